Source: an optimization exercise on an open RTL-to-GDS flow (aim: a short achievable clock period and few clock cycles). Production flows keep margins and buffers that such runs may drop.
Where RTL was checked, it was by simulation tests only, not by an equivalence proof against the original.
The runs stand in the order in which they began. Some may have run side by side, so a run need not build on the results above it, and the first need not be the original design.
Some runs may be left out. An edit can pass the tests and still lose a function that they never use.
For runs 2 and 3, only the layout was checked, not whether the RTL still works.
Power and IR drop assume default switching activity.

--- flow/run.sh ---
#!/bin/bash
# synth_recipe.tcl (not shown) runs the flow's synth.tcl, then flattens the netlist and writes it again
# the make line also repeats each setting of config.mk as NAME=value (left out here)
make -C /OpenROAD-flow-scripts/flow DESIGN_CONFIG=/design/flow/config.mk WORK_HOME=/design/flow/orfs CLKGATE_MAP_FILE= SYNTH_SCRIPT=/design/flow/synth_recipe.tcl finish
--- flow/config.mk ---
export PLATFORM = sky130hd
export DESIGN_NAME = icache_top
export DESIGN_NICKNAME = icache_top
export VERILOG_FILES = /design/flow/design.v
export SDC_FILE = /design/flow/constraint.sdc
export NUM_CORES = 4
export LEC_CHECK = 0
export CAP_MARGIN = 20
export CORE_MARGIN = 2
export CORE_UTILIZATION = 40
export SLEW_MARGIN = 20
--- flow/design.v ---
package icache_pkg;
    localparam int addr_w = 32;
    localparam int data_w = 32;
    typedef logic [addr_w-1:0] addr_t;    
    typedef logic [data_w-1:0] data_t;    
    typedef enum logic [1:0] {
        s_idle     = 2'b00,
        s_compare  = 2'b01,
        s_allocate = 2'b11
    } cache_state_t;
endpackage
module icache_top
#(
    parameter int sets       = 8,
    parameter int line_words = 4
) (
    input  logic        clk,
    input  logic        nrst,
    input  logic        cpu_req,
    input  logic [31:0] cpu_addr,
    input  logic        flush,
    output logic        cpu_ack,
    output logic        cpu_busy,
    output logic [31:0] cpu_rdata,
    output logic        wb_cyc,
    output logic        wb_stb,
    output logic        wb_we,
    output logic [31:0] wb_adr,
    input  logic [31:0] wb_dat_i,
    input  logic        wb_ack
);
    localparam int off_w   = $clog2(line_words);
    localparam int idx_w   = $clog2(sets);
    localparam int idx_lsb = off_w + 2;
    localparam int tag_lsb = idx_lsb + idx_w;
    localparam int tag_w   = 32 - tag_lsb;
    localparam int ent     = sets * 2;           
    logic [tag_w-1:0]      tag_mem [ent];
    logic [ent-1:0]        valid;
    logic [sets-1:0]       lru;                  
    logic [31:0]           data_mem [ent * line_words];  
    logic                  ack_q;                
    logic [31:0]           rdata_q;              
    logic                  busy_q;               
    logic                  f_act;                
    logic [31-idx_lsb:0]   f_line;               
    logic [off_w-1:0]      f_word;               
    logic [off_w-1:0]      f_cnt;                
    logic [idx_w:0]        f_ent;                
    logic [line_words-1:0] f_got;                
    logic                  f_inst;               
    logic                  t_q;                  
    logic [idx_w-1:0]      t_set;
    logic                  t_way;
    logic [idx_w-1:0]      a_set;
    logic [tag_w-1:0]      a_tag;
    logic [off_w-1:0]      a_word;
    logic [ent-1:0]        match;
    logic                  hit0, hit1, hit, hit_way;
    logic                  victim;
    logic                  on_fill;              
    logic                  ready;                
    logic                  look;                 
    logic                  answer;
    logic                  start;
    logic [31:0]           word0, word1, word_rd;
    assign a_set  = cpu_addr[tag_lsb-1:idx_lsb];
    assign a_tag  = cpu_addr[31:tag_lsb];
    assign a_word = cpu_addr[idx_lsb-1:2];
    always_comb
        for (int e = 0; e < ent; e++)
            match[e] = valid[e] && (tag_mem[e] == a_tag);
    assign hit0    = match[{a_set, 1'b0}];
    assign hit1    = match[{a_set, 1'b1}];
    assign hit     = hit0 | hit1;
    assign hit_way = ~hit0;                      
    assign victim = !valid[{a_set, 1'b0}] ? 1'b0 :
                    !valid[{a_set, 1'b1}] ? 1'b1 : lru[a_set];
    assign on_fill = f_act && (cpu_addr[31:idx_lsb] == f_line);
    assign ready   = !on_fill || f_got[a_word] || (wb_ack && (f_word == a_word));
    assign look   = cpu_req && !ack_q;
    assign answer = look && hit && ready;
    assign start  = look && !hit && !f_act;
    assign word0   = data_mem[{a_set, 1'b0, a_word}];
    assign word1   = data_mem[{a_set, 1'b1, a_word}];
    assign word_rd = (on_fill && !f_got[a_word]) ? wb_dat_i :
                     hit_way ? word1 : word0;
    always_ff @(posedge clk or negedge nrst)
    begin
        if (!nrst)
        begin
            ack_q  <= 1'b0;
            busy_q <= 1'b0;
        end
        else
        begin
            ack_q  <= answer;
            busy_q <= look || start || (f_act && !(wb_ack && (f_cnt == off_w'(line_words - 1))));
        end
    end
    always_ff @(posedge clk)
        rdata_q <= word_rd;
    always_ff @(posedge clk or negedge nrst)
    begin
        if (!nrst)
        begin
            f_act  <= 1'b0;
            f_inst <= 1'b0;
            f_got  <= '0;
            f_cnt  <= '0;
        end
        else
        begin
            f_inst <= start;
            if (start)
            begin
                f_act <= 1'b1;
                f_got <= '0;
                f_cnt <= '0;
            end
            else if (f_act && wb_ack)
            begin
                f_got[f_word] <= 1'b1;
                f_cnt         <= f_cnt + 1'b1;
                if (f_cnt == off_w'(line_words - 1))
                    f_act <= 1'b0;
            end
        end
    end
    always_ff @(posedge clk)
    begin
        if (!f_act)
        begin
            f_line <= cpu_addr[31:idx_lsb];
            f_word <= a_word;
            f_ent  <= {a_set, victim};
        end
        else if (wb_ack)
            f_word <= f_word + 1'b1;
    end
    always_ff @(posedge clk)
    begin
        for (int k = 0; k < ent * line_words; k++)
            if (f_act && (f_ent == k[idx_w+off_w:off_w]) && (f_word == k[off_w-1:0]))
                data_mem[k] <= wb_dat_i;
    end
    always_ff @(posedge clk)
    begin
        if (f_inst)
            tag_mem[f_ent] <= f_line[31-idx_lsb:idx_w];
    end
    always_ff @(posedge clk or negedge nrst)
    begin
        if (!nrst)
            valid <= '0;
        else if (flush)
            valid <= '0;             
        else if (f_inst)
            valid[f_ent] <= 1'b1;
    end
    always_ff @(posedge clk or negedge nrst)
    begin
        if (!nrst)
        begin
            t_q <= 1'b0;
            lru <= '0;
        end
        else
        begin
            t_q <= answer;
            if (t_q)
                lru[t_set] <= ~t_way;
            else if (f_inst)
                lru[f_ent[idx_w:1]] <= ~f_ent[0];
        end
    end
    always_ff @(posedge clk)
    begin
        t_set <= a_set;
        t_way <= hit_way;
    end
    assign cpu_ack   = ack_q;
    assign cpu_busy  = busy_q;
    assign cpu_rdata = rdata_q;
    assign wb_cyc    = f_act;
    assign wb_stb    = f_act;
    assign wb_we     = 1'b0;
    assign wb_adr    = {f_line, f_word, 2'b00};
endmodule
--- flow/constraint.sdc ---
create_clock -name core_clock -period 7.0 [get_ports {clk}]
set_input_delay 1.4000 -clock core_clock [delete_from_list [all_inputs] [get_ports {clk}]]
set_output_delay 1.4000 -clock core_clock [all_outputs]
set_load 0.01 [all_outputs]
==> flow_metrics.py, run 1 <==
metrics = {
    "drt": {
        "via_per_inst": 6.44,
        "drc": 0,
        "wl_mm": 354,
        "ant_nets": 0,
        "vias": 61800,
        "drtIter0Drc": 10800,
        "first_pass_iters": 6,
        "wl_per_cell_um": 36.9,
    },
    "sta": {
        "tns_ns": 0,
        "fin_crit_sh": 0.711,
        "period_minus_slack_ns": 4.98,
        "finalClockSkew_ns": 0.141,
        "grt_setup_unrepaired": "no",
        "relSlewSlack": 0.205,
        "fmax_mhz": 201,
        "drv_slew": 0,
        "timing_hold_violations_final": 0,
        "tightest_slew_ns": 1.19,
        "final-setup-viol-count": 0,
    },
    "clocking": {
        "hold_buffers": 0,
        "cts_inserted_buffers": 236,
        "clock_path_buffers": 3,
        "cts_tree": "built",
        "clock_sinks": 2549,
        "clkTransAtPathRegs_ns": 0.06,
        "clk_latency_ns": 0.95,
        "cts_root_buf": "clkbuf_16",
        "cts_setup_buffers": 0,
        "htree_levels": 4,
        "cts-resized-gates": 0,
    },
    "floorplanning": {
        "die_y_um": 500,
        "rows": 181,
        "die-area_um2": 250000,
        "start_util": 0.403,
        "ios": 138,
        "coreArea_um2": 244000,
        "die_w_um": 500,
    },
    "worst_setup_path": {
        "crit_slowest_cell": "clkdlybuf4s50_1",
        "critical_path.max_stage_delay_ns": 1.03,
        "reg2reg_depth": 8,
        "crit_path_cell_trace": "clkdlybuf4s50_1, xnor2_1, nand4_1, or4_1, o22ai_1, mux4_4, buf_4, mux2_2, a21oi_1",
        "timing.setup.critical_path_class": "in2reg",
        "cp_max_fo": 25,
        "cp-start-kind": "input port",
        "worstPathArrival_ns": 5.82,
        "endpoint_kind": "register",
        "path_buf_inv": 2,
        "crit_family": "buffers and inverters",
        "worstSetupPathDepth": 9,
        "critPathRequiredTime_ns": 7.84,
    },
    "synth": {
        "synth_area_leaders": "edfxtp_1, a22oi_1, xor2_1",
        "synthTopCellsByCount": "edfxtp_1, a22oi_1, and3_1",
        "syn_area_um2": 98300,
        "postSynthAreaPerCell_um2": 16.7,
        "synth_top_cell_area_share": 0.757,
        "post-synth-top-area-cell": "edfxtp_1",
        "synthCells": 5886,
        "synth-edff-count": 2479,
        "yosysMostFrequentCell": "edfxtp_1",
        "ys_ff_latch": 2549,
        "seq_area_frac_synth": 0.773,
        "ys.flop_type": "edfxtp_1",
        "ys_warn_count": 2,
        "synthArstFlopShare": 0.0133,
        "ys_types": 75,
    },
    "place": {
        "dp_cells": 9128,
        "portBuffers": 132,
        "hpwl_mm": 190,
        "place.gp.congestion": 0.846,
    },
    "cells_and_area": {
        "nets": 6255,
        "areaGrowthSynthToFinish_pct": 13.9,
        "n_fill_cell": 20800,
        "drive_gt1_frac": 0.134,
        "layout.cells.non_filler": 9589,
    },
    "worst_hold_path": {
        "holdPathStages": 2,
        "hold_class": "reg2reg",
    },
    "pwr": {
        "p_total_mw": 33.4,
        "powerDensity_nw_per_um2": 298,
        "peakVddDrop_mv": 0.238,
        "p_leak_nw": 37.1,
    },
    "global_route": {
        "use_met2": 0.420,
        "grt_overflow": 0,
        "grtUsageMet3": 0.0593,
        "antenna_found_initial": 25,
        "busiest_layer": "met2",
        "grt_pass1_vias": 57400,
        "grt_usage": 0.277,
        "grt_max_degree": 88,
        "grt_pass1_wl_mm": 479,
        "use_met1": 0.387,
    },
    "outcome": {
        "status": "no timing/DRC/antenna violations",
    },
    "flow_run": {
        "maxCapViolations": 0,
    },
}
registers in the layout, summed over array words and instances, names as in the netlist, 2 cells and up:
signal / cells
f_word: 2
t_set: 3
f_line: 26
valid: 16
f_ent: 3
rdata_q: 32
data_mem: 2048
lru: 8
f_got: 4
tag_mem: 400
f_cnt: 2
tightest hold or removal path, delay by kind of cell, from the launching register on:
family	cells	cell delay [ns]
AND/OR/NAND/NOR	1	0.07
flip-flops	1	0.34
AO/OA/AOI/OAI	1	0.04
placed cells by master, fill, tap and decap left out, types with 14 or more instances in the layout:
master           count
clkbuf_16          239
nand3b_1            15
nor4_1             119
a22o_1              45
nor2_4              33
or4_1               31
nand3_1            420
buf_4              300
nor2_2              14
buf_2               19
xnor2_1            115
dfrtp_1             34
nor3_1              26
clkinv_1            60
clkdlybuf4s50_1     93
a31oi_1             19
xor2_1             322
a222oi_1            17
nor2_1              87
nand2_1             61
and3_1             386
nand4_1            177
mux2i_1             48
o21ai_0             31
clkbuf_8            15
and3_2              36
edfxtp_1          2479
ha_1                20
a2111oi_0          130
clkbuf_1            51
and2_2              22
a21oi_1             62
a22oi_1            475
dfxtp_1             36
o22ai_1             16
clkinv_2            49
inv_1               25
buf_12              21
mux2_2              32
layer usage:
layer,vias to the layer above,part of all wire
li1,24200,-
met1,32000,0.38
met2,4815,0.45
met3,782,0.13
met4,8,0.046
met5,-,0.00013
stage by stage:
step | hold slack [ns] | utilization | setup slack [ns] | area (um^2)
6_report | 0.491 | 0.460 | 2.02 | 112000
5_1_grt | 0.524 | 0.459 | 2.01 | 112000
4_1_cts | 0.493 | 0.459 | 2.22 | 112000
3_5_place_dp | 0.479 | 0.428 | 1.25 | 104000
3_3_place_gp | 0.471 | 0.428 | 1.24 | 104000
2_1_floorplan | 0.457 | - | 3.44 | 98300
final cells by class:
cell class,count,area [um^2],share of cell area
Multi-Input combinational cell,2919,20600,0.184
Timing Repair Buffer,434,3730,0.0333
Antenna cell,13,32.5,0.000290
Clock inverter,141,1170,0.0104
Clock buffer,305,6380,0.0570
Inverter,26,97.6,0.000871
Tap cell,3202,4010,0.0358
Sequential cell,2549,76000,0.679
worst paths after layout:
path                               start         end  slack (ns)
setup / recovery            cpu_addr[18]  rdata_q[3]        2.02
hold / removal                  f_got[3]    f_got[3]        0.49
setup reg to reg           tag_mem[6][3]  rdata_q[3]        3.33
hold reg to reg                 f_got[3]    f_got[3]        0.49
max in group asynchronous           nrst       f_act        5.79
min in group asynchronous           nrst    valid[3]        0.59
logic make-up (layout without fill, tap and decap cells):
logic type                 count (synthesis)  in the layout  synth area share
AOI/OAI and AO/OA                        857            857            0.0661
and+or+nand+nor                         1518           1518            0.0875
muxes                                     84             84           0.00947
DFF                                     2549           2549             0.773
adders and majority gates                 20             20           0.00255
buffers and inverters                    420            906            0.0220
other                                      1             16         0.0000382
xor gates and xnor gates                 437            437            0.0389
power by group:
| part | leakage [nW] | internal [mW] | switching (mW) | total (mW) |
|---|---|---|---|---|
| registers | 23.1 | 17.5 | 0.292 | 17.8 |
| clock network | 3.70 | 6.87 | 5.76 | 12.6 |
| logic | 10.3 | 0.698 | 2.21 | 2.91 |
| total | 37.1 | 25.1 | 8.26 | 33.4 |
Testbench counts, summed over its fixed seeds: cycles 29,893.
==> run 2, diff against run 1 <==
--- a/flow/design.v
+++ b/flow/design.v
@@ -65,2 +65,3 @@
     logic                  start;
+    logic                  f_end;                
     logic [31:0]           word0, word1, word_rd;
@@ -82,3 +83,4 @@
     assign answer = look && hit && ready;
-    assign start  = look && !hit && !f_act;
+    assign f_end  = f_act && wb_ack && (f_cnt == off_w'(line_words - 1));
+    assign start  = look && !hit && (!f_act || f_end);
     assign word0   = data_mem[{a_set, 1'b0, a_word}];
@@ -97,3 +99,3 @@
             ack_q  <= answer;
-            busy_q <= look || start || (f_act && !(wb_ack && (f_cnt == off_w'(line_words - 1))));
+            busy_q <= look || start || (f_act && !f_end);
         end
@@ -124,3 +126,3 @@
                 f_cnt         <= f_cnt + 1'b1;
-                if (f_cnt == off_w'(line_words - 1))
+                if (f_end)
                     f_act <= 1'b0;
@@ -131,3 +133,3 @@
     begin
-        if (!f_act)
+        if (!f_act || f_end)
         begin
--- a/flow/config.mk
+++ b/flow/config.mk
@@ -7,2 +7,3 @@
 export LEC_CHECK = 0
+export ABC_CLOCK_PERIOD_IN_PS = 2700
 export CAP_MARGIN = 20
@@ -10,2 +11,3 @@
 export CORE_UTILIZATION = 40
+export SETUP_SLACK_MARGIN = 4.3
 export SLEW_MARGIN = 20
==> run 2 against run 1 <==
Flip-flop and latch count unchanged. Utilization rose by 3.4 points. Largest power group unchanged. Area after synthesis fell by 2.3%. Clock-buffer cell count up 57. Highest routed layer unchanged. Synthesized cell count down 7.7%. Sequential share of layout area fell by 3.2 points.
==> flow_metrics.py, run 2 <==
metrics = {
    "outcome": {
        "status": "no timing/DRC/antenna violations",
    },
    "sta": {
        "grt_setup_unrepaired": "yes",
        "tns_ns": 0,
        "final-setup-viol-count": 0,
        "period_minus_slack_ns": 3.25,
        "fmax_mhz": 308,
        "finalClockSkew_ns": 0.0934,
        "drv_slew": 0,
        "relSlewSlack": 0.230,
        "timing_hold_violations_final": 0,
        "fin_crit_sh": 0.464,
        "tightest_slew_ns": 1.16,
        "whs_ns": 0.506,
    },
    "worst_setup_path": {
        "crit_slowest_cell": "nor3b_4",
        "rr_startpoint": "f_line[13]",
        "crit_family": "simple AND/OR/NAND/NOR gates",
        "cp-start-kind": "input port",
        "startpoint": "cpu_addr[2]",
        "path_buf_inv": 4,
        "cp_max_fo": 7,
        "endpoint_kind": "register",
        "critical_path.max_stage_delay_ns": 0.46,
        "worstPathArrival_ns": 4.15,
        "timing.setup.critical_path_class": "in2reg",
        "critPathRequiredTime_ns": 7.90,
        "crit_path_cell_trace": "buf_16, buf_12, nor3b_4, and2_4, buf_4, buf_4, a22oi_1, and4_1, nand4_1, nor4_1, o21ai_2, o221a_4",
        "cp_common_cell": "buf_4",
    },
    "place": {
        "dp_cells": 8640,
        "portBuffers": 132,
        "hpwl_mm": 171,
        "place.gp.congestion": 0.812,
        "dpl_cell_area_um2": 102000,
    },
    "cells_and_area": {
        "layout_commonest_cell": "edfxtp_1",
        "layout_common_cells": "edfxtp_1, a22oi_1, buf_4",
        "regMostFlops": "data_mem",
        "largest_reg_flops": 2048,
        "fin_area_um2": 118000,
        "areaGrowthSynthToFinish_pct": 22.6,
        "n_fill_cell": 19300,
        "top_regs": "data_mem (2048), tag_mem (400), rdata_q (32)",
        "layout.cells.non_filler": 9556,
        "nets": 6277,
        "drive_gt1_frac": 0.235,
    },
    "pwr": {
        "powerDensity_nw_per_um2": 307,
        "swShare": 0.244,
        "p_clk_frac": 0.392,
        "peakVddDrop_mv": 0.294,
        "internal-power_mw": 27.3,
        "power_frac_comb": 0.111,
        "sequentialPowerShare": 0.497,
        "p_leak_nw": 38.9,
        "p_sw_mw": 8.81,
    },
    "floorplanning": {
        "ios": 138,
        "coreArea_um2": 238000,
        "die_w_um": 494,
        "die-area_um2": 244000,
        "rows": 179,
        "die_y_um": 494,
        "start_util": 0.403,
    },
    "drt": {
        "drtIter0Drc": 11300,
        "wl_per_cell_um": 38.6,
        "ant_nets": 0,
        "vias": 62200,
        "drc": 0,
        "first_pass_iters": 8,
        "via_per_inst": 6.51,
        "wl_mm": 369,
    },
    "synth": {
        "seq_area_frac_synth": 0.792,
        "postSynthAreaPerCell_um2": 17.7,
        "synth-edff-count": 2479,
        "syn_area_um2": 96000,
        "synth_top_cell_area_share": 0.775,
        "synthArstFlopShare": 0.0133,
        "ys_ff_latch": 2549,
        "ys_warn_count": 2,
        "ys.flop_type": "edfxtp_1",
        "synthCells": 5433,
        "ys_types": 71,
        "synthTopCellsByCount": "edfxtp_1, a22oi_1, nand2_1",
        "post-synth-top-area-cell": "edfxtp_1",
        "synth_area_leaders": "edfxtp_1, a22oi_1, xnor2_1",
        "yosysMostFrequentCell": "edfxtp_1",
    },
    "global_route": {
        "grt_pass1_vias": 56900,
        "grt_max_degree": 66,
        "antenna_found_initial": 34,
        "grt_overflow": 0,
        "grt_usage": 0.295,
        "grt_pass1_wl_mm": 491,
    },
    "clocking": {
        "cts_tree": "built",
        "clock_path_buffers": 4,
        "cts_root_buf": "clkbuf_16",
        "clkTransAtPathRegs_ns": 0.06,
        "clk_latency_ns": 0.97,
        "htree_levels": 5,
        "cts_inserted_buffers": 278,
        "clock_sinks": 2549,
    },
    "worst_hold_path": {
        "hold_class": "reg2reg",
        "min_from": "f_got[0]",
    },
    "flow_run": {
        "maxCapViolations": 0,
    },
}
-- run 2: cell count changes in the layout (fill, tap and decap cells not counted), moves of 95 or more --
cell / before / now
xor2_1: 322 / 202
a22oi_1: 475 / 801
nand2_1: 61 / 225
nand3_1: 420 / 40
xnor2_1: 115 / 210
buf_6: 0 / 138
buf_12: 21 / 129
and3_1: 386 / 5
a2111oi_0: 130 / 1
-- run 2: repair_timing --
item | 4_1_cts | 5_1_grt
setup endpoints to repair | 2114 | 751
pin swaps | 129 | 27
hold buffers | 0 | 0
gates resized for setup | 1120 | 68
cloned | 54 | 5
setup buffers | 336 | 38
-- run 2: power groups by stage --
stage | logic, mW | registers, mW | clock network (mW)
global placement | 2.90 | 18.3 | 0
finish | 4.00 | 17.9 | 14.2
floorplan | 1.13 | 18.3 | 0
global route | 4.02 | 18.0 | 14.8
detailed placement | 2.95 | 18.3 | 0
CTS | 3.78 | 17.9 | 14.2
-- run 2: worst reg2reg max path, cell delays in order (launching register included) --
cell and delay [ns]:
edfxtp_1 0.42, buf_12 0.15, buf_8 0.13, xnor2_2 0.12
nand4_1 0.18, nor4_4 0.41, nand4_1 0.20, or4_4 0.71
buf_12 0.28, buf_16 0.18, o221a_2 0.29
-- run 2: final timing paths --
| path | to | slack [ns] | cells after the start |
|---|---|---|---|
| max | rdata_q[27] | 3.75 | 12 |
| min | f_got[0] | 0.51 | 2 |
| max reg2reg | rdata_q[19] | 3.81 | 10 |
| min reg2reg | f_got[0] | 0.51 | 2 |
| max in group asynchronous | f_act | 5.83 | 1 |
| min in group asynchronous | f_cnt[1] | 0.59 | 1 |
-- run 2: per-layer routing --
layer / wire [um] / vias to the layer above / global-route usage
li1: - / 23600 / -
met1: 131000 / 31900 / 0.400
met2: 160000 / 5624 / 0.432
met3: 56600 / 1111 / 0.0924
met4: 20100 / 30 / 0.137
met5: 234 / - / 0
-- run 2: cell type report --
cell class / instances / area, um^2 / area share
antenna: 14 / 35.0 / 0.000298
tap: 3167 / 3960 / 0.0337
timing repair buffer: 764 / 8850 / 0.0752
multi-input combinational: 2572 / 20000 / 0.170
inverter: 23 / 103 / 0.000872
clock buffer: 362 / 7580 / 0.0644
clock inverter: 105 / 1010 / 0.00857
sequential: 2549 / 76100 / 0.647
-- run 2: cell families (layout without fill, tap and decap cells) --
logic type / Yosys count / after routing / share of synthesized area
AO/OA/AOI/OAI: 1134 / 1134 / 0.0911
XOR/XNOR: 435 / 435 / 0.0397
adder cells (fa/ha/maj): 20 / 20 / 0.00261
buffers and inverters: 350 / 1254 / 0.0192
flip-flops: 2549 / 2549 / 0.792
multiplexers: 11 / 11 / 0.00143
other: 1 / 17 / 0.0000391
AND/OR/NAND/NOR: 933 / 969 / 0.0540
-- run 2: through the flow --
stage                     setup slack, ns   util  total power [mW]
after floorplan                      3.62      -              19.4
after global placement               1.30  0.426              21.2
after detailed placement             1.29  0.427              21.2
after CTS                            3.88  0.490              35.9
after global routing                 3.80  0.494              36.8
final                                3.75  0.494              36.1
==> run 3, diff against run 2 <==
--- a/flow/design.v
+++ b/flow/design.v
@@ -51,2 +51,4 @@
     logic                  f_inst;               
+    logic [idx_w+off_w-1:0] rp;                  
+    logic [sets*line_words-1:0] rp_oh;           
     logic                  t_q;                  
@@ -66,2 +68,5 @@
     logic                  f_end;                
+    logic                  at_rp;                
+    logic [idx_w+off_w-1:0] a_idx, a_nxt;
+    logic [sets*line_words-1:0] a_oh, a_nxt_oh;
     logic [31:0]           word0, word1, word_rd;
@@ -70,2 +75,10 @@
     assign a_word = cpu_addr[idx_lsb-1:2];
+    assign a_idx  = cpu_addr[tag_lsb-1:2];
+    assign a_nxt  = a_idx + 1'b1;
+    always_comb
+    begin
+        a_oh = '0;
+        a_oh[a_idx] = 1'b1;
+    end
+    assign a_nxt_oh = {a_oh[sets*line_words-2:0], a_oh[sets*line_words-1]};
     always_comb
@@ -82,7 +95,16 @@
     assign look   = cpu_req && !ack_q;
-    assign answer = look && hit && ready;
+    assign at_rp  = (a_idx == rp);
+    assign answer = look && hit && ready && (at_rp || (on_fill && !f_got[a_word]));
     assign f_end  = f_act && wb_ack && (f_cnt == off_w'(line_words - 1));
     assign start  = look && !hit && (!f_act || f_end);
-    assign word0   = data_mem[{a_set, 1'b0, a_word}];
-    assign word1   = data_mem[{a_set, 1'b1, a_word}];
+    always_comb
+    begin
+        word0 = '0;
+        word1 = '0;
+        for (int k = 0; k < sets * line_words; k++)
+        begin
+            word0 |= {32{rp_oh[k]}} & data_mem[{k[idx_w+off_w-1:off_w], 1'b0, k[off_w-1:0]}];
+            word1 |= {32{rp_oh[k]}} & data_mem[{k[idx_w+off_w-1:off_w], 1'b1, k[off_w-1:0]}];
+        end
+    end
     assign word_rd = (on_fill && !f_got[a_word]) ? wb_dat_i :
@@ -104,2 +126,15 @@
         rdata_q <= word_rd;
+    always_ff @(posedge clk or negedge nrst)
+    begin
+        if (!nrst)
+        begin
+            rp    <= '0;
+            rp_oh <= 1;
+        end
+        else if (look)
+        begin
+            rp    <= answer ? a_nxt : a_idx;
+            rp_oh <= answer ? a_nxt_oh : a_oh;
+        end
+    end
     always_ff @(posedge clk or negedge nrst)
==> run 3 against run 2 <==
First-iteration DRC count decreased by 18%. Utilization decreased by 1.0 points. Wire length decreased by 6.4%. Maximum frequency increased by 0.62%. Power increased by 2.2%. Design area decreased by 1.2%. Still clean. Via count decreased by 4.0%. Register-to-register slack about the same.
==> flow_metrics.py, run 3 <==
metrics = {
    "clocking": {
        "clk_latency_ns": 0.93,
        "htree_levels": 5,
        "cts_root_buf": "clkbuf_16",
        "cts_tree": "built",
        "cts_inserted_buffers": 276,
        "hold_buffers": 0,
        "clock_sinks": 2586,
        "clock_path_buffers": 4,
        "clkTransAtPathRegs_ns": 0.06,
    },
    "sta": {
        "relSlewSlack": 0.0887,
        "fin_crit_sh": 0.461,
        "period_minus_slack_ns": 3.23,
        "whs_ns": 0.503,
        "tns_ns": 0,
        "fmax_mhz": 310,
        "final-setup-viol-count": 0,
        "finalClockSkew_ns": 0.0919,
        "tightest_slew_ns": 1.35,
        "timing_hold_violations_final": 0,
        "drv_slew": 0,
        "grt_setup_unrepaired": "yes",
    },
    "worst_hold_path": {
        "hold_class": "reg2reg",
        "holdPathStages": 2,
        "whs_endpoint": "valid[13]",
        "min_from": "valid[13]",
    },
    "synth": {
        "synthCells": 5354,
        "synth_area_leaders": "edfxtp_1, a22oi_1, a22o_1",
        "ys_ff_latch": 2586,
        "postSynthAreaPerCell_um2": 18.0,
        "synthArstFlopShare": 0.0275,
        "synth-edff-count": 2479,
        "ys_types": 61,
        "synthTopCellsByCount": "edfxtp_1, a22oi_1, a22o_1",
        "post-synth-top-area-cell": "edfxtp_1",
        "syn_area_um2": 96600,
        "yosysMostFrequentCell": "edfxtp_1",
        "seq_area_frac_synth": 0.797,
        "ys.flop_type": "edfxtp_1",
        "synth_top_cell_area_share": 0.771,
        "ys_warn_count": 2,
    },
    "drt": {
        "first_pass_iters": 7,
        "via_per_inst": 6.43,
        "vias": 59700,
        "wl_per_cell_um": 37.2,
        "ant_nets": 0,
        "wl_mm": 345,
        "drtIter0Drc": 9269,
        "drc": 0,
    },
    "global_route": {
        "grt_usage": 0.274,
        "antenna_found_initial": 27,
        "grt_max_degree": 72,
        "grt_pass1_wl_mm": 464,
        "grt_pass1_vias": 56400,
        "grt_overflow": 0,
    },
    "floorplanning": {
        "die-area_um2": 245000,
        "die_w_um": 495,
        "coreArea_um2": 240000,
        "die_y_um": 495,
        "rows": 180,
        "start_util": 0.402,
        "ios": 138,
    },
    "outcome": {
        "status": "no timing/DRC/antenna violations",
    },
    "cells_and_area": {
        "drive_gt1_frac": 0.214,
        "layout_common_cells": "edfxtp_1, a22oi_1, clkbuf_16",
        "regMostFlops": "data_mem",
        "nets": 5972,
        "largest_reg_flops": 2048,
        "layout_commonest_cell": "edfxtp_1",
        "areaGrowthSynthToFinish_pct": 20.3,
        "n_fill_cell": 19600,
        "top_regs": "data_mem (2048), tag_mem (400)",
    },
    "pwr": {
        "powerDensity_nw_per_um2": 317,
        "peakVddDrop_mv": 0.194,
        "p_leak_nw": 37.5,
    },
    "worst_setup_path": {
        "worstPathArrival_ns": 4.04,
        "timing.setup.critical_path_class": "in2reg",
        "cp-start-kind": "input port",
        "cp_max_fo": 4,
        "rr_startpoint": "rp_oh[16]",
        "reg2reg_depth": 7,
        "endpoint_kind": "register",
        "startpoint": "cpu_addr[16]",
        "r2r-end": "rdata_q[23]",
        "critPathRequiredTime_ns": 7.81,
        "reg2reg_slack_ns": 3.82,
    },
    "flow_run": {
        "maxCapViolations": 0,
    },
    "place": {
        "place.gp.congestion": 0.815,
        "portBuffers": 132,
        "hpwl_mm": 166,
    },
}
[run 3: worst max-delay path, cell delays in order]
cell and delay [ns]:
buf_8 0.11, buf_12 0.14, buf_8 0.12, buf_6 0.11, xor2_1 0.14, nor4_1 0.22, nand3_1 0.23, nor4_4 0.37
nor3_4 0.12, o32a_4 0.41, or4_4 0.50, a31oi_4 0.17
[run 3: metal layers]
layer / vias to the layer above / track usage / share of wire
li1: 23100 / - / -
met1: 31400 / 0.364 / 0.37
met2: 4260 / 0.436 / 0.47
met3: 874 / 0.0656 / 0.12
met4: 18 / 0.104 / 0.043
met5: - / 0 / 0.00040
[run 3: kinds of logic (layout without fill, tap and decap cells)]
group	count (synthesis)	in the layout	share of synthesized area
multiplexers	73	74	0.00814
AND/OR/NAND/NOR	704	707	0.0405
flip-flops	2586	2586	0.797
AO/OA/AOI/OAI	1170	1173	0.0965
adder cells (fa/ha/maj)	20	20	0.00259
other	1	22	0.0000388
buffers and inverters	357	1067	0.0155
XOR/XNOR	443	443	0.0402
[run 3: worst max path at each step]
stage / endpoint / slack [ns]
3_5_place_dp: rp[2] / 1.31
2_1_floorplan: rp_oh[14] / 3.42
6_report: rp[2] / 3.77
5_1_grt: rp[2] / 3.78
4_1_cts: wb_adr[9] / 3.88
3_3_place_gp: rp[2] / 1.34
[run 3: final cells by class]
class / instances / area (um^2) / area share
Sequential cell: 2586 / 77100 / 0.664
Multi-Input combinational cell: 2420 / 20000 / 0.172
Clock buffer: 375 / 7570 / 0.0651
Timing Repair Buffer: 575 / 6600 / 0.0568
Tap cell: 3185 / 3990 / 0.0343
Clock inverter: 93 / 737 / 0.00634
Inverter: 24 / 101 / 0.000872
Antenna cell: 19 / 47.5 / 0.000409
[run 3: repair_timing]
item                                    CTS  global route
pin swaps                               116            60
gates cloned                             18             2
setup buffers                           194            34
resized for setup                      1044           177
endpoints found under the hold margin     0             0
setup endpoints to repair              2108           619
[run 3: per-stage QoR]
stage	cells	total power [mW]	area [um^2]	utilization	setup slack, ns
3_3_place_gp	8540	22.2	102000	0.425	1.34
5_1_grt	9264	37.6	116000	0.483	3.78
4_1_cts	9220	36.6	115000	0.478	3.88
6_report	9277	36.9	116000	0.484	3.77
3_5_place_dp	8540	22.3	102000	0.425	1.31
2_1_floorplan	5356	20.1	97000	-	3.42
[run 3: where the power goes]
| part | total (mW) | internal, mW | switching [mW] |
|---|---|---|---|
| combinational | 4.55 | 1.49 | 3.07 |
| sequential | 18.5 | 18.1 | 0.462 |
| clock | 13.8 | 7.95 | 5.86 |
| total | 36.9 | 27.5 | 9.39 |
==> run 4, diff against run 3 <==
==> flow/design.v (replaced) <==
package icache_pkg;
    localparam int addr_w = 32;
    localparam int data_w = 32;
    typedef logic [addr_w-1:0] addr_t;    
    typedef logic [data_w-1:0] data_t;    
    typedef enum logic [1:0] {
        s_idle     = 2'b00,
        s_compare  = 2'b01,
        s_allocate = 2'b11
    } cache_state_t;
endpackage
module icache_top
#(
    parameter int sets       = 8,
    parameter int line_words = 4
) (
    input  logic        clk,
    input  logic        nrst,
    input  logic        cpu_req,
    input  logic [31:0] cpu_addr,
    input  logic        flush,
    output logic        cpu_ack,
    output logic        cpu_busy,
    output logic [31:0] cpu_rdata,
    output logic        wb_cyc,
    output logic        wb_stb,
    output logic        wb_we,
    output logic [31:0] wb_adr,
    input  logic [31:0] wb_dat_i,
    input  logic        wb_ack
);
    localparam int off_w   = $clog2(line_words);
    localparam int idx_w   = $clog2(sets);
    localparam int idx_lsb = off_w + 2;
    localparam int tag_lsb = idx_lsb + idx_w;
    localparam int tag_w   = 32 - tag_lsb;
    localparam int ent     = sets * 2;               
    localparam int slots   = sets * line_words;      
    logic [tag_w-1:0]      tag_mem [ent];
    logic [ent-1:0]        valid;
    logic [sets-1:0]       lru;                      
    logic [31:0]           data0 [slots];            
    logic [31:0]           data1 [slots];            
    logic                  ack_o;                    
    logic                  ack_q;                    
    logic [31:0]           rdata_o;                  
    logic                  busy_o;                   
    logic                  cyc_o;                    
    logic                  stb_o;                    
    logic [31:0]           adr_o;                    
    logic                  f_act;                    
    logic [31-idx_lsb:0]   f_line;                   
    logic [off_w-1:0]      f_word;                   
    logic [off_w-1:0]      f_cnt;                    
    logic [idx_w:0]        f_ent;                    
    logic [line_words-1:0] f_got;                    
    logic                  f_inst;                   
    logic [idx_w+off_w-1:0] rp;                      
    logic [slots-1:0]      rp_oh;                    
    logic                  rp_way;                   
    logic                  t_q;                      
    logic [idx_w-1:0]      t_set;
    logic                  t_way;
    logic [idx_w-1:0]      a_set, r_set, n_set;
    logic [tag_w-1:0]      a_tag;
    logic [off_w-1:0]      a_word;
    logic [idx_w+off_w-1:0] a_idx, a_nxt;
    logic [slots-1:0]      a_oh, a_nxt_oh;
    logic [ent-1:0]        match;
    logic                  hit0, hit1, hit, hit_way;
    logic                  victim;
    logic                  n_way;                    
    logic                  look;                     
    logic                  at_idx;                   
    logic                  r_hit;                    
    logic                  to_nxt;                   
    logic                  rp_fill;                  
    logic                  ready;
    logic                  answer;
    logic                  f_end;                    
    logic                  start;
    logic [31:0]           rd0, rd1, rd;
    assign a_set  = cpu_addr[tag_lsb-1:idx_lsb];
    assign a_tag  = cpu_addr[31:tag_lsb];
    assign a_word = cpu_addr[idx_lsb-1:2];
    assign a_idx  = cpu_addr[tag_lsb-1:2];
    assign a_nxt  = a_idx + 1'b1;
    assign r_set  = rp[idx_w+off_w-1:off_w];
    assign n_set  = r_set + 1'b1;
    always_comb
    begin
        a_oh = '0;
        a_oh[a_idx] = 1'b1;
    end
    assign a_nxt_oh = {a_oh[slots-2:0], a_oh[slots-1]};
    always_comb
        for (int e = 0; e < ent; e++)
            match[e] = valid[e] && (tag_mem[e] == a_tag);
    assign hit0    = match[{a_set, 1'b0}];
    assign hit1    = match[{a_set, 1'b1}];
    assign hit     = hit0 | hit1;
    assign hit_way = ~hit0;                          
    assign n_way   = ~match[{n_set, 1'b0}];
    assign victim = !valid[{a_set, 1'b0}] ? 1'b0 :
                    !valid[{a_set, 1'b1}] ? 1'b1 : lru[a_set];
    assign look    = cpu_req && !ack_q;
    assign r_hit   = rp_way ? hit1 : hit0;          
    assign at_idx  = (a_idx == rp);
    assign rp_fill = f_act && (f_ent == {rp[idx_w+off_w-1:off_w], rp_way}) &&
                     (f_inst || !f_got[rp[off_w-1:0]]);    
    assign ready   = !rp_fill || (wb_ack && (f_word == rp[off_w-1:0]));
    assign answer  = look && at_idx && r_hit && ready;
    assign to_nxt  = at_idx && ready;
    assign f_end  = f_act && wb_ack && (f_cnt == off_w'(line_words - 1));
    assign start  = look && !hit && (!f_act || f_end);
    always_comb
    begin
        rd0 = '0;
        rd1 = '0;
        for (int k = 0; k < slots; k++)
        begin
            rd0 |= {32{rp_oh[k]}} & data0[k];
            rd1 |= {32{rp_oh[k]}} & data1[k];
        end
    end
    assign rd = rp_fill ? wb_dat_i : rp_way ? rd1 : rd0;
    always_ff @(posedge clk or negedge nrst)
    begin
        if (!nrst)
        begin
            ack_o  <= 1'b0;
            busy_o <= 1'b0;
        end
        else
        begin
            ack_o  <= answer;
            busy_o <= look || (f_act && !f_end);
        end
    end
    always_ff @(posedge clk)
        ack_q <= answer;
    always_ff @(posedge clk)
        rdata_o <= rd;
    always_ff @(posedge clk or negedge nrst)
    begin
        if (!nrst)
        begin
            rp     <= '0;
            rp_oh  <= 1;
            rp_way <= 1'b0;
        end
        else if (look)
        begin
            rp     <= to_nxt ? a_nxt : a_idx;
            rp_oh  <= to_nxt ? a_nxt_oh : a_oh;
            if (answer)
                rp_way <= (a_word == off_w'(line_words - 1)) ? n_way : rp_way;
            else
                rp_way <= hit ? hit_way : victim;
        end
    end
    always_ff @(posedge clk or negedge nrst)
    begin
        if (!nrst)
        begin
            f_act  <= 1'b0;
            cyc_o  <= 1'b0;
            stb_o  <= 1'b0;
            f_inst <= 1'b0;
            f_got  <= '0;
            f_cnt  <= '0;
        end
        else
        begin
            f_inst <= start;
            cyc_o  <= start || (cyc_o && !f_end);
            stb_o  <= start || (stb_o && !f_end);
            if (start)
                f_act <= 1'b1;
            else if (f_act && wb_ack && f_end)
                f_act <= 1'b0;
            if (f_inst)
            begin
                f_got <= '0;
                f_cnt <= '0;
            end
            else if (f_act && wb_ack)
            begin
                f_got[f_word] <= 1'b1;
                f_cnt         <= f_cnt + 1'b1;
            end
        end
    end
    always_ff @(posedge clk)
    begin
        if (!f_act || f_end)
        begin
            f_line <= cpu_addr[31:idx_lsb];
            f_word <= a_word;
            f_ent  <= {a_set, victim};
        end
        else if (wb_ack)
            f_word <= f_word + 1'b1;
    end
    always_ff @(posedge clk)
    begin
        if ((!cyc_o || f_end) && cpu_req)
            adr_o <= {cpu_addr[31:2], 2'b00};
        else if (cyc_o && wb_ack)
            adr_o[idx_lsb-1:2] <= adr_o[idx_lsb-1:2] + 1'b1;
    end
    always_ff @(posedge clk)
    begin
        for (int k = 0; k < slots; k++)
        begin
            if (f_act && (f_ent == {k[idx_w+off_w-1:off_w], 1'b0}) && (f_word == k[off_w-1:0]))
                data0[k] <= wb_dat_i;
            if (f_act && (f_ent == {k[idx_w+off_w-1:off_w], 1'b1}) && (f_word == k[off_w-1:0]))
                data1[k] <= wb_dat_i;
        end
    end
    always_ff @(posedge clk)
    begin
        if (f_inst)
            tag_mem[f_ent] <= f_line[31-idx_lsb:idx_w];
    end
    always_ff @(posedge clk or negedge nrst)
    begin
        if (!nrst)
            valid <= '0;
        else if (flush)
            valid <= '0;             
        else if (f_inst)
            valid[f_ent] <= 1'b1;
    end
    always_ff @(posedge clk or negedge nrst)
    begin
        if (!nrst)
        begin
            t_q <= 1'b0;
            lru <= '0;
        end
        else
        begin
            t_q <= answer;
            if (t_q)
                lru[t_set] <= ~t_way;
            else if (f_inst)
                lru[f_ent[idx_w:1]] <= ~f_ent[0];
        end
    end
    always_ff @(posedge clk)
    begin
        t_set <= r_set;
        t_way <= rp_way;
    end
    assign cpu_ack   = ack_o;
    assign cpu_busy  = busy_o;
    assign cpu_rdata = rdata_o;
    assign wb_cyc    = cyc_o;
    assign wb_stb    = stb_o;
    assign wb_we     = 1'b0;
    assign wb_adr    = adr_o;
endmodule
--- a/flow/config.mk
+++ b/flow/config.mk
@@ -7,3 +7,3 @@
 export LEC_CHECK = 0
-export ABC_CLOCK_PERIOD_IN_PS = 2700
+export ABC_CLOCK_PERIOD_IN_PS = 2500
 export CAP_MARGIN = 20
@@ -11,3 +11,3 @@
 export CORE_UTILIZATION = 40
-export SETUP_SLACK_MARGIN = 4.3
+export SETUP_SLACK_MARGIN = 4.5
 export SLEW_MARGIN = 20
==> run 4 against run 3 <==
Die area increased by 1.2%. Power decreased by 0.42%. Final cell count increased by 2.5%. Area after synthesis increased by 1.2%. Combinational power decreased by 14%. Worst setup slack improved by 0.31 ns. Synthesized cell count increased by 2.9%. Global-route usage increased by 1.3 points. Wire length increased by 6.8%. Critical path type unchanged. Largest cell class unchanged.
==> flow_metrics.py, run 4 <==
metrics = {
    "clocking": {
        "hold_buffers": 0,
        "clock_sinks": 2620,
        "cts_inserted_buffers": 277,
        "cts_tree": "built",
        "clock_path_buffers": 4,
        "htree_levels": 5,
        "clk_latency_ns": 0.95,
        "cts_root_buf": "clkbuf_16",
        "clkTransAtPathRegs_ns": 0.06,
    },
    "sta": {
        "timing_hold_violations_final": 0,
        "fin_crit_sh": 0.417,
        "period_minus_slack_ns": 2.92,
        "finalClockSkew_ns": 0.0801,
        "fmax_mhz": 343,
        "tns_ns": 0,
        "drv_slew": 0,
        "relSlewSlack": 0.173,
        "final-setup-viol-count": 0,
        "tightest_slew_ns": 1.24,
        "fin_ws_ns": 4.08,
        "grt_setup_unrepaired": "yes",
    },
    "cells_and_area": {
        "utilization": 0.490,
        "drive_gt1_frac": 0.230,
        "top_regs": "data0 (1024), data1 (1024), tag_mem (400)",
        "layout_common_cells": "edfxtp_1, a22oi_1, clkbuf_16",
        "areaGrowthSynthToFinish_pct": 21.9,
        "layout_commonest_cell": "edfxtp_1",
        "nets": 6200,
        "layout.cells.non_filler": 9506,
        "fin_area_um2": 119000,
    },
    "drt": {
        "ant_nets": 0,
        "drc": 0,
        "vias": 62400,
        "wl_per_cell_um": 38.8,
        "via_per_inst": 6.57,
        "first_pass_iters": 8,
        "wl_mm": 369,
        "drtIter0Drc": 11600,
    },
    "synth": {
        "synthCells": 5511,
        "ys_types": 64,
        "synth_top_cell_area_share": 0.770,
        "synthTopCellsByCount": "edfxtp_1, a22oi_1, a221oi_1",
        "post-synth-top-area-cell": "edfxtp_1",
        "syn_area_um2": 97800,
        "ys_warn_count": 3,
        "synth_area_leaders": "edfxtp_1, a22oi_1, a221oi_1",
        "ys.flop_type": "edfxtp_1",
        "ys_ff_latch": 2620,
        "postSynthAreaPerCell_um2": 17.7,
        "synthArstFlopShare": 0.0282,
        "synth-edff-count": 2509,
        "yosysMostFrequentCell": "edfxtp_1",
        "seq_area_frac_synth": 0.797,
    },
    "worst_setup_path": {
        "worstPathArrival_ns": 3.73,
        "timing.setup.critical_path_class": "in2reg",
        "cp_max_fo": 12,
        "critPathRequiredTime_ns": 7.82,
        "endpoint_kind": "register",
        "cp-start-kind": "input port",
    },
    "floorplanning": {
        "die_y_um": 498,
        "coreArea_um2": 243000,
        "ios": 138,
        "die-area_um2": 248000,
        "rows": 181,
        "start_util": 0.402,
        "die_w_um": 498,
    },
    "pwr": {
        "peakVddDrop_mv": 0.275,
        "p_leak_nw": 38.2,
        "powerDensity_nw_per_um2": 308,
    },
    "place": {
        "place.gp.congestion": 0.860,
        "pre_cts_ws_ns": 1.86,
        "portBuffers": 132,
        "hpwl_mm": 165,
        "dpl_cell_area_um2": 104000,
        "dp_cells": 8694,
    },
    "outcome": {
        "status": "no timing/DRC/antenna violations",
    },
    "global_route": {
        "grt_overflow": 0,
        "grt_pass1_wl_mm": 491,
        "grt_max_degree": 66,
        "grt_pass1_vias": 58300,
        "antenna_found_initial": 32,
        "grt_usage": 0.287,
    },
    "flow_run": {
        "maxCapViolations": 0,
    },
    "worst_hold_path": {
        "hold_class": "in2async",
    },
}
run 4: cell count changes in the layout (fill, tap and decap cells not counted), sizes merged, moves of 65 or more:
cell / before / now
a21oi: 33 / 100
a222oi: 0 / 65
a22oi: 516 / 356
nand2: 68 / 141
nand3: 31 / 156
xnor2: 199 / 284
xor2: 244 / 140
run 4: stage by stage:
stage | hold slack, ns | power [mW]
after global placement | 0.474 | 22.2
after floorplan | 0.345 | 20.3
after CTS | 0.339 | 36.5
after global routing | 0.366 | 37.5
final | 0.384 | 36.7
after detailed placement | 0.481 | 22.4
run 4: layout make-up:
class | count | area (um^2)
antenna | 6 | 15.0
clock buffer | 363 | 7540
clock inverter | 108 | 833
fill | 20000 | 124000
inverter | 40 | 169
multi-input combinational | 2527 | 20600
sequential | 2620 | 78100
tap | 3202 | 4010
timing repair buffer | 640 | 8000
run 4: path summary, 6_finish.rpt:
check	startpoint	endpoint	slack, ns	cells past startpoint
max	cpu_addr[15]	rp_way	4.08	10
min	nrst	valid[1]	0.38	1
max reg2reg	rp_oh[15]	rdata_o[21]	4.36	8
min reg2reg	f_got[3]	f_got[3]	0.50	2
max in group asynchronous	nrst	rp_oh[16]	5.48	2
min in group core_clock	f_got[3]	f_got[3]	0.50	2
run 4: power breakdown:
part / switching [mW] / internal [mW]
clock network: 5.94 / 8.02
registers: 0.621 / 18.2
logic: 2.69 / 1.24
run 4: timing repair:
| item | CTS | global route |
|---|---|---|
| pin swaps | 104 | 130 |
| hold endpoints to repair | 0 | 0 |
| gates resized for setup | 927 | 250 |
| setup buffers | 248 | 57 |
| endpoints found under the setup margin | 2308 | 1572 |
| cloned | 17 | 8 |
run 4: cells by family (layout without fill, tap and decap cells):
logic type      count (synthesis)  count (layout)  synth area share
other cells                     1               9         0.0000383
buf+inv                       370            1151            0.0151
fa+ha+maj                      25              25           0.00320
compound gates               1171            1172            0.0947
flops                        2620            2620             0.797
mux                            44              44           0.00522
xor+xnor                      424             424            0.0380
simple gates                  856             859            0.0468
run 4: routing by layer:
metal / GRT usage / part of all wire / vias to the layer above
li1: - / - / 23800
met3: 0.0718 / 0.14 / 1069
met5: 0 / 0.00054 / -
met2: 0.432 / 0.44 / 5205
met4: 0.150 / 0.062 / 30
met1: 0.387 / 0.35 / 32300
run 4: critical path, cell delays in order:
cell	delay, ns
buf_6	0.22
buf_6	0.24
xnor2_2	0.16
nand4_1	0.13
or4_1	0.57
or4_1	0.50
o2111ai_2	0.12
o21ai_2	0.08
o2bb2ai_1	0.15
a22oi_2	0.13
Testbench counts for the RTL of run 4, summed over its fixed seeds: cycles 29,932.
==> run 5, diff against run 4 <==
--- a/flow/design.v
+++ b/flow/design.v
@@ -60,3 +60,2 @@
     logic                  rp_way;                   
-    logic                  t_q;                      
     logic [idx_w-1:0]      t_set;
@@ -155,3 +154,3 @@
             rp_oh  <= to_nxt ? a_nxt_oh : a_oh;
-            if (answer)
+            if (to_nxt)
                 rp_way <= (a_word == off_w'(line_words - 1)) ? n_way : rp_way;
@@ -238,14 +237,7 @@
         if (!nrst)
-        begin
-            t_q <= 1'b0;
             lru <= '0;
-        end
-        else
-        begin
-            t_q <= answer;
-            if (t_q)
-                lru[t_set] <= ~t_way;
-            else if (f_inst)
-                lru[f_ent[idx_w:1]] <= ~f_ent[0];
-        end
+        else if (ack_q)              
+            lru[t_set] <= ~t_way;
+        else if (f_inst)
+            lru[f_ent[idx_w:1]] <= ~f_ent[0];
     end
==> run 5 against run 4 <==
Final cell count shrank 2.3%. Sequential share of layout area grew 0.92 points. Utilization is 0.24 points lower. Clock power about the same. Critical path depth did not move.
==> flow_metrics.py, run 5 <==
metrics = {
    "outcome": {
        "status": "no timing/DRC/antenna violations",
    },
    "drt": {
        "first_pass_iters": 7,
        "drc": 0,
        "wl_per_cell_um": 38.4,
        "wl_mm": 356,
        "vias": 60400,
        "ant_nets": 0,
        "drtIter0Drc": 10600,
        "via_per_inst": 6.51,
    },
    "sta": {
        "tns_ns": 0,
        "tightest_slew_ns": 1.19,
        "period_minus_slack_ns": 2.96,
        "final-setup-viol-count": 0,
        "drv_slew": 0,
        "fmax_mhz": 338,
        "fin_ws_ns": 4.04,
        "fin_crit_sh": 0.423,
        "grt_setup_unrepaired": "yes",
        "timing_hold_violations_final": 0,
        "finalClockSkew_ns": 0.0710,
        "relSlewSlack": 0.204,
    },
    "pwr": {
        "swShare": 0.250,
        "sequentialPowerShare": 0.512,
        "internal-power_mw": 27.6,
        "peakVddDrop_mv": 0.247,
        "p_leak_nw": 37.7,
        "powerDensity_nw_per_um2": 313,
        "p_clk_frac": 0.381,
        "power_frac_comb": 0.106,
        "p_sw_mw": 9.22,
    },
    "synth": {
        "synth_top_cell_area_share": 0.776,
        "yosysMostFrequentCell": "edfxtp_1",
        "synthArstFlopShare": 0.0282,
        "synthTopCellsByCount": "edfxtp_1, a22oi_1, a221oi_1",
        "synth_area_leaders": "edfxtp_1, a22oi_1, a221oi_1",
        "synth-edff-count": 2509,
        "ys_warn_count": 3,
        "seq_area_frac_synth": 0.802,
        "post-synth-top-area-cell": "edfxtp_1",
        "postSynthAreaPerCell_um2": 18.1,
        "ys.flop_type": "edfxtp_1",
        "syn_area_um2": 97100,
        "ys_types": 60,
        "ys_ff_latch": 2620,
        "synthCells": 5376,
    },
    "worst_setup_path": {
        "timing.setup.critical_path_class": "in2reg",
        "cp_common_cell": "or4_4",
        "cp-start-kind": "input port",
        "reg2reg_depth": 9,
        "worstPathArrival_ns": 3.75,
        "critPathRequiredTime_ns": 7.79,
        "endpoint_kind": "register",
        "crit_path_cell_trace": "buf_6, buf_12, xnor2_2, nand4_1, or4_4, or4_4, a21oi_4, nor4_4, nor2b_4, a2111oi_4",
        "critical_path.max_stage_delay_ns": 0.57,
        "cp_max_fo": 10,
        "crit_slowest_cell": "or4_4",
    },
    "clocking": {
        "clk_latency_ns": 0.91,
        "clock_path_buffers": 4,
        "cts_tree": "built",
        "cts_root_buf": "clkbuf_16",
        "clkTransAtPathRegs_ns": 0.06,
        "clock_sinks": 2620,
        "cts_inserted_buffers": 274,
        "htree_levels": 5,
    },
    "global_route": {
        "grt_max_degree": 66,
        "busiest_layer": "met2",
        "grt_overflow": 0,
        "use_met1": 0.382,
        "grt_pass1_wl_mm": 476,
        "use_met2": 0.434,
        "grt_usage": 0.282,
        "grt_pass1_vias": 56700,
        "antenna_found_initial": 26,
        "grtUsageMet3": 0.0693,
    },
    "floorplanning": {
        "rows": 180,
        "die-area_um2": 247000,
        "die_y_um": 497,
        "coreArea_um2": 241000,
        "start_util": 0.403,
        "die_w_um": 497,
        "ios": 138,
    },
    "flow_run": {
        "maxCapViolations": 0,
    },
    "cells_and_area": {
        "nets": 6002,
        "n_fill_cell": 19700,
        "drive_gt1_frac": 0.223,
        "areaGrowthSynthToFinish_pct": 21.0,
        "top_regs": "data0 (1024), data1 (1024), tag_mem (400)",
        "layout_commonest_cell": "edfxtp_1",
        "layout_common_cells": "edfxtp_1, a22oi_1, clkbuf_16",
    },
    "place": {
        "hpwl_mm": 162,
        "portBuffers": 132,
        "pre_cts_ws_ns": 1.87,
        "place.gp.congestion": 0.802,
    },
    "worst_hold_path": {
        "hold_class": "in2async",
    },
}
## run 5: worst max-delay path, delay by kind of cell
family	cells	cell delay (ns)
simple gates	5	1.45
buf+inv	2	0.38
compound gates	2	0.38
xor+xnor	1	0.12
## run 5: layout make-up
class / count / area (um^2) / share of cell area
Sequential cell: 2620 / 78100 / 0.664
Multi-Input combinational cell: 2397 / 19700 / 0.167
Clock buffer: 360 / 7440 / 0.0633
Timing Repair Buffer: 579 / 7220 / 0.0614
Tap cell: 3185 / 3990 / 0.0339
Clock inverter: 106 / 950 / 0.00808
Inverter: 34 / 154 / 0.00131
Antenna cell: 7 / 17.5 / 0.000149
Timing Repair inverter: 2 / 15.0 / 0.000128
## run 5: logic make-up after synthesis
| family | synth area share |
|---|---|
| AOI/OAI and AO/OA | 0.0944 |
| adders and majority gates | 0.00322 |
| muxes | 0.00556 |
| other | 0.0000386 |
| and+or+nand+nor | 0.0411 |
| DFF | 0.802 |
| buffers and inverters | 0.0153 |
| xor gates and xnor gates | 0.0380 |
## run 5: power groups by stage
stage | Sequential (mW) | Clock, mW | Combinational (mW)
6_report | 18.9 | 14.0 | 3.91
5_1_grt | 18.9 | 14.6 | 4.00
4_1_cts | 18.9 | 14.1 | 3.63
3_5_place_dp | 19.3 | 0 | 3.06
3_3_place_gp | 19.3 | 0 | 2.97
2_1_floorplan | 18.9 | 0 | 1.42
## run 5: timing repair
| item | in CTS | in global routing |
|---|---|---|
| gates cloned | 24 | 4 |
| endpoints found under the setup margin | 2518 | 1299 |
| hold buffers | 0 | 0 |
| setup buffers | 209 | 30 |
| pin swaps | 95 | 110 |
| resized for setup | 898 | 283 |
## run 5: path summary, 6_finish.rpt
path | from | endpoint | slack [ns]
max in group asynchronous | nrst | rp_oh[30] | 5.49
max reg2reg | rp_oh[8] | rdata_o[17] | 4.37
min reg2reg | f_got[2] | f_got[2] | 0.49
max | cpu_addr[29] | ack_o | 4.04
min in group core_clock | f_got[2] | f_got[2] | 0.49
min | nrst | busy_o | 0.37
## run 5: metrics by stage
step           std cells  area [um^2]  total power [mW]  hold WS [ns]  utilization
3_3_place_gp        8543       103000              22.3         0.475        0.426
3_5_place_dp        8547       103000              22.3         0.483        0.427
2_1_floorplan       5378        97600              20.3         0.345            -
4_1_cts             9246       116000              36.6         0.334        0.481
6_report            9290       118000              36.8         0.367        0.488
5_1_grt             9284       118000              37.5         0.362        0.488
## run 5: per-layer routing
| layer | vias to the layer above | share of wire |
|---|---|---|
| met5 | - | 0.00031 |
| met1 | 31500 | 0.36 |
| met4 | 16 | 0.053 |
| met3 | 913 | 0.14 |
| li1 | 23200 | - |
| met2 | 4869 | 0.45 |
Testbench counts for the RTL of run 5, summed over its fixed seeds: cycles 29,932.
==> run 6, diff against run 5 <==
--- a/flow/config.mk
+++ b/flow/config.mk
@@ -10,3 +10,4 @@
 export CORE_MARGIN = 2
-export CORE_UTILIZATION = 40
+export CORE_UTILIZATION = 55
+export PLACE_DENSITY = 0.7
 export SETUP_SLACK_MARGIN = 4.5
==> run 6 against run 5 <==
Still clean. Maximum frequency decreased by 4.9%. Clock-buffer cell count down 36. Global-route usage increased by 9.6 points. Non-clock buffer count increased by 6. First-iteration DRC count rose by 17%. Sequential share of layout area up 0.52 points. Register-to-register slack lost 0.24 ns. Power is 2.0% lower. Sequential power is essentially flat. Flip-flop and latch count did not move. Largest cell class unchanged.
==> flow_metrics.py, run 6 <==
metrics = {
    "cells_and_area": {
        "areaGrowthSynthToFinish_pct": 20.1,
        "nets": 5979,
        "layout_commonest_cell": "edfxtp_1",
        "drive_gt1_frac": 0.232,
        "n_fill_cell": 11100,
        "layout_common_cells": "edfxtp_1, a22oi_1, a22o_1",
        "utilization": 0.664,
        "top_regs": "data0 (1024), data1 (1024), tag_mem (400)",
    },
    "floorplanning": {
        "die_y_um": 424,
        "die-area_um2": 180000,
        "start_util": 0.553,
        "coreArea_um2": 176000,
        "die_w_um": 424,
        "ios": 138,
        "rows": 154,
    },
    "worst_setup_path": {
        "r2r-end": "ack_o",
        "startpoint": "cpu_addr[8]",
        "critPathRequiredTime_ns": 7.76,
        "cp-start-kind": "input port",
        "worstPathArrival_ns": 3.87,
        "cp_max_fo": 5,
        "reg2reg_slack_ns": 4.13,
        "timing.setup.critical_path_class": "in2reg",
        "reg2reg_depth": 8,
        "endpoint_kind": "register",
        "rr_startpoint": "tag_mem[12][1]",
        "cp-endpoint": "ack_o",
    },
    "synth": {
        "postSynthAreaPerCell_um2": 18.1,
        "ys_types": 60,
        "post-synth-top-area-cell": "edfxtp_1",
        "ys_warn_count": 3,
        "synthArstFlopShare": 0.0282,
        "synth-edff-count": 2509,
        "synth_top_cell_area_share": 0.776,
        "seq_area_frac_synth": 0.802,
        "syn_area_um2": 97100,
        "synthCells": 5376,
        "synthTopCellsByCount": "edfxtp_1, a22oi_1, a221oi_1",
        "yosysMostFrequentCell": "edfxtp_1",
        "ys_ff_latch": 2620,
        "synth_area_leaders": "edfxtp_1, a22oi_1, a221oi_1",
        "ys.flop_type": "edfxtp_1",
    },
    "sta": {
        "drv_slew": 0,
        "fin_crit_sh": 0.445,
        "tightest_slew_ns": 1.19,
        "timing_hold_violations_final": 0,
        "fmax_mhz": 321,
        "relSlewSlack": 0.208,
        "grt_setup_unrepaired": "yes",
        "finalClockSkew_ns": 0.0694,
        "period_minus_slack_ns": 3.11,
        "final-setup-viol-count": 0,
        "tns_ns": 0,
    },
    "clocking": {
        "cts_inserted_buffers": 241,
        "clock_path_buffers": 3,
        "cts_root_buf": "clkbuf_16",
        "clkTransAtPathRegs_ns": 0.07,
        "htree_levels": 4,
        "clk_latency_ns": 0.93,
        "cts_tree": "built",
        "clock_sinks": 2620,
    },
    "global_route": {
        "grt_pass1_vias": 57100,
        "antenna_found_initial": 32,
        "grt_overflow": 0,
        "grt_pass1_wl_mm": 465,
        "grt_usage": 0.378,
        "grt_max_degree": 66,
    },
    "pwr": {
        "peakVddDrop_mv": 0.314,
        "powerDensity_nw_per_um2": 309,
        "p_leak_nw": 37.6,
    },
    "outcome": {
        "status": "no timing/DRC/antenna violations",
    },
    "flow_run": {
        "maxCapViolations": 0,
    },
    "place": {
        "hpwl_mm": 161,
        "place.gp.congestion": 0.877,
        "portBuffers": 132,
    },
    "drt": {
        "drtIter0Drc": 12400,
        "via_per_inst": 7.29,
        "wl_per_cell_um": 41.7,
        "wl_mm": 353,
        "first_pass_iters": 10,
        "drc": 0,
        "vias": 61700,
        "ant_nets": 0,
    },
    "worst_hold_path": {
        "hold_class": "in2async",
    },
}
[run 6: changes by cell type in the layout (fill, tap and decap cells not counted), moves of 13 or more]
cell	before	now
buf_4	215	229
clkbuf_16	287	258
a221oi_2	70	85
buf_6	78	97
diode_2	7	20
buf_8	47	29
nor3_4	33	47
a221oi_1	218	203
[run 6: logic make-up after synthesis]
family	count (synthesis)	share of synthesized area
AOI/OAI and AO/OA	1147	0.0944
xor gates and xnor gates	422	0.0380
adders and majority gates	25	0.00322
buffers and inverters	363	0.0153
DFF	2620	0.802
muxes	47	0.00556
other	1	0.0000386
and+or+nand+nor	751	0.0411
[run 6: per-stage QoR]
stage	std cells	worst slack, ns	hold slack, ns	total power, mW	area, um^2
final	8459	3.89	0.311	36.1	117000
after global routing	8453	3.96	0.301	36.7	117000
after CTS	8352	4.01	0.279	35.5	114000
after detailed placement	7694	1.66	0.491	22.2	102000
after global placement	7693	1.68	0.474	22.2	102000
after floorplan	5378	3.66	0.345	20.3	97600
[run 6: critical path, cell delays in order]
cell       delay [ns]
buf_12           0.10
buf_12           0.14
buf_4            0.17
buf_4            0.18
xnor2_1          0.17
nand4_1          0.17
nor2_1           0.42
nand4_1          0.27
o22ai_2          0.28
nor4_4           0.10
nor2b_4          0.15
a2111oi_4        0.31
[run 6: where the power goes]
| part | internal [mW] | switching [mW] |
|---|---|---|
| Combinational | 1.24 | 2.69 |
| Clock | 7.35 | 5.90 |
| Sequential | 18.3 | 0.648 |
| Total | 26.9 | 9.24 |
[run 6: repair_timing]
action,4_1_cts,5_1_grt
setup endpoints to repair,2265,1034
gates cloned,22,15
gates resized for setup,918,310
pin swaps,98,158
setup buffers,179,68
hold buffers,0,0
[run 6: worst min path at each step]
| stage | startpoint | to | slack [ns] | cells after the start |
|---|---|---|---|---|
| 6_report | nrst | rp_oh[21] | 0.31 | 1 |
| 5_1_grt | nrst | rp_oh[21] | 0.30 | 1 |
| 4_1_cts | nrst | rp_oh[13] | 0.28 | 1 |
| 3_5_place_dp | f_got[1] | f_got[1] | 0.49 | 2 |
| 3_3_place_gp | f_got[2] | f_got[2] | 0.47 | 2 |
| 2_1_floorplan | rp_way | t_way | 0.35 | 0 |
[run 6: final cells by class]
| class | count | area (um^2) | share of cell area |
|---|---|---|---|
| repair inverters | 2 | 15.0 | 0.000129 |
| clock inverters | 133 | 1410 | 0.0121 |
| clock buffers | 324 | 6540 | 0.0560 |
| inverters | 34 | 156 | 0.00134 |
| multi-input cells | 2401 | 20200 | 0.173 |
| repair buffers | 585 | 7290 | 0.0625 |
| well taps | 2340 | 2930 | 0.0251 |
| diodes | 20 | 50.0 | 0.000429 |
| flip-flops and latches | 2620 | 78100 | 0.669 |
[run 6: metal layers]
| layer | vias to the layer above | GRT usage | part of all wire | wire, um |
|---|---|---|---|---|
| met5 | - | 0 | 0.00054 | 189 |
| met4 | 12 | 0.221 | 0.078 | 27500 |
| met3 | 1480 | 0.117 | 0.17 | 59600 |
| met2 | 6273 | 0.574 | 0.44 | 154000 |
| met1 | 30800 | 0.484 | 0.32 | 111000 |
| li1 | 23200 | - | - | - |
==> run 7, diff against run 6 <==
--- a/flow/config.mk
+++ b/flow/config.mk
@@ -7,8 +7,7 @@
 export LEC_CHECK = 0
-export ABC_CLOCK_PERIOD_IN_PS = 2500
+export ABC_CLOCK_PERIOD_IN_PS = 2800
 export CAP_MARGIN = 20
 export CORE_MARGIN = 2
-export CORE_UTILIZATION = 55
-export PLACE_DENSITY = 0.7
-export SETUP_SLACK_MARGIN = 4.5
+export CORE_UTILIZATION = 40
+export SETUP_SLACK_MARGIN = 4.2
 export SLEW_MARGIN = 20
==> run 7 against run 6 <==
Design area is 1.9% lower. Non-clock buffer count is 147 lower. Still clean. Power is 1.6% higher. Utilization is 19 points lower. Hold slack better by 0.0045 ns. Area after synthesis stayed put. Register-to-register slack better by 0.03 ns. Critical endpoint unchanged. Maximum frequency is 3.5% higher. Synthesized cell count stayed put. Clock-buffer cell count is 32 higher. Critical path depth is 1 lower.
==> flow_metrics.py, run 7 <==
metrics = {
    "global_route": {
        "grt_pass1_vias": 55800,
        "antenna_found_initial": 24,
        "grt_overflow": 0,
        "grt_max_degree": 66,
        "grt_usage": 0.272,
        "grt_pass1_wl_mm": 462,
    },
    "sta": {
        "fmax_mhz": 333,
        "tightest_slew_ns": 1.19,
        "timing_hold_violations_final": 0,
        "drv_slew": 0,
        "tns_ns": 0,
        "period_minus_slack_ns": 3.01,
        "finalClockSkew_ns": 0.0883,
        "fin_crit_sh": 0.430,
        "grt_setup_unrepaired": "yes",
        "final-setup-viol-count": 0,
        "relSlewSlack": 0.208,
    },
    "drt": {
        "wl_per_cell_um": 37.4,
        "vias": 59100,
        "via_per_inst": 6.45,
        "drtIter0Drc": 10400,
        "first_pass_iters": 6,
        "ant_nets": 0,
        "drc": 0,
        "wl_mm": 343,
    },
    "cells_and_area": {
        "top_regs": "data0 (1024), data1 (1024), tag_mem (400)",
        "n_fill_cell": 20000,
        "areaGrowthSynthToFinish_pct": 17.8,
        "nets": 5866,
        "drive_gt1_frac": 0.182,
        "layout_commonest_cell": "edfxtp_1",
        "layout_common_cells": "edfxtp_1, a22oi_1, clkbuf_16",
        "layout.cells.non_filler": 9173,
    },
    "pwr": {
        "sequentialPowerShare": 0.516,
        "p_total_mw": 36.7,
        "power_frac_comb": 0.092,
        "swShare": 0.247,
        "p_clk_frac": 0.392,
        "powerDensity_nw_per_um2": 321,
        "p_sw_mw": 9.06,
        "peakVddDrop_mv": 0.206,
        "internal-power_mw": 27.6,
        "p_leak_nw": 36.3,
    },
    "synth": {
        "synthTopCellsByCount": "edfxtp_1, a22oi_1, a221oi_1",
        "synth_area_leaders": "edfxtp_1, a22oi_1, a221oi_1",
        "ys.flop_type": "edfxtp_1",
        "ys_ff_latch": 2620,
        "seq_area_frac_synth": 0.802,
        "synthCells": 5376,
        "postSynthAreaPerCell_um2": 18.1,
        "ys_types": 60,
        "syn_area_um2": 97100,
        "yosysMostFrequentCell": "edfxtp_1",
        "post-synth-top-area-cell": "edfxtp_1",
        "synth-edff-count": 2509,
        "ys_warn_count": 3,
        "synthArstFlopShare": 0.0282,
        "synth_top_cell_area_share": 0.776,
    },
    "clocking": {
        "cts_inserted_buffers": 282,
        "cts_tree": "built",
        "clock_path_buffers": 4,
        "clk_latency_ns": 0.96,
        "cts_root_buf": "clkbuf_16",
        "clkTransAtPathRegs_ns": 0.06,
        "htree_levels": 5,
        "clock_sinks": 2620,
    },
    "worst_setup_path": {
        "endpoint_kind": "register",
        "critPathRequiredTime_ns": 7.83,
        "worstPathArrival_ns": 3.84,
        "timing.setup.critical_path_class": "in2reg",
        "cp-start-kind": "input port",
        "cp_max_fo": 3,
    },
    "place": {
        "hpwl_mm": 164,
        "place.gp.congestion": 0.818,
        "portBuffers": 132,
        "dp_cells": 8550,
    },
    "worst_hold_path": {
        "hold_class": "in2async",
    },
    "floorplanning": {
        "start_util": 0.403,
        "die_w_um": 497,
        "die-area_um2": 247000,
        "ios": 138,
        "rows": 180,
        "die_y_um": 497,
        "coreArea_um2": 241000,
    },
    "flow_run": {
        "maxCapViolations": 0,
    },
    "outcome": {
        "status": "no timing/DRC/antenna violations",
    },
}
-- run 7: cell count changes in the layout (fill, tap and decap cells not counted), sizes merged --
| cell | previous run | this run |
|---|---|---|
| and2 | 20 | 19 |
| and3 | 72 | 68 |
| buf | 553 | 420 |
| bufbuf | 10 | 1 |
| bufinv | 21 | 19 |
| clkbuf | 341 | 365 |
| clkdlybuf4s18 | 0 | 1 |
| clkinv | 100 | 97 |
| clkinvlp | 11 | 13 |
| diode | 20 | 14 |
| dlygate4sd2 | 0 | 1 |
| dlymetal6s2s | 0 | 1 |
| inv | 37 | 36 |
| o2111ai | 2 | 1 |
-- run 7: per-layer routing --
metal	global-route usage	vias to the layer above	share of wire	routed length (um)
met5	0	-	0.00022	75
met4	0.0956	10	0.041	14200
met2	0.422	4472	0.45	156000
met1	0.381	31000	0.37	128000
met3	0.0555	728	0.13	45300
li1	-	22900	-	-
-- run 7: path summary, 6_finish.rpt --
| path | slack, ns | depth (start not counted) | start | endpoint |
|---|---|---|---|---|
| min in group core_clock | 0.45 | 0 | f_line[12] | tag_mem[15][9] |
| hold / removal | 0.32 | 1 | nrst | f_got[0] |
| setup reg to reg | 4.16 | 7 | rp_oh[10] | rdata_o[2] |
| max in group asynchronous | 5.46 | 2 | nrst | rp_oh[13] |
| hold reg to reg | 0.45 | 0 | f_line[12] | tag_mem[15][9] |
| setup / recovery | 3.99 | 11 | cpu_addr[12] | ack_o |
-- run 7: cell families (layout without fill, tap and decap cells) --
group                    Yosys count  after routing  share of synthesized area
AO/OA/AOI/OAI                   1147           1147                     0.0944
buffers and inverters            363            959                     0.0153
other                              1             17                  0.0000386
AND/OR/NAND/NOR                  751            751                     0.0411
flip-flops                      2620           2620                      0.802
adder cells (fa/ha/maj)           25             25                    0.00322
XOR/XNOR                         422            422                     0.0380
multiplexers                      47             47                    0.00556
-- run 7: final cells by class --
type                            instances  area [um^2]  area share
Antenna cell                           14         35.0    0.000306
Tap cell                             3185         3990      0.0348
Timing Repair inverter                  1         7.51   0.0000656
Sequential cell                      2620        78100       0.683
Clock buffer                          356         7610      0.0665
Timing Repair Buffer                  438         4780      0.0417
Clock inverter                        130         1110     0.00970
Multi-Input combinational cell       2395        18600       0.163
Inverter                               34          145     0.00127
-- run 7: repair_timing --
action / CTS / global route
hold buffers: 0 / 0
cloned: 2 / 3
gates resized for setup: 739 / 86
setup endpoints to repair: 2069 / 1347
pin swaps: 49 / 18
setup buffers: 85 / 29
-- run 7: critical path, cell delays in order --
cell	delay, ns
buf_8	0.10
buf_12	0.13
buf_12	0.12
buf_4	0.14
xor2_1	0.17
nor4_2	0.26
nand3_1	0.19
nor4_4	0.43
o41ai_2	0.10
or3_4	0.40
a2111oi_4	0.40
-- run 7: power groups by stage --
stage / clock, mW / combinational [mW] / sequential (mW)
2_1_floorplan: 0 / 1.39 / 18.9
3_3_place_gp: 0 / 2.94 / 19.3
3_5_place_dp: 0 / 2.97 / 19.3
4_1_cts: 14.4 / 3.20 / 18.9
5_1_grt: 15.0 / 3.48 / 19.0
6_report: 14.4 / 3.38 / 18.9
-- run 7: through the flow --
| step | setup WS (ns) | hold slack (ns) | area [um^2] | utilization |
|---|---|---|---|---|
| floorplan | 3.66 | 0.345 | 97400 | - |
| global placement | 1.78 | 0.431 | 103000 | 0.426 |
| detailed placement | 1.88 | 0.439 | 103000 | 0.426 |
| CTS | 4.08 | 0.277 | 114000 | 0.471 |
| global route | 3.94 | 0.305 | 114000 | 0.475 |
| finish | 3.99 | 0.316 | 114000 | 0.475 |
==> run 8, diff against run 7 <==
--- a/flow/config.mk
+++ b/flow/config.mk
@@ -7,3 +7,3 @@
 export LEC_CHECK = 0
-export ABC_CLOCK_PERIOD_IN_PS = 2800
+export ABC_CLOCK_PERIOD_IN_PS = 2500
 export CAP_MARGIN = 20
@@ -11,3 +11,5 @@
 export CORE_UTILIZATION = 40
-export SETUP_SLACK_MARGIN = 4.2
+export CTS_CLUSTER_DIAMETER = 60
+export CTS_CLUSTER_SIZE = 30
+export SETUP_SLACK_MARGIN = 4.5
 export SLEW_MARGIN = 20
==> run 8 against run 7 <==
Sequential power about the same. Global-route usage grew 0.42 points. Sequential share of layout area up 0.31 points. Largest cell class unchanged.
==> flow_metrics.py, run 8 <==
metrics = {
    "outcome": {
        "status": "no timing/DRC/antenna violations",
    },
    "floorplanning": {
        "ios": 138,
        "rows": 180,
        "start_util": 0.403,
        "coreArea_um2": 241000,
        "die-area_um2": 247000,
        "die_y_um": 497,
        "die_w_um": 497,
    },
    "drt": {
        "wl_mm": 351,
        "vias": 59500,
        "via_per_inst": 6.55,
        "ant_nets": 0,
        "drc": 0,
        "first_pass_iters": 7,
        "wl_per_cell_um": 38.6,
        "drtIter0Drc": 10300,
    },
    "synth": {
        "synth-edff-count": 2509,
        "ys_warn_count": 3,
        "post-synth-top-area-cell": "edfxtp_1",
        "postSynthAreaPerCell_um2": 18.1,
        "ys.flop_type": "edfxtp_1",
        "seq_area_frac_synth": 0.802,
        "synthArstFlopShare": 0.0282,
        "syn_area_um2": 97100,
        "yosysMostFrequentCell": "edfxtp_1",
        "synth_area_leaders": "edfxtp_1, a22oi_1, a221oi_1",
        "ys_types": 60,
        "ys_ff_latch": 2620,
        "synthTopCellsByCount": "edfxtp_1, a22oi_1, a221oi_1",
        "synth_top_cell_area_share": 0.776,
        "synthCells": 5376,
    },
    "clocking": {
        "clk_latency_ns": 0.85,
        "clock_path_buffers": 3,
        "htree_levels": 4,
        "cts_tree": "built",
        "clock_sinks": 2620,
        "clkTransAtPathRegs_ns": 0.09,
        "cts_root_buf": "clkbuf_16",
        "cts_inserted_buffers": 139,
    },
    "sta": {
        "tightest_slew_ns": 1.19,
        "grt_setup_unrepaired": "yes",
        "finalClockSkew_ns": 0.0592,
        "timing_hold_violations_final": 0,
        "fmax_mhz": 332,
        "drv_slew": 0,
        "fin_crit_sh": 0.431,
        "relSlewSlack": 0.206,
        "final-setup-viol-count": 0,
        "tns_ns": 0,
        "period_minus_slack_ns": 3.01,
        "whs_ns": 0.445,
    },
    "cells_and_area": {
        "utilization": 0.473,
        "nets": 5870,
        "top_regs": "data0 (1024), data1 (1024), tag_mem (400)",
        "layout_commonest_cell": "edfxtp_1",
        "areaGrowthSynthToFinish_pct": 17.2,
        "layout_common_cells": "edfxtp_1, a22oi_1, a22o_1",
        "drive_gt1_frac": 0.213,
    },
    "worst_hold_path": {
        "hold_class": "in2async",
    },
    "worst_setup_path": {
        "timing.setup.critical_path_class": "in2reg",
        "critPathRequiredTime_ns": 7.71,
        "crit_slowest_cell": "or4_4",
        "crit_path_cell_trace": "buf_6, buf_12, buf_12, xnor2_2, nand4_1, or4_4, or4_4, a21oi_4, nor4_4, nor2b_4, a2111oi_4",
        "reg2reg_depth": 7,
        "worstSetupPathDepth": 11,
        "worstPathArrival_ns": 3.72,
        "cp-start-kind": "input port",
        "crit_family": "simple AND/OR/NAND/NOR gates",
        "critical_path.max_stage_delay_ns": 0.56,
        "endpoint_kind": "register",
        "cp_max_fo": 6,
        "path_buf_inv": 3,
    },
    "global_route": {
        "grt_pass1_wl_mm": 466,
        "antenna_found_initial": 17,
        "grt_max_degree": 66,
        "grt_pass1_vias": 55300,
        "grt_overflow": 0,
        "grt_usage": 0.276,
    },
    "pwr": {
        "p_leak_nw": 35.9,
        "p_total_mw": 32.6,
        "peakVddDrop_mv": 0.229,
        "powerDensity_nw_per_um2": 286,
    },
    "place": {
        "portBuffers": 132,
        "hpwl_mm": 162,
        "place.gp.congestion": 0.802,
    },
    "flow_run": {
        "maxCapViolations": 0,
    },
}
==> run 8: through the flow <==
step	setup WS [ns]	instance area, um^2	std cells
floorplan	3.66	97600	5378
global placement	1.89	103000	8543
detailed placement	1.87	103000	8547
CTS	4.05	112000	9018
global route	3.95	114000	9076
finish	3.99	114000	9089
==> run 8: power by group <==
group / internal (mW) / total [mW] / leakage [nW] / switching [mW]
Sequential: 18.2 / 18.8 / 23.8 / 0.605
Clock: 4.34 / 9.85 / 2.36 / 5.51
Combinational: 1.22 / 3.88 / 9.68 / 2.66
==> run 8: path summary, 6_finish.rpt <==
kind | from | endpoint | slack (ns)
worst min-delay path | nrst | busy_o | 0.45
max in group asynchronous | nrst | rp_oh[26] | 5.41
min in group core_clock | f_got[2] | f_got[2] | 0.50
worst max-delay path | cpu_addr[30] | ack_o | 3.99
worst max register to register | tag_mem[15][7] | ack_o | 4.40
worst min register to register | f_got[2] | f_got[2] | 0.50
==> run 8: final cells by class <==
class | count | area (um^2)
Fill cell | 20100 | 127000
Timing Repair Buffer | 583 | 7030
Antenna cell | 14 | 35.0
Multi-Input combinational cell | 2397 | 19700
Tap cell | 3185 | 3990
Clock inverter | 102 | 1300
Timing Repair inverter | 1 | 7.51
Sequential cell | 2620 | 78100
Inverter | 34 | 154
Clock buffer | 153 | 3600
==> run 8: routing by layer <==
| layer | vias up | track usage | share of wire |
|---|---|---|---|
| met5 | - | 0 | 0.000046 |
| met4 | 2 | 0.105 | 0.045 |
| met3 | 731 | 0.0646 | 0.13 |
| met2 | 4645 | 0.427 | 0.45 |
| met1 | 31300 | 0.380 | 0.37 |
| li1 | 22800 | - | - |
==> run 8: cells by family after synthesis <==
kind of cell	synth area share
AOI/OAI and AO/OA	0.0944
xor gates and xnor gates	0.0380
adders and majority gates	0.00322
buffers and inverters	0.0153
DFF	0.802
muxes	0.00556
other	0.0000386
and+or+nand+nor	0.0411
==> run 8: repair_timing <==
action,CTS,global route
pin swaps,93,110
endpoints found under the hold margin,0,0
setup buffers,199,45
hold buffers,0,0
gates cloned,17,8
endpoints found under the setup margin,2513,1890
resized for setup,909,266
==> run 8: worst reg2reg max path, stage by stage (launching register included) <==
cell and delay [ns]:
edfxtp_1 0.39, xor2_1 0.15, nor4_1 0.41, nand3_1 0.23, nor4_4 0.44, nor3_2 0.07, or3_4 0.46, a2111oi_4 0.33
==> run 9, diff against run 8 <==
--- a/flow/design.v
+++ b/flow/design.v
@@ -59,21 +59,23 @@
     logic [slots-1:0]      rp_oh;                    
-    logic                  rp_way;                   
-    logic [idx_w-1:0]      t_set;
+    logic [tag_w-1:0]      rt0, rt1;                 
+    logic                  rv0, rv1;                 
+    logic                  miss_q;                   
+    logic [idx_w-1:0]      t_set;                    
     logic                  t_way;
     logic [idx_w-1:0]      a_set, r_set, n_set;
-    logic [tag_w-1:0]      a_tag;
-    logic [off_w-1:0]      a_word;
+    logic [tag_w-1:0]      a_tag, f_tag;
+    logic [off_w-1:0]      a_word, r_word;
     logic [idx_w+off_w-1:0] a_idx, a_nxt;
     logic [slots-1:0]      a_oh, a_nxt_oh;
-    logic [ent-1:0]        match;
-    logic                  hit0, hit1, hit, hit_way;
-    logic                  victim;
-    logic                  n_way;                    
+    logic                  at_idx;                   
+    logic                  at_set;                   
+    logic                  h0, h1, hit, hit_way;     
+    logic                  victim;                   
     logic                  look;                     
-    logic                  at_idx;                   
-    logic                  r_hit;                    
-    logic                  to_nxt;                   
-    logic                  rp_fill;                  
+    logic                  fill_here;                
+    logic                  fill_hit;                 
+    logic                  word_now;                 
     logic                  ready;
     logic                  answer;
+    logic                  to_nxt;                   
     logic                  f_end;                    
@@ -86,4 +88,6 @@
     assign a_nxt  = a_idx + 1'b1;
+    assign n_set  = a_nxt[idx_w+off_w-1:off_w];
     assign r_set  = rp[idx_w+off_w-1:off_w];
-    assign n_set  = r_set + 1'b1;
+    assign r_word = rp[off_w-1:0];
+    assign f_tag  = f_line[31-idx_lsb:idx_w];
     always_comb
@@ -94,22 +98,18 @@
     assign a_nxt_oh = {a_oh[slots-2:0], a_oh[slots-1]};
-    always_comb
-        for (int e = 0; e < ent; e++)
-            match[e] = valid[e] && (tag_mem[e] == a_tag);
-    assign hit0    = match[{a_set, 1'b0}];
-    assign hit1    = match[{a_set, 1'b1}];
-    assign hit     = hit0 | hit1;
-    assign hit_way = ~hit0;                          
-    assign n_way   = ~match[{n_set, 1'b0}];
-    assign victim = !valid[{a_set, 1'b0}] ? 1'b0 :
-                    !valid[{a_set, 1'b1}] ? 1'b1 : lru[a_set];
-    assign look    = cpu_req && !ack_q;
-    assign r_hit   = rp_way ? hit1 : hit0;          
     assign at_idx  = (a_idx == rp);
-    assign rp_fill = f_act && (f_ent == {rp[idx_w+off_w-1:off_w], rp_way}) &&
-                     (f_inst || !f_got[rp[off_w-1:0]]);    
-    assign ready   = !rp_fill || (wb_ack && (f_word == rp[off_w-1:0]));
-    assign answer  = look && at_idx && r_hit && ready;
-    assign to_nxt  = at_idx && ready;
+    assign at_set  = (a_set == r_set);
+    assign h0      = rv0 && (rt0 == a_tag);
+    assign h1      = rv1 && (rt1 == a_tag);
+    assign hit     = h0 | h1;
+    assign hit_way = ~h0;                            
+    assign victim = !rv0 ? 1'b0 : !rv1 ? 1'b1 : lru[r_set];
+    assign look      = cpu_req && !ack_q;
+    assign fill_here = f_act && (f_ent[idx_w:1] == r_set) && (f_inst || !f_got[r_word]);
+    assign fill_hit  = fill_here && (f_ent[0] == hit_way);
+    assign word_now  = wb_ack && (f_word == r_word);   
+    assign ready     = !fill_hit || word_now;
+    assign answer    = look && at_idx && hit && ready;
+    assign to_nxt    = at_idx && (fill_here ? word_now : !miss_q);
     assign f_end  = f_act && wb_ack && (f_cnt == off_w'(line_words - 1));
-    assign start  = look && !hit && (!f_act || f_end);
+    assign start  = look && at_set && !hit && (!f_act || f_end);
     always_comb
@@ -124,3 +124,3 @@
     end
-    assign rd = rp_fill ? wb_dat_i : rp_way ? rd1 : rd0;
+    assign rd = fill_hit ? wb_dat_i : hit_way ? rd1 : rd0;
     always_ff @(posedge clk or negedge nrst)
@@ -131,2 +131,3 @@
             busy_o <= 1'b0;
+            miss_q <= 1'b0;
         end
@@ -136,2 +137,3 @@
             busy_o <= look || (f_act && !f_end);
+            miss_q <= look && (miss_q || (at_set && !hit));
         end
@@ -146,5 +148,4 @@
         begin
-            rp     <= '0;
-            rp_oh  <= 1;
-            rp_way <= 1'b0;
+            rp    <= '0;
+            rp_oh <= 1;
         end
@@ -152,8 +153,43 @@
         begin
-            rp     <= to_nxt ? a_nxt : a_idx;
-            rp_oh  <= to_nxt ? a_nxt_oh : a_oh;
-            if (to_nxt)
-                rp_way <= (a_word == off_w'(line_words - 1)) ? n_way : rp_way;
-            else
-                rp_way <= hit ? hit_way : victim;
+            rp    <= to_nxt ? a_nxt : a_idx;
+            rp_oh <= to_nxt ? a_nxt_oh : a_oh;
+        end
+    end
+    logic [tag_w-1:0] c_t [3][2];
+    logic             c_v [3][2];
+    logic [idx_w-1:0] c_set [3];
+    assign c_set[0] = a_set;
+    assign c_set[1] = n_set;
+    assign c_set[2] = r_set;
+    always_comb
+        for (int c = 0; c < 3; c++)
+            for (int w = 0; w < 2; w++)
+            begin
+                if (f_inst && (f_ent == {c_set[c], w[0]}))
+                begin
+                    c_t[c][w] = f_tag;
+                    c_v[c][w] = 1'b1;
+                end
+                else
+                begin
+                    c_t[c][w] = tag_mem[{c_set[c], w[0]}];
+                    c_v[c][w] = valid[{c_set[c], w[0]}];
+                end
+            end
+    always_ff @(posedge clk)
+    begin
+        rt0 <= !look ? c_t[2][0] : to_nxt ? c_t[1][0] : c_t[0][0];
+        rt1 <= !look ? c_t[2][1] : to_nxt ? c_t[1][1] : c_t[0][1];
+    end
+    always_ff @(posedge clk or negedge nrst)
+    begin
+        if (!nrst)
+        begin
+            rv0 <= 1'b0;
+            rv1 <= 1'b0;
+        end
+        else
+        begin
+            rv0 <= !flush && (!look ? c_v[2][0] : to_nxt ? c_v[1][0] : c_v[0][0]);
+            rv1 <= !flush && (!look ? c_v[2][1] : to_nxt ? c_v[1][1] : c_v[0][1]);
         end
@@ -178,3 +214,3 @@
                 f_act <= 1'b1;
-            else if (f_act && wb_ack && f_end)
+            else if (f_end)
                 f_act <= 1'b0;
@@ -198,3 +234,3 @@
             f_word <= a_word;
-            f_ent  <= {a_set, victim};
+            f_ent  <= {r_set, victim};               
         end
@@ -223,3 +259,3 @@
         if (f_inst)
-            tag_mem[f_ent] <= f_line[31-idx_lsb:idx_w];
+            tag_mem[f_ent] <= f_tag;
     end
@@ -238,3 +274,3 @@
             lru <= '0;
-        else if (ack_q)              
+        else if (ack_q)
             lru[t_set] <= ~t_way;
@@ -246,3 +282,3 @@
         t_set <= r_set;
-        t_way <= rp_way;
+        t_way <= hit_way;
     end
--- a/flow/config.mk
+++ b/flow/config.mk
@@ -11,4 +11,2 @@
 export CORE_UTILIZATION = 40
-export CTS_CLUSTER_DIAMETER = 60
-export CTS_CLUSTER_SIZE = 30
 export SETUP_SLACK_MARGIN = 4.5
==> run 9 against run 8 <==
Maximum frequency grew 4.0%. Clock-buffer cell count grew 224. Die area grew 9.0%. Flip-flop and latch count grew 52. Clock power grew 48%. Largest cell class unchanged. Clock skew grew 0.043 ns. Design area grew 12%. Power grew 20%.
==> flow_metrics.py, run 9 <==
metrics = {
    "drt": {
        "ant_nets": 0,
        "wl_met2_mm": 187,
        "drc": 0,
        "first_pass_iters": 8,
        "drtIter0Drc": 12200,
        "wl_per_cell_um": 39.4,
        "vias": 70900,
        "wl_mm": 411,
        "highest_layer": "met5",
        "wl_met3_mm": 55.8,
        "via_per_inst": 6.80,
        "wl_met1_mm": 142,
    },
    "pwr": {
        "sequentialPowerShare": 0.494,
        "swShare": 0.263,
        "powerDensity_nw_per_um2": 304,
        "power_frac_comb": 0.130,
        "p_clk_frac": 0.376,
        "p_sw_mw": 10.2,
        "peakVddDrop_mv": 0.304,
        "p_total_mw": 38.9,
        "p_leak_nw": 40.9,
        "internal-power_mw": 28.7,
    },
    "floorplanning": {
        "die_w_um": 519,
        "rows": 188,
        "ios": 138,
        "coreArea_um2": 263000,
        "die_y_um": 519,
        "die-area_um2": 269000,
        "start_util": 0.403,
    },
    "synth": {
        "synth_area_leaders": "edfxtp_1, a22oi_1, mux4_2",
        "synthCells": 6257,
        "synth_top_cell_area_share": 0.711,
        "seq_area_frac_synth": 0.745,
        "ys_ff_latch": 2672,
        "post-synth-top-area-cell": "edfxtp_1",
        "ys.flop_type": "edfxtp_1",
        "postSynthAreaPerCell_um2": 16.9,
        "synthArstFlopShare": 0.0284,
        "syn_area_um2": 106000,
        "synth-edff-count": 2509,
        "synthTopCellsByCount": "edfxtp_1, a22oi_1, clkbuf_1",
        "ys_warn_count": 6,
        "ys_types": 74,
        "yosysMostFrequentCell": "edfxtp_1",
    },
    "worst_setup_path": {
        "crit_path_cell_trace": "buf_6",
        "cp_max_fo": 1,
        "cp-start-kind": "register",
        "crit_family": "flip-flops",
        "endpoint_kind": "output pin",
        "critPathRequiredTime_ns": 5.60,
        "timing.setup.critical_path_class": "reg2out",
        "worstPathArrival_ns": 1.50,
        "path_buf_inv": 1,
        "crit_slowest_cell": "dfxtp_4",
        "critical_path.max_stage_delay_ns": 0.41,
        "worstSetupPathDepth": 1,
        "reg2reg_depth": 7,
        "reg2reg_slack_ns": 4.19,
    },
    "sta": {
        "fin_crit_sh": 0.414,
        "whs_ns": 0.441,
        "grt_setup_unrepaired": "yes",
        "finalClockSkew_ns": 0.102,
        "relSlewSlack": 0.218,
        "period_minus_slack_ns": 2.90,
        "timing_hold_violations_final": 0,
        "fmax_mhz": 345,
        "final-setup-viol-count": 0,
        "tns_ns": 0,
        "drv_slew": 0,
        "tightest_slew_ns": 1.17,
    },
    "clocking": {
        "clock_path_buffers": 4,
        "clkTransAtPathRegs_ns": 0.06,
        "clk_latency_ns": 0.96,
        "htree_levels": 5,
        "clock_sinks": 2672,
        "cts_tree": "built",
        "cts_inserted_buffers": 287,
        "cts_root_buf": "clkbuf_16",
    },
    "worst_hold_path": {
        "hold_class": "in2async",
    },
    "place": {
        "hpwl_mm": 188,
        "dpl_cell_area_um2": 112000,
        "portBuffers": 132,
        "place.gp.congestion": 0.821,
    },
    "cells_and_area": {
        "drive_gt1_frac": 0.238,
        "layout_common_cells": "edfxtp_1, a22oi_1, clkbuf_16",
        "fin_area_um2": 128000,
        "nets": 6797,
        "areaGrowthSynthToFinish_pct": 20.8,
        "top_regs": "data0 (1024), data1 (1024), tag_mem (400)",
        "layout_commonest_cell": "edfxtp_1",
    },
    "global_route": {
        "grt_usage": 0.294,
        "antenna_found_initial": 21,
        "grt_pass1_wl_mm": 550,
        "grt_overflow": 0,
        "grt_pass1_vias": 66800,
        "grt_max_degree": 67,
    },
    "outcome": {
        "status": "no timing/DRC/antenna violations",
    },
    "flow_run": {
        "maxCapViolations": 0,
    },
}
==> run 9: changes by cell type in the layout (fill, tap and decap cells not counted), moves of 105 or more <==
cell       delta
nor2_1      +114
mux2i_1     +251
a221oi_1    -226
nand3_1     -140
a22oi_1     +676
mux4_2      +211
clkbuf_16   +157
a22o_1      -260
xnor2_1     -190
nand4_1     +105
xor2_1      -164
==> run 9: final cells by class <==
class	count	area, um^2
Antenna cell	17	42.5
Clock buffer	377	7790
Clock inverter	112	1020
Fill cell	21600	135000
Inverter	17	96.3
Multi-Input combinational cell	3141	27700
Sequential cell	2672	79200
Tap cell	3515	4400
Timing Repair Buffer	584	7760
==> run 9: metal layers <==
metal  vias up  track usage
met3      1351       0.0720
met4        10        0.155
met2      6048        0.461
li1      27000            -
met5         -            0
met1     36500        0.377
==> run 9: kinds of logic (layout without fill, tap and decap cells) <==
kind of cell	after synthesis	in the layout	synth area share
simple gates	960	977	0.0479
fa+ha+maj	25	25	0.00295
other cells	1	20	0.0000354
xor+xnor	83	83	0.00714
mux	495	495	0.0722
buf+inv	463	1090	0.0182
flops	2672	2672	0.745
compound gates	1558	1558	0.106
==> run 9: final timing paths <==
check | from | endpoint
max | rdata_o[30] | cpu_rdata[30]
min in group core_clock | f_got[2] | f_got[2]
min reg2reg | f_got[2] | f_got[2]
max in group asynchronous | nrst | rp_oh[6]
max reg2reg | rp_oh[21] | rdata_o[11]
min | nrst | ack_o
==> run 9: stage by stage <==
stage | std cells | utilization | setup WS [ns]
finish | 10400 | 0.487 | 4.10
global route | 10400 | 0.487 | 4.08
CTS | 10400 | 0.480 | 4.08
detailed placement | 9633 | 0.426 | 1.93
global placement | 9633 | 0.426 | 1.97
floorplan | 6259 | - | 3.97
==> run 9: power groups by stage <==
stage | Sequential (mW) | Combinational [mW] | Clock [mW]
floorplan | 19.2 | 2.08 | 0
global placement | 19.5 | 3.67 | 0
detailed placement | 19.6 | 3.71 | 0
CTS | 19.2 | 4.58 | 14.7
global route | 19.3 | 5.16 | 15.3
finish | 19.2 | 5.08 | 14.6
==> run 9: what timing repair did <==
item | 4_1_cts | 5_1_grt
endpoints found under the hold margin | 0 | 0
setup endpoints to repair | 2644 | 1712
cloned | 60 | 13
hold buffers | 0 | 0
pin swaps | 116 | 148
setup buffers | 174 | 49
resized for setup | 1031 | 183
Testbench counts for the RTL of run 9, summed over its fixed seeds: cycles 30,115.
==> run 10, diff against run 9 <==
--- a/flow/config.mk
+++ b/flow/config.mk
@@ -11,2 +11,4 @@
 export CORE_UTILIZATION = 40
+export CTS_CLUSTER_DIAMETER = 100
+export CTS_CLUSTER_SIZE = 20
 export SETUP_SLACK_MARGIN = 4.5
==> run 10 against run 9 <==
Worst setup slack improved by 0.021 ns. Clock skew decreased by 0.026 ns. Synthesized cell count unchanged. Final cell count decreased by 1.9%. Flip-flop and latch count unchanged. Utilization decreased by 1.2 points. Non-clock buffer count increased by 39. Critical path type is now in2reg.
==> flow_metrics.py, run 10 <==
metrics = {
    "outcome": {
        "status": "no timing/DRC/antenna violations",
    },
    "floorplanning": {
        "ios": 138,
        "die-area_um2": 269000,
        "die_y_um": 519,
        "start_util": 0.403,
        "coreArea_um2": 263000,
        "die_w_um": 519,
        "rows": 188,
    },
    "worst_setup_path": {
        "reg2reg_depth": 7,
        "critical_path.max_stage_delay_ns": 0.76,
        "crit_family": "simple AND/OR/NAND/NOR gates",
        "crit_slowest_cell": "or4_4",
        "worstPathArrival_ns": 3.65,
        "cp_max_fo": 7,
        "cp_common_cell": "buf_12",
        "cp-start-kind": "input port",
        "startpoint": "cpu_addr[14]",
        "endpoint_kind": "register",
        "rr_startpoint": "rp_oh[4]",
        "crit_path_cell_trace": "buf_12, xnor2_2, nand4_1, or4_4, nor3_4, buf_6, buf_12, a211oi_2, o21ai_1",
        "reg2reg_slack_ns": 4.14,
        "cp-endpoint": "rdata_o[2]",
        "worstSetupPathDepth": 9,
        "timing.setup.critical_path_class": "in2reg",
        "critPathRequiredTime_ns": 7.77,
        "r2r-end": "rdata_o[26]",
        "path_buf_inv": 3,
    },
    "synth": {
        "yosysMostFrequentCell": "edfxtp_1",
        "synth_area_leaders": "edfxtp_1, a22oi_1, mux4_2",
        "post-synth-top-area-cell": "edfxtp_1",
        "synth_top_cell_area_share": 0.711,
        "ys_warn_count": 6,
        "syn_area_um2": 106000,
        "ys_ff_latch": 2672,
        "seq_area_frac_synth": 0.745,
        "ys_types": 74,
        "postSynthAreaPerCell_um2": 16.9,
        "synth-edff-count": 2509,
        "synthArstFlopShare": 0.0284,
        "synthTopCellsByCount": "edfxtp_1, a22oi_1, clkbuf_1",
        "ys.flop_type": "edfxtp_1",
        "synthCells": 6257,
    },
    "sta": {
        "relSlewSlack": 0.162,
        "fmax_mhz": 348,
        "tns_ns": 0,
        "timing_hold_violations_final": 0,
        "tightest_slew_ns": 1.26,
        "period_minus_slack_ns": 2.88,
        "grt_setup_unrepaired": "yes",
        "finalClockSkew_ns": 0.0764,
        "fin_crit_sh": 0.411,
        "final-setup-viol-count": 0,
        "drv_slew": 0,
    },
    "place": {
        "portBuffers": 132,
        "hpwl_mm": 188,
        "place.gp.congestion": 0.821,
    },
    "cells_and_area": {
        "layout_commonest_cell": "edfxtp_1",
        "layout_common_cells": "edfxtp_1, a22oi_1, nand4_1",
        "drive_gt1_frac": 0.229,
        "nets": 6704,
        "top_regs": "data0 (1024), data1 (1024), tag_mem (400)",
        "areaGrowthSynthToFinish_pct": 17.7,
    },
    "worst_hold_path": {
        "hold_class": "in2async",
    },
    "global_route": {
        "grt_usage": 0.294,
        "grt_pass1_vias": 65700,
        "grt_max_degree": 67,
        "grt_overflow": 0,
        "grt_pass1_wl_mm": 549,
        "antenna_found_initial": 31,
    },
    "drt": {
        "drc": 0,
        "wl_mm": 411,
        "via_per_inst": 6.89,
        "first_pass_iters": 9,
        "wl_per_cell_um": 40.1,
        "drtIter0Drc": 12400,
        "ant_nets": 0,
        "vias": 70600,
    },
    "clocking": {
        "cts_inserted_buffers": 152,
        "cts_root_buf": "clkbuf_16",
        "clock_sinks": 2672,
        "htree_levels": 4,
        "clkTransAtPathRegs_ns": 0.09,
        "clock_path_buffers": 3,
        "cts_tree": "built",
        "clk_latency_ns": 0.88,
    },
    "pwr": {
        "p_leak_nw": 39.1,
        "peakVddDrop_mv": 0.289,
        "p_total_mw": 33.9,
        "powerDensity_nw_per_um2": 272,
    },
    "flow_run": {
        "maxCapViolations": 0,
    },
}
-- run 10: cell types whose count changed in the layout (fill, tap and decap cells not counted), moves of 11 or more --
cell	delta
clkinv_2	-40
nor3_2	+13
buf_4	+26
buf_12	+22
buf_6	-17
o22ai_1	-24
mux2i_1	-17
mux2i_4	+11
clkbuf_16	-145
nor3_1	-14
o22ai_2	+17
buf_16	+15
clkinv_1	-37
bufinv_16	-18
-- run 10: metal layers --
layer	GRT usage	vias up	routed length (um)
met5	0	-	133
met1	0.379	36500	143000
met3	0.0728	1251	56000
met4	0.145	18	24100
met2	0.463	6028	188000
li1	-	26700	-
-- run 10: worst min-delay path by stage --
stage / from / to / slack [ns]
3_5_place_dp: stb_o / stb_o / 0.48
4_1_cts: nrst / ack_o / 0.47
2_1_floorplan: rp[2] / t_set[0] / 0.36
6_report: nrst / ack_o / 0.49
3_3_place_gp: stb_o / stb_o / 0.47
5_1_grt: nrst / ack_o / 0.50
-- run 10: cells by family (layout without fill, tap and decap cells) --
kind of cell | Yosys count | count (layout) | synth area share
AOI/OAI and AO/OA | 1558 | 1558 | 0.106
xor gates and xnor gates | 83 | 83 | 0.00714
adders and majority gates | 25 | 25 | 0.00295
buffers and inverters | 463 | 891 | 0.0182
DFF | 2672 | 2672 | 0.745
muxes | 495 | 495 | 0.0722
other | 1 | 21 | 0.0000354
and+or+nand+nor | 960 | 980 | 0.0479
-- run 10: metrics by stage --
step | cells | cell area (um^2) | hold slack, ns | worst slack [ns] | utilization
after floorplan | 6259 | 107000 | 0.358 | 3.97 | -
after global placement | 9633 | 112000 | 0.475 | 1.97 | 0.426
after detailed placement | 9633 | 112000 | 0.476 | 1.93 | 0.426
after CTS | 10200 | 123000 | 0.474 | 4.13 | 0.467
after global routing | 10200 | 125000 | 0.496 | 4.13 | 0.474
final | 10200 | 125000 | 0.487 | 4.12 | 0.474
-- run 10: where the power goes --
group          internal (mW)  leakage, nW  switching (mW)
combinational           1.85         12.7            3.39
clock                   4.17         2.12            5.31
sequential              18.5         24.3           0.735
total                   24.5         39.1            9.43
-- run 10: repair_timing --
item | in CTS | in global routing
setup buffers | 200 | 57
resized for setup | 1078 | 247
pin swaps | 162 | 108
hold buffers | 0 | 0
endpoints found under the setup margin | 2644 | 1585
cloned | 70 | 11
-- run 10: layout make-up --
cell class                 instances  area (um^2)
inverter                          17          101
antenna                           18         45.0
sequential                      2672        79200
timing repair buffer             623         8400
tap                             3515         4400
multi-input combinational       3144        28200
clock inverter                    17          315
fill                           21900       138000
clock buffer                     234         4150
==> run 11, diff against run 10 <==
--- a/flow/design.v
+++ b/flow/design.v
@@ -58,3 +58,3 @@
     logic [idx_w+off_w-1:0] rp;                      
-    logic [slots-1:0]      rp_oh;                    
+    logic [slots-1:0]      rp_oh0, rp_oh1;           
     logic [tag_w-1:0]      rt0, rt1;                 
@@ -120,4 +120,4 @@
         begin
-            rd0 |= {32{rp_oh[k]}} & data0[k];
-            rd1 |= {32{rp_oh[k]}} & data1[k];
+            rd0 |= {32{rp_oh0[k]}} & data0[k];
+            rd1 |= {32{rp_oh1[k]}} & data1[k];
         end
@@ -148,4 +148,4 @@
         begin
-            rp    <= '0;
-            rp_oh <= 1;
+            rp     <= '0;
+            rp_oh0 <= 1;
         end
@@ -153,5 +153,10 @@
         begin
-            rp    <= to_nxt ? a_nxt : a_idx;
-            rp_oh <= to_nxt ? a_nxt_oh : a_oh;
-        end
+            rp     <= to_nxt ? a_nxt : a_idx;
+            rp_oh0 <= to_nxt ? a_nxt_oh : a_oh;
+        end
+    end
+    always_ff @(posedge clk)
+    begin
+        if (look)
+            rp_oh1 <= to_nxt ? a_nxt_oh : a_oh;
     end
--- a/flow/config.mk
+++ b/flow/config.mk
@@ -11,4 +11,2 @@
 export CORE_UTILIZATION = 40
-export CTS_CLUSTER_DIAMETER = 100
-export CTS_CLUSTER_SIZE = 20
 export SETUP_SLACK_MARGIN = 4.5
==> run 11 against run 10 <==
Power is 15% higher. Area after synthesis is 0.75% higher. Hold slack better by 0.010 ns. Critical endpoint is now cpu_ack. Maximum frequency is 3.1% lower.
==> flow_metrics.py, run 11 <==
metrics = {
    "floorplanning": {
        "ios": 138,
        "start_util": 0.402,
        "rows": 189,
        "die_w_um": 521,
        "die_y_um": 521,
        "die-area_um2": 271000,
        "coreArea_um2": 265000,
    },
    "pwr": {
        "p_total_mw": 39.1,
        "p_leak_nw": 42.2,
        "peakVddDrop_mv": 0.222,
        "powerDensity_nw_per_um2": 298,
    },
    "clocking": {
        "cts_tree": "built",
        "cts_root_buf": "clkbuf_16",
        "clock_sinks": 2704,
        "clk_latency_ns": 0.89,
        "clock_path_buffers": 4,
        "cts_inserted_buffers": 291,
        "hold_buffers": 0,
        "clkTransAtPathRegs_ns": 0.06,
        "htree_levels": 5,
    },
    "global_route": {
        "grt_overflow": 0,
        "busiest_layer": "met2",
        "use_met1": 0.372,
        "grt_max_degree": 67,
        "grt_pass1_vias": 67200,
        "grt_pass1_wl_mm": 560,
        "grtUsageMet3": 0.0697,
        "antenna_found_initial": 24,
        "grt_usage": 0.299,
        "use_met2": 0.473,
    },
    "place": {
        "hpwl_mm": 185,
        "place.gp.congestion": 0.802,
        "portBuffers": 132,
        "dp_cells": 9501,
    },
    "synth": {
        "synth_comb_area_leader": "compound AO/OA/AOI/OAI gates",
        "synth_xor_area_frac": 0.00696,
        "synthCells": 6076,
        "ys_types": 76,
        "synthAdderAreaFrac": 0.00293,
        "postSynthAreaPerCell_um2": 17.6,
        "synthArstFlopShare": 0.0281,
        "synth-edff-count": 2541,
        "ys_warn_count": 6,
        "ys_ff_latch": 2704,
        "yosysMostFrequentCell": "edfxtp_1",
        "synth_area_leaders": "edfxtp_1, a22oi_1, mux4_2",
        "post-synth-top-area-cell": "edfxtp_1",
        "syn_area_um2": 107000,
        "seq_area_frac_synth": 0.749,
        "yosys.area_share.simple": 0.0444,
        "synthTopCellsByCount": "edfxtp_1, a22oi_1, clkbuf_1",
        "synth_top_cell_area_share": 0.714,
        "ys.flop_type": "edfxtp_1",
        "synth_mux_area_frac": 0.0798,
        "synth_compound_area_frac": 0.100,
    },
    "worst_setup_path": {
        "critPathRequiredTime_ns": 5.60,
        "cp-endpoint": "cpu_ack",
        "r2r-end": "rt0[22]",
        "reg2reg_depth": 10,
        "crit_family": "flip-flops",
        "timing.setup.critical_path_class": "reg2out",
        "crit_slowest_cell": "dfrtp_2",
        "rr_startpoint": "rp[1]",
        "critical_path.max_stage_delay_ns": 0.57,
        "crit_path_cell_trace": "buf_6",
        "cp_max_fo": 1,
        "worstPathArrival_ns": 1.57,
        "endpoint_kind": "output pin",
        "cp-start-kind": "register",
        "path_buf_inv": 1,
        "reg2reg_slack_ns": 4.12,
        "worstSetupPathDepth": 1,
        "startpoint": "ack_o",
    },
    "cells_and_area": {
        "nets": 6787,
        "drive_gt1_frac": 0.286,
        "layout.cells.non_filler": 10500,
        "layout_commonest_cell": "edfxtp_1",
        "areaGrowthSynthToFinish_pct": 23.0,
        "layout_common_cells": "edfxtp_1, a22oi_1, buf_4",
        "top_regs": "data0 (1024), data1 (1024), tag_mem (400)",
        "n_fill_cell": 21500,
    },
    "sta": {
        "relSlewSlack": 0.348,
        "finalClockSkew_ns": 0.102,
        "period_minus_slack_ns": 2.97,
        "final-setup-viol-count": 0,
        "tns_ns": 0,
        "drv_slew": 0,
        "fmax_mhz": 337,
        "tightest_slew_ns": 0.977,
        "fin_crit_sh": 0.424,
        "grt_setup_unrepaired": "yes",
        "timing_hold_violations_final": 0,
    },
    "outcome": {
        "status": "no timing/DRC/antenna violations",
    },
    "flow_run": {
        "maxCapViolations": 0,
    },
    "drt": {
        "via_per_inst": 6.79,
        "wl_mm": 418,
        "drc": 0,
        "drtIter0Drc": 12100,
        "wl_per_cell_um": 39.9,
        "vias": 71000,
        "ant_nets": 0,
        "first_pass_iters": 9,
    },
    "worst_hold_path": {
        "hold_class": "in2async",
    },
}
run 11: worst min-delay path by stage:
stage,from,to,slack [ns],depth (start not counted)
finish,nrst,busy_o,0.50,1
global route,f_got[3],f_got[3],0.52,2
CTS,f_got[3],f_got[3],0.49,2
detailed placement,f_got[3],f_got[3],0.48,2
global placement,f_got[3],f_got[3],0.47,2
floorplan,rp[2],t_set[0],0.36,0
run 11: kinds of logic (layout without fill, tap and decap cells):
family,Yosys count,count (layout)
AOI/OAI and AO/OA,1450,1451
xor gates and xnor gates,84,84
adders and majority gates,25,25
buffers and inverters,462,1266
DFF,2704,2704
muxes,461,461
other,1,21
and+or+nand+nor,889,922
run 11: stage by stage:
step                      area [um^2]  hold WS [ns]  worst slack, ns   util
after global placement         113000         0.471             1.82  0.427
after global routing           131000         0.519             4.03  0.495
after CTS                      129000         0.495             4.01  0.488
after floorplan                108000         0.358             3.71      -
after detailed placement       113000         0.482             1.82  0.427
final                          131000         0.497             4.03  0.495
run 11: metal layers:
layer | part of all wire | routed length [um] | vias up
li1 | - | - | 26900
met1 | 0.34 | 141000 | 36600
met2 | 0.46 | 191000 | 6009
met3 | 0.13 | 53200 | 1507
met4 | 0.077 | 32100 | 14
met5 | 0.00022 | 92 | -
run 11: cell type report:
cell class,instances,area (um^2),area share
diodes,18,45.0,0.000343
well taps,3533,4420,0.0336
repair buffers,726,9240,0.0703
repair inverters,3,27.5,0.000209
inverters,21,114,0.000866
clock buffers,381,7890,0.0601
flip-flops and latches,2704,80100,0.610
multi-input cells,2946,28300,0.216
clock inverters,135,1230,0.00940
run 11: where the power goes:
group	switching [mW]	total [mW]	internal (mW)
sequential	0.534	19.1	18.5
combinational	3.26	5.01	1.75
clock	6.37	15.1	8.69
total	10.2	39.1	29.0
run 11: timing repair:
| item | CTS | global route |
|---|---|---|
| endpoints found under the setup margin | 2756 | 1352 |
| cloned | 95 | 6 |
| pin swaps | 167 | 84 |
| setup buffers | 243 | 85 |
| resized for setup | 1108 | 173 |
Testbench counts for the RTL of run 11, summed over its fixed seeds: cycles 30,115.
==> run 12, diff against run 11 <==
--- a/flow/design.v
+++ b/flow/design.v
@@ -58,3 +58,3 @@
     logic [idx_w+off_w-1:0] rp;                      
-    logic [slots-1:0]      rp_oh0, rp_oh1;           
+    logic [slots-1:0]      rp_oh;                    
     logic [tag_w-1:0]      rt0, rt1;                 
@@ -120,4 +120,4 @@
         begin
-            rd0 |= {32{rp_oh0[k]}} & data0[k];
-            rd1 |= {32{rp_oh1[k]}} & data1[k];
+            rd0 |= {32{rp_oh[k]}} & data0[k];
+            rd1 |= {32{rp_oh[k]}} & data1[k];
         end
@@ -148,4 +148,4 @@
         begin
-            rp     <= '0;
-            rp_oh0 <= 1;
+            rp    <= '0;
+            rp_oh <= 1;
         end
@@ -153,10 +153,5 @@
         begin
-            rp     <= to_nxt ? a_nxt : a_idx;
-            rp_oh0 <= to_nxt ? a_nxt_oh : a_oh;
-        end
-    end
-    always_ff @(posedge clk)
-    begin
-        if (look)
-            rp_oh1 <= to_nxt ? a_nxt_oh : a_oh;
+            rp    <= to_nxt ? a_nxt : a_idx;
+            rp_oh <= to_nxt ? a_nxt_oh : a_oh;
+        end
     end
--- a/flow/config.mk
+++ b/flow/config.mk
@@ -11,2 +11,3 @@
 export CORE_UTILIZATION = 40
+export PLACE_DENSITY = 0.5
 export SETUP_SLACK_MARGIN = 4.5
==> run 12 against run 11 <==
Final cell count grew 0.75%. Non-clock buffer count shrank 74. Still clean on timing, DRC and antenna. Clock power is essentially flat. Largest power group unchanged. Critical path depth is the same. Clock-buffer cell count grew 48. Combinational power grew 7.0%. Sequential share of layout area shrank 0.65 points. Flip-flop and latch count shrank 32.
==> flow_metrics.py, run 12 <==
metrics = {
    "synth": {
        "seq_area_frac_synth": 0.745,
        "synthCells": 6257,
        "ys_warn_count": 6,
        "ys_ff_latch": 2672,
        "synthArstFlopShare": 0.0284,
        "ys.flop_type": "edfxtp_1",
        "synthTopCellsByCount": "edfxtp_1, a22oi_1, clkbuf_1",
        "synth_area_leaders": "edfxtp_1, a22oi_1, mux4_2",
        "synth-edff-count": 2509,
        "post-synth-top-area-cell": "edfxtp_1",
        "syn_area_um2": 106000,
        "synth_top_cell_area_share": 0.711,
        "ys_types": 74,
        "yosysMostFrequentCell": "edfxtp_1",
        "postSynthAreaPerCell_um2": 16.9,
    },
    "clocking": {
        "cts_tree": "built",
        "clock_sinks": 2672,
        "cts_inserted_buffers": 310,
        "hold_buffers": 0,
        "clock_path_buffers": 4,
        "clk_latency_ns": 0.98,
        "cts_root_buf": "clkbuf_16",
        "htree_levels": 5,
        "clkTransAtPathRegs_ns": 0.06,
    },
    "global_route": {
        "antenna_found_initial": 15,
        "grt_overflow": 0,
        "grt_max_degree": 67,
        "grt_pass1_wl_mm": 581,
        "grt_pass1_vias": 67000,
        "grt_usage": 0.314,
    },
    "cells_and_area": {
        "nets": 6889,
        "drive_gt1_frac": 0.275,
        "top_regs": "data0 (1024), data1 (1024), tag_mem (400)",
        "multi_input_area_um2": 29300,
        "n_fill_cell": 21800,
        "areaGrowthSynthToFinish_pct": 23.9,
        "register_area_um2": 79200,
        "layout_common_cells": "edfxtp_1, a22oi_1, clkbuf_16",
        "utilization": 0.499,
        "layout_commonest_cell": "edfxtp_1",
    },
    "floorplanning": {
        "coreArea_um2": 263000,
        "die-area_um2": 269000,
        "die_y_um": 519,
        "start_util": 0.403,
        "rows": 188,
        "die_w_um": 519,
        "ios": 138,
    },
    "place": {
        "hpwl_mm": 201,
        "place.gp.congestion": 0.798,
        "portBuffers": 132,
    },
    "pwr": {
        "peakVddDrop_mv": 0.287,
        "powerDensity_nw_per_um2": 305,
        "p_leak_nw": 42.1,
    },
    "sta": {
        "relSlewSlack": 0.380,
        "drv_slew": 0,
        "grt_setup_unrepaired": "yes",
        "finalClockSkew_ns": 0.100,
        "tns_ns": 0,
        "tightest_slew_ns": 0.930,
        "timing_hold_violations_final": 0,
        "period_minus_slack_ns": 2.97,
        "final-setup-viol-count": 0,
        "fin_crit_sh": 0.425,
        "fmax_mhz": 337,
    },
    "worst_setup_path": {
        "worstPathArrival_ns": 1.57,
        "crit_path_cell_trace": "buf_6",
        "cp-start-kind": "register",
        "path_buf_inv": 1,
        "crit_family": "flip-flops",
        "critPathRequiredTime_ns": 5.60,
        "endpoint_kind": "output pin",
        "critical_path.max_stage_delay_ns": 0.51,
        "timing.setup.critical_path_class": "reg2out",
        "cp_max_fo": 1,
        "crit_slowest_cell": "dfrtp_2",
    },
    "drt": {
        "wl_per_cell_um": 41.5,
        "first_pass_iters": 6,
        "drc": 0,
        "via_per_inst": 6.70,
        "vias": 70700,
        "ant_nets": 0,
        "drtIter0Drc": 10400,
        "wl_mm": 438,
    },
    "worst_hold_path": {
        "hold_class": "in2async",
    },
    "outcome": {
        "status": "no timing/DRC/antenna violations",
    },
    "flow_run": {
        "maxCapViolations": 0,
    },
}
[run 12: changes by cell type in the layout (fill, tap and decap cells not counted), sizes merged, moves of 47 or more]
cell / change
clkbuf: +49
mux2i: +132
buf: -69
nor3: +50
a211oi: +71
o22ai: +54
mux4: -95
o21ai: +47
[run 12: stage by stage]
stage | setup slack [ns] | hold WS (ns) | std cells | total power, mW | cell area [um^2]
after global placement | 1.92 | 0.474 | 9641 | 23.4 | 112000
final | 4.03 | 0.412 | 10500 | 40.0 | 131000
after detailed placement | 1.89 | 0.476 | 9643 | 23.4 | 112000
after global routing | 4.00 | 0.389 | 10500 | 40.9 | 131000
after CTS | 3.97 | 0.362 | 10500 | 39.7 | 128000
after floorplan | 3.97 | 0.358 | 6259 | 21.2 | 107000
[run 12: layout make-up]
cell class,instances,area share
clock buffer,429,0.0652
multi-input combinational,3141,0.223
sequential,2672,0.603
timing repair buffer,652,0.0670
clock inverter,112,0.00727
tap,3515,0.0335
timing repair inverter,1,0.000124
inverter,17,0.000857
antenna,7,0.000133
[run 12: power breakdown]
part           total (mW)  leakage (nW)  internal, mW  switching (mW)
Sequential           19.2          24.3          18.5           0.718
Combinational        5.36          13.2          1.87            3.49
Clock                15.4          4.64          9.06            6.37
Total                40.0          42.1          29.4            10.6
[run 12: worst reg2reg max path, cell delays in order (launching register included)]
cell	delay [ns]
dfrtp_4	0.68
buf_12	0.30
a22oi_1	0.35
nand4_1	0.22
nor4_4	0.59
a21oi_1	0.14
a211oi_2	0.22
o21ai_1	0.08
[run 12: path summary, 6_finish.rpt]
kind | start | end | cells past startpoint | slack, ns
setup / recovery | ack_o | cpu_ack | 1 | 4.03
hold / removal | nrst | busy_o | 1 | 0.41
setup reg to reg | rp_oh[19] | rdata_o[7] | 7 | 4.29
hold reg to reg | f_got[1] | f_got[1] | 2 | 0.50
max in group asynchronous | nrst | rp_oh[13] | 2 | 5.36
min in group core_clock | f_got[1] | f_got[1] | 2 | 0.50
[run 12: layer usage]
layer	wire length, um	vias up	GRT usage
met3	40500	1033	0.0502
met1	169000	37800	0.421
met4	22700	4	0.141
met2	206000	4528	0.506
met5	27	-	0
li1	-	27300	-
[run 12: what timing repair did]
action,CTS,global route
endpoints found under the setup margin,2619,999
pin swaps,203,128
resized for setup,1134,385
gates cloned,73,9
setup buffers,216,57
[run 12: cells by family after synthesis]
| kind of cell | Yosys count | synth area share |
|---|---|---|
| other cells | 1 | 0.0000354 |
| simple gates | 960 | 0.0479 |
| xor+xnor | 83 | 0.00714 |
| buf+inv | 463 | 0.0182 |
| fa+ha+maj | 25 | 0.00295 |
| flops | 2672 | 0.745 |
| mux | 495 | 0.0722 |
| compound gates | 1558 | 0.106 |
Testbench counts for the RTL of run 12, summed over its fixed seeds: cycles 30,115.
==> run 13, diff against run 12 <==
--- a/flow/config.mk
+++ b/flow/config.mk
@@ -7,3 +7,3 @@
 export LEC_CHECK = 0
-export ABC_CLOCK_PERIOD_IN_PS = 2500
+export ABC_CLOCK_PERIOD_IN_PS = 2200
 export CAP_MARGIN = 20
@@ -11,4 +11,3 @@
 export CORE_UTILIZATION = 40
-export PLACE_DENSITY = 0.5
-export SETUP_SLACK_MARGIN = 4.5
+export SETUP_SLACK_MARGIN = 5
 export SLEW_MARGIN = 20
==> run 13 against run 12 <==
Still clean. Combinational power increased by 41%. Flip-flop and latch count did not move. Wire length increased by 10%. Sequential power is essentially flat. Clock power shrank 3%. Worst setup slack got worse by 0.15 ns. Power increased by 4.3%. Area after synthesis is the same. Synthesized cell count is the same. Sequential share of layout area shrank 3.9 points. Critical path type is now in2reg. Largest cell class unchanged.
==> flow_metrics.py, run 13 <==
metrics = {
    "clocking": {
        "clk_latency_ns": 0.99,
        "cts_tree": "built",
        "hold_buffers": 0,
        "htree_levels": 5,
        "cts_inserted_buffers": 288,
        "clock_path_buffers": 4,
        "cts_root_buf": "clkbuf_16",
        "clkTransAtPathRegs_ns": 0.06,
        "clock_sinks": 2672,
    },
    "floorplanning": {
        "die-area_um2": 269000,
        "start_util": 0.403,
        "die_w_um": 519,
        "coreArea_um2": 263000,
        "die_y_um": 519,
        "rows": 188,
        "ios": 138,
    },
    "worst_setup_path": {
        "crit_family": "buffers and inverters",
        "critical_path.max_stage_delay_ns": 0.44,
        "critPathRequiredTime_ns": 7.84,
        "cp_common_cell": "buf_12",
        "path_buf_inv": 5,
        "timing.setup.critical_path_class": "in2reg",
        "crit_path_cell_trace": "buf_12, xnor2_4, nand4_1, buf_4, nor4_4, buf_12, buf_8, buf_16, a21oi_1, a211oi_1, o21ai_1",
        "crit_slowest_cell": "a211oi_1",
        "endpoint_kind": "register",
        "cp-start-kind": "input port",
        "worstPathArrival_ns": 3.96,
        "cp_max_fo": 11,
    },
    "cells_and_area": {
        "drive_gt1_frac": 0.326,
        "layout_common_cells": "edfxtp_1, a22oi_1, buf_12",
        "fin_area_um2": 141000,
        "nets": 7430,
        "utilization": 0.534,
        "n_fill_cell": 19800,
        "layout.cells.non_filler": 11100,
        "areaGrowthSynthToFinish_pct": 32.6,
        "layout_commonest_cell": "edfxtp_1",
        "top_regs": "data0 (1024), data1 (1024), tag_mem (400)",
    },
    "drt": {
        "ant_nets": 0,
        "first_pass_iters": 10,
        "wl_mm": 482,
        "wl_per_cell_um": 43.5,
        "vias": 78800,
        "drc": 0,
        "drtIter0Drc": 15600,
        "via_per_inst": 7.12,
    },
    "sta": {
        "finalClockSkew_ns": 0.125,
        "period_minus_slack_ns": 3.12,
        "relSlewSlack": 0.193,
        "fmax_mhz": 321,
        "tightest_slew_ns": 1.21,
        "timing_hold_violations_final": 0,
        "drv_slew": 0,
        "whs_ns": 0.452,
        "final-setup-viol-count": 0,
        "fin_crit_sh": 0.445,
        "tns_ns": 0,
        "grt_setup_unrepaired": "yes",
        "fin_ws_ns": 3.88,
    },
    "synth": {
        "synthTopCellsByCount": "edfxtp_1, a22oi_1, clkbuf_1",
        "synth_area_leaders": "edfxtp_1, a22oi_1, mux4_2",
        "synthAdderAreaFrac": 0.00295,
        "post-synth-top-area-cell": "edfxtp_1",
        "yosys.area_share.simple": 0.0479,
        "synthArstFlopShare": 0.0284,
        "synth_compound_area_frac": 0.106,
        "synth-edff-count": 2509,
        "ys_ff_latch": 2672,
        "ys_warn_count": 6,
        "synthCells": 6257,
        "postSynthAreaPerCell_um2": 16.9,
        "synth_mux_area_frac": 0.0722,
        "synth_xor_area_frac": 0.00714,
        "seq_area_frac_synth": 0.745,
        "yosysMostFrequentCell": "edfxtp_1",
        "syn_area_um2": 106000,
        "ys.flop_type": "edfxtp_1",
        "synth_comb_area_leader": "compound AO/OA/AOI/OAI gates",
        "ys_types": 74,
        "synth_top_cell_area_share": 0.711,
    },
    "place": {
        "dpl_cell_area_um2": 112000,
        "portBuffers": 132,
        "hpwl_mm": 183,
        "place.gp.congestion": 0.817,
        "pre_cts_ws_ns": 1.60,
        "dp_cells": 9602,
    },
    "global_route": {
        "grt_overflow": 0,
        "antenna_found_initial": 33,
        "grt_pass1_wl_mm": 616,
        "grt_max_degree": 70,
        "grt_pass1_vias": 73300,
        "grt_usage": 0.331,
    },
    "pwr": {
        "powerDensity_nw_per_um2": 297,
        "p_leak_nw": 46.0,
        "peakVddDrop_mv": 0.298,
        "p_total_mw": 41.7,
    },
    "outcome": {
        "status": "no timing/DRC/antenna violations",
    },
    "flow_run": {
        "maxCapViolations": 0,
    },
    "worst_hold_path": {
        "hold_class": "in2async",
    },
}
[run 13: cell counts after synthesis]
No cell type changed its count.
[run 13: layer usage]
| metal | part of all wire | track usage |
|---|---|---|
| met1 | 0.31 | 0.395 |
| met2 | 0.42 | 0.494 |
| met3 | 0.16 | 0.115 |
| met5 | 0.0014 | 0.00320 |
| met4 | 0.10 | 0.250 |
[run 13: worst paths after layout]
check | from | slack [ns] | cells after the start | endpoint
min in group core_clock | stb_o | 0.49 | 2 | stb_o
worst min-delay path | nrst | 0.45 | 1 | ack_o
worst max-delay path | cpu_addr[23] | 3.88 | 11 | rdata_o[14]
max in group asynchronous | nrst | 5.24 | 2 | rp[2]
worst min register to register | stb_o | 0.49 | 2 | stb_o
worst max register to register | rt0[16] | 4.06 | 10 | rdata_o[14]
[run 13: repair_timing]
item,4_1_cts,5_1_grt
endpoints found under the setup margin,2735,2581
setup buffers,624,117
gates resized for setup,1400,393
pin swaps,284,185
gates cloned,171,43
[run 13: cells by family after synthesis]
group                    count (synthesis)
XOR/XNOR                                83
multiplexers                           495
AND/OR/NAND/NOR                        960
flip-flops                            2672
buffers and inverters                  463
adder cells (fa/ha/maj)                 25
other                                    1
AO/OA/AOI/OAI                         1558
[run 13: power by group]
| group | switching [mW] | leakage (nW) | internal (mW) |
|---|---|---|---|
| clock | 6.36 | 4.33 | 8.56 |
| combinational | 4.65 | 17.4 | 2.93 |
| sequential | 0.710 | 24.3 | 18.5 |
| total | 11.7 | 46.0 | 30.0 |
[run 13: layout make-up]
cell class	count	area [um^2]	share of cell area
Clock buffer	385	7860	0.0560
Antenna cell	25	62.6	0.000445
Timing Repair Buffer	1147	17800	0.127
Multi-Input combinational cell	3207	30000	0.213
Inverter	17	149	0.00106
Timing Repair inverter	3	40.0	0.000285
Tap cell	3515	4400	0.0313
Sequential cell	2672	79200	0.564
Clock inverter	109	1020	0.00727
==> run 14, diff against run 13 <==
--- a/flow/config.mk
+++ b/flow/config.mk
@@ -7,7 +7,8 @@
 export LEC_CHECK = 0
-export ABC_CLOCK_PERIOD_IN_PS = 2200
+export ABC_CLOCK_PERIOD_IN_PS = 2500
 export CAP_MARGIN = 20
 export CORE_MARGIN = 2
-export CORE_UTILIZATION = 40
-export SETUP_SLACK_MARGIN = 5
+export CORE_UTILIZATION = 45
+export PLACE_DENSITY = 0.5
+export SETUP_SLACK_MARGIN = 4.5
 export SLEW_MARGIN = 20
==> run 14 against run 13 <==
Critical endpoint is now cpu_ack. Final cell count fell by 7.5%. Flip-flop and latch count did not move. Critical path depth fell by 10. Hold slack improved by 0.041 ns. Sequential share of layout area rose by 4.6 points.
==> flow_metrics.py, run 14 <==
metrics = {
    "worst_setup_path": {
        "path_buf_inv": 1,
        "critPathRequiredTime_ns": 5.60,
        "cp-start-kind": "register",
        "cp_max_fo": 1,
        "crit_slowest_cell": "dfrtp_1",
        "startpoint": "ack_o",
        "critical_path.max_stage_delay_ns": 0.43,
        "worstPathArrival_ns": 1.51,
        "endpoint_kind": "output pin",
        "crit_path_cell_trace": "buf_6",
        "timing.setup.critical_path_class": "reg2out",
        "crit_family": "flip-flops",
        "rr_startpoint": "rp_oh[0]",
    },
    "drt": {
        "via_per_inst": 6.98,
        "wl_mm": 451,
        "first_pass_iters": 6,
        "ant_nets": 0,
        "vias": 71500,
        "wl_per_cell_um": 44.0,
        "drtIter0Drc": 11300,
        "drc": 0,
    },
    "worst_hold_path": {
        "hold_class": "in2async",
    },
    "sta": {
        "finalClockSkew_ns": 0.0502,
        "tightest_slew_ns": 0.915,
        "period_minus_slack_ns": 2.91,
        "fmax_mhz": 344,
        "tns_ns": 0,
        "grt_setup_unrepaired": "yes",
        "timing_hold_violations_final": 0,
        "drv_slew": 0,
        "fin_crit_sh": 0.415,
        "final-setup-viol-count": 0,
        "relSlewSlack": 0.390,
    },
    "floorplanning": {
        "ios": 138,
        "die_y_um": 489,
        "coreArea_um2": 235000,
        "die_w_um": 489,
        "die-area_um2": 239000,
        "start_util": 0.452,
        "rows": 178,
    },
    "clocking": {
        "cts_root_buf": "clkbuf_16",
        "hold_buffers": 0,
        "clock_path_buffers": 4,
        "clkTransAtPathRegs_ns": 0.06,
        "clk_latency_ns": 0.95,
        "clock_sinks": 2672,
        "cts_tree": "built",
        "htree_levels": 5,
        "cts_inserted_buffers": 303,
    },
    "pwr": {
        "peakVddDrop_mv": 0.216,
        "p_total_mw": 39.9,
        "p_leak_nw": 42.2,
        "powerDensity_nw_per_um2": 307,
    },
    "outcome": {
        "status": "no timing/DRC/antenna violations",
    },
    "global_route": {
        "grt_overflow": 0,
        "antenna_found_initial": 29,
        "grt_usage": 0.365,
        "grt_max_degree": 67,
        "grt_pass1_wl_mm": 589,
        "grt_pass1_vias": 67200,
    },
    "synth": {
        "synth-edff-count": 2509,
        "synth_area_leaders": "edfxtp_1, a22oi_1, mux4_2",
        "seq_area_frac_synth": 0.745,
        "synth_top_cell_area_share": 0.711,
        "synthTopCellsByCount": "edfxtp_1, a22oi_1, clkbuf_1",
        "syn_area_um2": 106000,
        "post-synth-top-area-cell": "edfxtp_1",
        "yosysMostFrequentCell": "edfxtp_1",
        "ys_types": 74,
        "ys_ff_latch": 2672,
        "ys.flop_type": "edfxtp_1",
        "synthCells": 6257,
        "postSynthAreaPerCell_um2": 16.9,
        "ys_warn_count": 6,
        "synthArstFlopShare": 0.0284,
    },
    "flow_run": {
        "maxCapViolations": 0,
    },
    "cells_and_area": {
        "top_regs": "data0 (1024), data1 (1024), tag_mem (400)",
        "n_fill_cell": 18600,
        "utilization": 0.553,
        "nets": 6960,
        "drive_gt1_frac": 0.261,
        "register_area_um2": 79200,
        "areaGrowthSynthToFinish_pct": 22.5,
        "layout_common_cells": "edfxtp_1, a22oi_1, clkbuf_16",
        "layout_commonest_cell": "edfxtp_1",
        "multi_input_area_um2": 28000,
        "fin_area_um2": 130000,
    },
    "place": {
        "portBuffers": 132,
        "hpwl_mm": 201,
        "dpl_cell_area_um2": 112000,
        "place.gp.congestion": 0.809,
    },
}
==> run 14: cell counts after synthesis <==
Identical to the previous run, type by type.
==> run 14: layout make-up <==
class                   count  area share
repair buffers            726      0.0710
well taps                3150      0.0304
flip-flops and latches   2672       0.610
diodes                     14    0.000270
clock inverters           128     0.00850
clock buffers             391      0.0632
multi-input cells        3146       0.216
inverters                  17    0.000858
==> run 14: kinds of logic (layout without fill, tap and decap cells) <==
| logic type | Yosys count | after routing | synth area share |
|---|---|---|---|
| AND/OR/NAND/NOR | 960 | 981 | 0.0479 |
| other | 1 | 17 | 0.0000354 |
| AO/OA/AOI/OAI | 1558 | 1559 | 0.106 |
| XOR/XNOR | 83 | 83 | 0.00714 |
| buffers and inverters | 463 | 1262 | 0.0182 |
| flip-flops | 2672 | 2672 | 0.745 |
| multiplexers | 495 | 495 | 0.0722 |
| adder cells (fa/ha/maj) | 25 | 25 | 0.00295 |
==> run 14: through the flow <==
stage	hold slack, ns	instances	worst slack [ns]
floorplan	0.358	6259	3.97
global route	0.498	10200	4.06
global placement	0.467	9308	1.35
detailed placement	0.470	9308	1.35
finish	0.493	10200	4.09
CTS	0.477	10100	4.05
==> run 14: metal layers <==
| layer | up-vias | GRT usage | wire (um) |
|---|---|---|---|
| li1 | 27400 | - | - |
| met1 | 38100 | 0.492 | 170000 |
| met2 | 4826 | 0.581 | 209000 |
| met3 | 1120 | 0.0656 | 46300 |
| met4 | 16 | 0.160 | 26200 |
| met5 | - | 0 | 114 |
==> run 14: final timing paths <==
path | slack [ns] | cells after the start | end
max in group asynchronous | 5.45 | 2 | valid[0]
worst min register to register | 0.52 | 2 | f_got[2]
worst max register to register | 4.37 | 7 | rdata_o[25]
min in group core_clock | 0.52 | 2 | f_got[2]
worst min-delay path | 0.49 | 1 | busy_o
worst max-delay path | 4.09 | 1 | cpu_ack
==> run 14: what timing repair did <==
item                                     CTS  global route
gates resized for setup                  940           294
setup buffers                            254            72
pin swaps                                107           158
endpoints found under the setup margin  2692           523
gates cloned                              50            27
==> run 14: power by group <==
| part | internal, mW | total (mW) | switching, mW |
|---|---|---|---|
| Combinational | 1.85 | 5.42 | 3.57 |
| Sequential | 18.5 | 19.2 | 0.660 |
| Clock | 8.92 | 15.3 | 6.36 |
| Total | 29.3 | 39.9 | 10.6 |
==> run 15, diff against run 14 <==
--- a/flow/config.mk
+++ b/flow/config.mk
@@ -10,4 +10,4 @@
 export CORE_MARGIN = 2
-export CORE_UTILIZATION = 45
-export PLACE_DENSITY = 0.5
+export CORE_UTILIZATION = 40
+export PLACE_DENSITY = 0.45
 export SETUP_SLACK_MARGIN = 4.5
==> run 15 against run 14 <==
Largest power group unchanged. Still clean. Critical path depth unchanged. Critical endpoint is now cpu_rdata[6]. Die area up 12%. Sequential power about the same.
==> flow_metrics.py, run 15 <==
metrics = {
    "drt": {
        "ant_nets": 0,
        "wl_per_cell_um": 44.5,
        "drc": 0,
        "vias": 71000,
        "via_per_inst": 6.72,
        "drtIter0Drc": 10300,
        "first_pass_iters": 5,
        "wl_mm": 470,
    },
    "clocking": {
        "cts_inserted_buffers": 310,
        "clk_latency_ns": 0.96,
        "clock_path_buffers": 4,
        "clock_sinks": 2672,
        "cts_root_buf": "clkbuf_16",
        "clkTransAtPathRegs_ns": 0.06,
        "cts_tree": "built",
        "htree_levels": 5,
    },
    "worst_setup_path": {
        "worstPathArrival_ns": 1.52,
        "crit_family": "flip-flops",
        "critPathRequiredTime_ns": 5.60,
        "cp-start-kind": "register",
        "endpoint_kind": "output pin",
        "timing.setup.critical_path_class": "reg2out",
        "cp_max_fo": 1,
        "critical_path.max_stage_delay_ns": 0.43,
        "crit_slowest_cell": "dfxtp_4",
        "crit_path_cell_trace": "buf_6",
        "path_buf_inv": 1,
    },
    "place": {
        "dp_cells": 9667,
        "hpwl_mm": 203,
        "dpl_cell_area_um2": 113000,
        "place.gp.congestion": 0.770,
        "portBuffers": 132,
    },
    "sta": {
        "finalClockSkew_ns": 0.0783,
        "timing_hold_violations_final": 0,
        "period_minus_slack_ns": 2.92,
        "relSlewSlack": 0.357,
        "tightest_slew_ns": 0.964,
        "fmax_mhz": 343,
        "fin_crit_sh": 0.417,
        "drv_slew": 0,
        "final-setup-viol-count": 0,
        "grt_setup_unrepaired": "yes",
        "tns_ns": 0,
    },
    "cells_and_area": {
        "fin_area_um2": 130000,
        "register_area_um2": 79200,
        "nets": 6922,
        "n_fill_cell": 22000,
        "top_regs": "data0 (1024), data1 (1024), tag_mem (400)",
        "layout_common_cells": "edfxtp_1, a22oi_1, clkbuf_16",
        "layout.cells.non_filler": 10600,
        "drive_gt1_frac": 0.255,
        "utilization": 0.496,
        "layout_commonest_cell": "edfxtp_1",
        "multi_input_area_um2": 27900,
        "areaGrowthSynthToFinish_pct": 23.0,
    },
    "floorplanning": {
        "ios": 138,
        "start_util": 0.403,
        "coreArea_um2": 263000,
        "die_w_um": 519,
        "die-area_um2": 269000,
        "rows": 188,
        "die_y_um": 519,
    },
    "global_route": {
        "grt_overflow": 0,
        "grt_pass1_vias": 67500,
        "antenna_found_initial": 27,
        "grt_max_degree": 67,
        "grt_pass1_wl_mm": 613,
        "grt_usage": 0.337,
    },
    "flow_run": {
        "maxCapViolations": 0,
    },
    "synth": {
        "yosysMostFrequentCell": "edfxtp_1",
        "post-synth-top-area-cell": "edfxtp_1",
        "ys.flop_type": "edfxtp_1",
        "ys_warn_count": 6,
        "ys_types": 74,
        "seq_area_frac_synth": 0.745,
        "syn_area_um2": 106000,
        "synth-edff-count": 2509,
        "synthCells": 6257,
        "synthTopCellsByCount": "edfxtp_1, a22oi_1, clkbuf_1",
        "synth_top_cell_area_share": 0.711,
        "synth_area_leaders": "edfxtp_1, a22oi_1, mux4_2",
        "postSynthAreaPerCell_um2": 16.9,
        "synthArstFlopShare": 0.0284,
        "ys_ff_latch": 2672,
    },
    "worst_hold_path": {
        "hold_class": "in2async",
    },
    "pwr": {
        "p_total_mw": 40.1,
        "sequentialPowerShare": 0.479,
        "power_frac_comb": 0.135,
        "p_leak_nw": 42.2,
        "p_sw_mw": 10.8,
        "swShare": 0.269,
        "powerDensity_nw_per_um2": 307,
        "peakVddDrop_mv": 0.291,
        "internal-power_mw": 29.3,
        "p_clk_frac": 0.387,
    },
    "outcome": {
        "status": "no timing/DRC/antenna violations",
    },
}
[run 15: routing by layer]
metal / track usage / vias up / wire [um]
li1: - / 27400 / -
met1: 0.451 / 38300 / 183000
met2: 0.536 / 4308 / 219000
met3: 0.0575 / 1051 / 41600
met4: 0.158 / 20 / 26600
met5: 0 / - / 158
[run 15: worst paths after layout]
path | startpoint | end | slack [ns] | cells after the start
max | rdata_o[6] | cpu_rdata[6] | 4.08 | 1
min | nrst | busy_o | 0.45 | 1
max reg2reg | rp_oh[8] | rdata_o[25] | 4.34 | 7
min reg2reg | f_got[3] | f_got[3] | 0.50 | 2
max in group asynchronous | nrst | rp_oh[20] | 5.39 | 2
min in group core_clock | f_got[3] | f_got[3] | 0.50 | 2
[run 15: worst register-to-register path, stage by stage (launching register included)]
cell,delay [ns]
dfrtp_4,0.61
buf_16,0.26
a22oi_1,0.41
nand4_1,0.24
nor4_4,0.47
a21oi_1,0.20
a211oi_2,0.24
o21ai_1,0.09
[run 15: cell type report]
cell class / instances / area share
flip-flops and latches: 2672 / 0.608
multi-input cells: 3138 / 0.214
repair buffers: 688 / 0.0713
clock buffers: 384 / 0.0627
well taps: 3515 / 0.0337
clock inverters: 149 / 0.00964
inverters: 17 / 0.000873
diodes: 7 / 0.000134
repair inverters: 1 / 0.0000672
[run 15: stage by stage]
step | hold WS [ns] | setup WS (ns)
4_1_cts | 0.429 | 4.02
5_1_grt | 0.456 | 4.04
3_5_place_dp | 0.479 | 1.71
3_3_place_gp | 0.477 | 1.72
2_1_floorplan | 0.358 | 3.97
6_report | 0.446 | 4.08
[run 15: power by group through the flow]
stage	clock (mW)	sequential, mW	combinational [mW]
2_1_floorplan	0	19.2	2.08
3_3_place_gp	0	19.5	4.00
3_5_place_dp	0	19.6	4.02
4_1_cts	15.6	19.2	5.07
5_1_grt	16.2	19.3	5.51
6_report	15.5	19.2	5.39
[run 15: cells by family (layout without fill, tap and decap cells)]
family / count (synthesis) / count (layout) / synth area share
compound gates: 1558 / 1558 / 0.106
xor+xnor: 83 / 83 / 0.00714
fa+ha+maj: 25 / 25 / 0.00295
buf+inv: 463 / 1239 / 0.0182
flops: 2672 / 2672 / 0.745
mux: 495 / 495 / 0.0722
other cells: 1 / 10 / 0.0000354
simple gates: 960 / 974 / 0.0479
[run 15: what timing repair did]
action | 4_1_cts | 5_1_grt
gates cloned | 66 | 25
gates resized for setup | 1012 | 206
hold buffers | 0 | 0
setup endpoints to repair | 2683 | 960
pin swaps | 129 | 77
setup buffers | 220 | 53

port drivers added, routing unchanged:
No port has a modelled driver above. Below, the same layouts with a new extraction and two added sets of constraints. Step 1 sets driving cells, clkbuf_16 on the clock port and buf_2 on the other inputs (assumed; they add their load-dependent delay and slew). Step 2 adds t to the input delays and takes it off the output delays; t is the mean of the earliest and latest rising clock arrival at the registers after step 1. Input paths then give back, and output paths get back, about the clock's delay inside the block. Slacks: no drivers / after step 1 / after step 2; pairs: no drivers / after step 1.
run	t, ns	setup slack, ns	hold WS [ns]	pins driven straight from the clock port
run 1	0.965	2.021 / 2.083 / 1.118	0.491 / 0.491 / 0.491	1
run 2	1.018	3.750 / 3.740 / 2.723	0.506 / 0.506 / 0.506	1
run 3	0.971	3.770 / 3.805 / 2.850	0.503 / 0.503 / 0.503	1
run 4	0.985	4.084 / 4.020 / 3.152	0.384 / 0.426 / 0.500	1
run 5	0.980	4.040 / 4.016 / 3.103	0.367 / 0.301 / 0.488	1
run 6	0.982	3.888 / 3.919 / 2.937	0.311 / 0.408 / 0.497	1
run 7	0.995	3.993 / 4.013 / 3.036	0.316 / 0.260 / 0.455	1
run 8	0.905	3.985 / 4.045 / 3.140	0.445 / 0.376 / 0.496	1
run 9	1.002	4.102 / 4.011 / 3.216	0.441 / 0.373 / 0.497	1
run 10	0.942	4.122 / 4.086 / 3.191	0.487 / 0.408 / 0.511	1
run 11	0.944	4.030 / 3.932 / 3.077	0.497 / 0.497 / 0.497	1
run 12	1.031	4.028 / 3.929 / 3.099	0.412 / 0.343 / 0.502	1
run 13	1.034	3.882 / 3.939 / 2.905	0.452 / 0.417 / 0.488	1
run 14	1.020	4.093 / 3.997 / 3.234	0.493 / 0.422 / 0.516	1
run 15	1.018	4.081 / 3.984 / 3.281	0.446 / 0.440 / 0.502	1
After both steps every run listed still meets setup and hold. The setup slack of run 2, which loses most, moves by -0.010 ns with the drivers and by -1.027 ns with both steps.
